Context: an optimization exercise on an open-source flow, tuned for small area, a short achievable clock period and few clock cycles. The choices shown serve that exercise and are no tape-out recipe. Function was checked by simulation only, so behaviour that the tests miss may differ from the original. The runs stand in the order in which they began. Some may have run side by side, so a run need not build on the results above it, and the first need not be the original design. Not every run is shown, and edits may drop behaviour that the tests do not exercise. Power figures rest on the tool's default switching activity, not on a simulated workload.

<file path="config.mk">
export PLATFORM = sky130hd
export DESIGN_NAME = instruction_cache
export DESIGN_NICKNAME = instruction_cache
export VERILOG_FILES = /design/flow/design.v
export SDC_FILE = /design/flow/constraint.sdc
export NUM_CORES = 4
export LEC_CHECK = 0
export CAP_MARGIN = 20
export CORE_MARGIN = 2
export CORE_UTILIZATION = 40
export SLEW_MARGIN = 20
</file>
<file path="constraint.sdc">
create_clock -name core_clock -period 8.0 [get_ports {clock}]
set_input_delay 1.6000 -clock core_clock [delete_from_list [all_inputs] [get_ports {clock}]]
set_output_delay 1.6000 -clock core_clock [all_outputs]
set_load 0.01 [all_outputs]
</file>
<file path="design.v">
module instruction_cache #(
   parameter int ADDR_W         = 32,
   parameter int DATA_W         = 32,
   parameter int LINES          = 16,
   parameter int WORDS_PER_LINE = 4
) (
   input  logic              clock,
   input  logic              reset,
   input  logic [ADDR_W-1:0] pc_addr,
   input  logic              pc_valid,
   output logic [DATA_W-1:0] instruction_out,
   output logic              stall,
   input  logic              flush,
   output logic              mem_req,
   output logic [ADDR_W-1:0] mem_addr,
   input  logic              mem_ack,
   input  logic [DATA_W-1:0] mem_rdata,
   output logic [31:0]       hit_count,
   output logic [31:0]       miss_count
);
   localparam int WORD_W = $clog2(WORDS_PER_LINE);
   localparam int IDX_W  = $clog2(LINES);
   localparam int OFF_W  = 2 + WORD_W;
   localparam int TAG_W  = ADDR_W - OFF_W - IDX_W;
   localparam int LINE_W = ADDR_W - OFF_W;
   typedef enum logic [0:0] {
      IDLE   = 1'b0,
      REFILL = 1'b1
   } state_t;
   state_t             state_r;
   state_t             state_next_s;
   logic [LINES-1:0]   valid_r;
   logic [TAG_W-1:0]   tag_r  [LINES];
   logic [DATA_W-1:0]  data_r [LINES][WORDS_PER_LINE];
   logic [LINE_W-1:0]  line_r;
   logic [WORD_W-1:0]  cnt_r;
   logic               abort_r;
   logic [31:0]        hit_r;
   logic [31:0]        miss_r;
   logic [TAG_W-1:0]   pc_tag_s;
   logic [IDX_W-1:0]   pc_idx_s;
   logic [WORD_W-1:0]  pc_word_s;
   logic [IDX_W-1:0]   refill_idx_s;
   logic [TAG_W-1:0]   refill_tag_s;
   logic               last_s;
   logic               hit_s;
   logic               miss_s;
   logic               unused_byte_bits_s;
   assign pc_tag_s           = pc_addr[ADDR_W-1:OFF_W+IDX_W];
   assign pc_idx_s           = pc_addr[OFF_W+IDX_W-1:OFF_W];
   assign pc_word_s          = pc_addr[OFF_W-1:2];
   assign refill_idx_s       = line_r[IDX_W-1:0];
   assign refill_tag_s       = line_r[LINE_W-1:IDX_W];
   assign last_s             = (cnt_r == WORD_W'(WORDS_PER_LINE - 1));
   assign unused_byte_bits_s = ^pc_addr[1:0];
   assign hit_count          = hit_r;
   assign miss_count         = miss_r;
   always_ff @(posedge clock or negedge reset) begin
      if (!reset) begin
         state_r <= IDLE;
      end else begin
         state_r <= state_next_s;
      end
   end
   always_comb begin
      state_next_s    = state_r;
      hit_s           = 1'b0;
      miss_s          = 1'b0;
      stall           = 1'b0;
      instruction_out = '0;
      mem_req         = 1'b0;
      mem_addr        = '0;
      case (state_r)
         IDLE: begin
            if (pc_valid) begin
               if (valid_r[pc_idx_s] && (tag_r[pc_idx_s] == pc_tag_s) && !flush) begin
                  hit_s           = 1'b1;
                  instruction_out = data_r[pc_idx_s][pc_word_s];
               end else begin
                  miss_s       = 1'b1;
                  stall        = 1'b1;
                  state_next_s = REFILL;
               end
            end else begin
               stall = 1'b0;
            end
         end
         REFILL: begin
            stall    = 1'b1;
            mem_req  = 1'b1;
            mem_addr = {line_r, cnt_r, 2'b00};
            if (mem_ack && last_s) begin
               state_next_s = IDLE;
            end else begin
               state_next_s = REFILL;
            end
         end
         default: begin
            state_next_s = IDLE;
         end
      endcase
   end
   always_ff @(posedge clock or negedge reset) begin
      if (!reset) begin
         valid_r <= '0;
         line_r  <= '0;
         cnt_r   <= '0;
         abort_r <= 1'b0;
         hit_r   <= 32'd0;
         miss_r  <= 32'd0;
      end else begin
         if (hit_s) begin
            hit_r <= hit_r + 32'd1;
         end
         if (miss_s) begin
            miss_r <= miss_r + 32'd1;
            line_r <= pc_addr[ADDR_W-1:OFF_W];
            cnt_r  <= '0;
         end
         if (flush) begin
            valid_r <= '0;
         end else if ((state_r == REFILL) && mem_ack && last_s && !abort_r) begin
            valid_r[refill_idx_s] <= 1'b1;
         end
         if (state_r == REFILL) begin
            if (mem_ack) begin
               cnt_r <= cnt_r + WORD_W'(1);
            end
            if (mem_ack && last_s) begin
               abort_r <= 1'b0;
            end else if (flush) begin
               abort_r <= 1'b1;
            end
         end
      end
   end
   always_ff @(posedge clock) begin
      if ((state_r == REFILL) && mem_ack) begin
         data_r[refill_idx_s][cnt_r] <= mem_rdata;
         if (last_s) begin
            tag_r[refill_idx_s] <= refill_tag_s;
         end
      end
   end
endmodule
</file>
<file path="run.sh">
#!/bin/bash
# synth_recipe.tcl (not shown) runs the flow's synth.tcl, then flattens the netlist and writes it again
# the make line also repeats each setting of config.mk as NAME=value (left out here)
make -C /OpenROAD-flow-scripts/flow DESIGN_CONFIG=/design/flow/config.mk WORK_HOME=/design/flow/orfs CLKGATE_MAP_FILE= SYNTH_SCRIPT=/design/flow/synth_recipe.tcl finish
</file>
==> metrics.md, run 1 <==
| Metric | Value |
|---|---|
| Final period util | `0.9165` |
| Number of buffers on the longest clock path | `4` |
| Drt first pass iters | `5` |
| RePlAce Congestion | `0.7930` |
| Crit path DAT | `5.73 ns` |
| Hold_buf cts | `0` |
| Reg-to-reg endpoint | `hit_r[25]` |
| Dpl cells | `7619` |
| Final std cells w/o fill | `8099` |
| Starting Density | `0.4020` |
| DR vias | `46340` |
| CP max FO | `58` |
| DR iter-0 viols | `4974` |
| VDD IR max | `0.0002270 V` |
| Hold WC Path Type | `reg2reg` |
| Largest net degree at the start of global routing | `81` |
| Syn Std Cell Area | `98780 sq um` |
| Cell Pwr Density | `265.6 nW/um^2` |
| Slew Limit Headroom | `0.2651` |
| Post-DRT Antenna Nets | `0` |
| Tot GR Track Use | `0.1920` |
| Initial antenna violation count | `32` |
| Boundary pin count | `199` |
| Setup Viol. Count Final | `0` |
| Fin area | `113900 sq um` |
| Detailed Place HPWL | `135400 um` |
| Clock Sink Count | `2544` |
| Syn. warnings | `1` |
| P&R area growth vs syn | `15.34%` |
| Post-synth top flop | `edfxtp_1` |
| Crit start category | `primary input` |
| Max frequency | `136.4 MHz` |
| Worst Setup SP | `pc_addr[4]` |
| CTS tree | `done` |
| Post-synth EDFFs | `2432` |
| CP Class | `in2out` |
| Crit path to | `instruction_out[13]` |
| Worst-path clk slew | `0.05 ns` |
| Number of buffers added on ports | `194` |
| CP Capture Type | `output pin` |
| Register area share after synthesis | `0.7677` |
| Status | `no timing/DRC/antenna violations` |
| Vias in the first global route | `46930` |
| Total power | `30.26 mW` |
| Setup TNS | `0 ns` |
| Syn avg cell area | `23.09 sq um` |
| Hold Vio Cnt, Final | `0` |
| Worst r2r src | `tag_r[5][16]` |
| Chip Height | `500.9 um` |
| Pre-CTS setup slack | `0.6267 ns` |
| Drt via density | `5.721` |
| Htree depth | `5` |
| Slew of the pin with the lowest slew margin | `1.102 ns` |
| Crit path required time | `6.40 ns` |
| FFs w/ async S/R, synth | `0.04403` |
| DP Area | `105600 sq um` |
| CTS root buf | `clkbuf_16` |
| Total CTS buffers | `278` |
| First-pass GRT wire length | `345000 um` |
| Worst-case reg-to-reg path depth | `11` |
| Max Cap Violations | `0` |
| Post-Route WL | `241400 um` |
| Unrepaired setup endpoints after global routing | `no` |
| Seq cells post-synth | `2544` |
| Setup bufs post-CTS | `0` |
| Global route overflow | `0` |
| DRC viols | `0` |
| Clk_skew | `0.07213 ns` |
| Share of cells above drive strength 1 | `0.2886` |
| Worst skew pair latency | `0.93 ns` |
| Minimum clock period | `7.332 ns` |
| Fill cell count | `19970` |
| Final Slew Violations | `0` |
| Hold Slack | `0.4703 ns` |
| R2r setup slk | `4.00 ns` |
| Utilization after layout | `0.4637` |
| Worst setup margin | `0.6679 ns` |
| Nets@finish | `4757` |
| Wire per inst | `29.81 um` |
| Hold path startpoint | `hit_r[31]` |
| Core Region | `245700 sq um` |
| Die width | `500.9 um` |
| Die ar. | `250900 sq um` |
| CTS resizes | `0` |
| Post-synth cell types | `70` |
| Syn Inst Count | `4277` |
| Static leakage | `35.76 nW` |
| Std-Cell Rows | `182` |
[critical path, stage by stage]
cell             delay, ns
buf_8                 0.45
buf_4                 0.39
mux4_2                0.53
nor2b_1               0.21
o21ai_0               0.15
a22oi_1               0.21
nand2_1               0.12
nor4_1                0.50
nand4_4               0.40
buf_12                0.32
nor2b_1               0.14
clkdlybuf4s50_1       0.56
[sequential cells by signal, summed over array words and instances, names as in the netlist]
name	count
data_r	2048
tag_r	384
hit_r	32
miss_r	32
line_r	28
valid_r	16
cnt_r	2
abort_r	1
state_r	1
[Yosys cell counts, types with 6 or more instances]
master / n / area share
o21ai_0: 9 / 0.00046
nand4_1: 23 / 0.0015
mux2_2: 31 / 0.0035
a211o_1: 6 / 0.00053
clkbuf_1: 168 / 0.0064
nand2b_1: 13 / 0.00082
a221oi_1: 8 / 0.00071
xnor2_1: 55 / 0.0049
a21oi_1: 18 / 0.00091
xor2_1: 34 / 0.0030
buf_1: 6 / 0.00023
and4_1: 10 / 0.00089
and3_1: 22 / 0.0014
and2_1: 38 / 0.0024
nand3_1: 36 / 0.0018
mux4_2: 746 / 0.17
or3_1: 6 / 0.00038
nor2b_1: 50 / 0.0032
mux2i_1: 76 / 0.0077
ha_1: 8 / 0.0010
nor2_1: 120 / 0.0046
nor4_1: 10 / 0.00063
nor3_1: 38 / 0.0019
edfxtp_1: 2432 / 0.74
buf_2: 35 / 0.0018
nand2_1: 61 / 0.0023
inv_1: 8 / 0.00030
a22oi_1: 13 / 0.00099
dfrtp_1: 112 / 0.028
buf_4: 8 / 0.00061
[layout make-up]
type	instances	area (sq um)	share of cell area
flip-flops and latches	2544	75830	0.6656
multi-input cells	1501	22500	0.1975
clock buffers	348	7315	0.06420
well taps	3220	4029	0.03536
repair buffers	346	3293	0.02891
clock inverters	113	883.3	0.007753
diodes	18	45.04	0.0003954
inverters	9	35.03	0.0003075
[placed cells by master (no fill, tap or decap), drive strengths merged, types with 36 or more instances in the layout]
cell and instances:
clkdlybuf4s50 155, nand2 61, clkbuf 348, xnor2 55, nor2b 50, dfrtp 112, mux2i 76, mux4 747
nor2 120, and2 38, edfxtp 2432, clkinv 89, nand3 36, buf 191, nor3 39
[cell families after synthesis]
kind of cell	Yosys count	synth area share
AOI/OAI and AO/OA	93	0.007030
xor gates and xnor gates	89	0.007892
adders and majority gates	8	0.001013
buffers and inverters	233	0.01040
DFF	2544	0.7677
muxes	856	0.1818
other	1	0.00003796
and+or+nand+nor	453	0.02408
[how the worst min path moves through the flow]
stage                             to  slack [ns]  depth (start not counted)
after global placement     hit_r[31]        0.46                          1
after CTS                  hit_r[31]        0.47                          1
after global routing       hit_r[31]        0.49                          1
after floorplan           valid_r[5]        0.46                          2
after detailed placement   hit_r[31]        0.46                          1
final                      hit_r[31]        0.47                          1
[power by group]
group          switching, mW  internal [mW]  total [mW]
combinational           1.55           1.01        2.57
sequential             0.525           15.4        15.9
clock                   4.93           6.86        11.8
[routing by layer]
metal  up-vias  wire (um)  global-route usage
met5         -         10                   0
met4         2       6649             0.06217
met3       395      18320             0.04234
met2      1734     117100              0.3055
met1     25210      99300              0.2639
li1      18990          -                   -
Testbench counts, summed over its fixed seeds: cycles 52,259.
==> run 2, diff against run 1 <==
==> design.v (replaced) <==
module instruction_cache #(
   parameter int ADDR_W         = 32,
   parameter int DATA_W         = 32,
   parameter int LINES          = 16,
   parameter int WORDS_PER_LINE = 4
) (
   input  logic              clock,
   input  logic              reset,
   input  logic [ADDR_W-1:0] pc_addr,
   input  logic              pc_valid,
   output logic [DATA_W-1:0] instruction_out,
   output logic              stall,
   input  logic              flush,
   output logic              mem_req,
   output logic [ADDR_W-1:0] mem_addr,
   input  logic              mem_ack,
   input  logic [DATA_W-1:0] mem_rdata,
   output logic [31:0]       hit_count,
   output logic [31:0]       miss_count
);
   localparam int WORD_W = $clog2(WORDS_PER_LINE);
   localparam int IDX_W  = $clog2(LINES);
   localparam int OFF_W  = 2 + WORD_W;
   localparam int TAG_W  = ADDR_W - OFF_W - IDX_W;
   localparam int LINE_W = ADDR_W - OFF_W;
   localparam int WA_W   = ADDR_W - 2;
   logic [LINES-1:0]   valid_r;
   logic [TAG_W-1:0]   tag_r  [LINES];
   logic [DATA_W-1:0]  data_r [LINES][WORDS_PER_LINE];
   logic               av_r;       
   logic [LINE_W-1:0]  al_r;       
   logic [WORD_W-1:0]  aw_r;       
   logic [LINE_W-1:0]  anl_r;      
   logic [DATA_W-1:0]  d_r;        
   logic               v_r;        
   logic               aeq_r;      
   logic               rf_act_r;
   logic [LINE_W-1:0]  rf_line_r;
   logic [WORD_W-1:0]  rf_word_r;
   logic [WORD_W-1:0]  rf_n_r;
   logic               rf_abort_r;
   logic [31:0]        hit_r;
   logic [31:0]        miss_r;
   logic               w3_s;
   logic               str_s;
   logic               sel_nl_s;
   logic [LINE_W-1:0]  rd_line_s;
   logic [WORD_W-1:0]  rd_word_s;
   logic [LINE_W-1:0]  sq_line_s;
   logic [WORD_W-1:0]  sq_word_s;
   logic               pc_rf_s;
   logic [DATA_W-1:0]  rd_data_s;
   logic               rd_hit_s;
   logic               eq_s;
   logic               mispred_s;
   logic               fwd_s;
   logic               done_s;
   logic               rf_ack_s;
   logic               rf_last_s;
   logic               rf_free_s;
   logic               rf_load_s;
   logic               rf_start_s;
   logic [IDX_W-1:0]   rf_idx_s;
   logic               unused_byte_bits_s;
   assign unused_byte_bits_s = ^pc_addr[1:0];
   assign w3_s      = (aw_r == WORD_W'(WORDS_PER_LINE - 1));
   assign str_s     = rf_act_r && aeq_r;
   assign sel_nl_s  = v_r ? w3_s : str_s;
   assign sq_line_s = sel_nl_s ? anl_r : al_r;
   assign sq_word_s = v_r ? (aw_r + WORD_W'(1)) : (str_s ? WORD_W'(0) : aw_r);
   assign rd_line_s = mispred_s ? pc_addr[ADDR_W-1:OFF_W] : sq_line_s;
   assign rd_word_s = mispred_s ? pc_addr[OFF_W-1:2] : sq_word_s;
   logic [LINES-1:0]          rd_lsel_s;
   logic [WORDS_PER_LINE-1:0] rd_wsel_s;
   logic [LINES-1:0]          pc_lsel_s;
   logic [WORDS_PER_LINE-1:0] pc_wsel_s;
   logic [LINES-1:0]          sq_lsel_s;
   logic [WORDS_PER_LINE-1:0] sq_wsel_s;
   logic [TAG_W-1:0]          rd_tag_s;
   logic                      rd_valid_s;
   always_comb begin
      rd_lsel_s  = '0;
      rd_wsel_s  = '0;
      pc_lsel_s  = '0;
      pc_wsel_s  = '0;
      sq_lsel_s  = '0;
      sq_wsel_s  = '0;
      pc_lsel_s[pc_addr[OFF_W +: IDX_W]]   = 1'b1;
      pc_wsel_s[pc_addr[OFF_W-1:2]]        = 1'b1;
      sq_lsel_s[sq_line_s[IDX_W-1:0]]      = 1'b1;
      sq_wsel_s[sq_word_s]                 = 1'b1;
      rd_lsel_s  = mispred_s ? pc_lsel_s : sq_lsel_s;
      rd_wsel_s  = mispred_s ? pc_wsel_s : sq_wsel_s;
      rd_data_s  = '0;
      rd_tag_s   = '0;
      rd_valid_s = 1'b0;
      for (int i = 0; i < LINES; i++) begin
         rd_tag_s   = rd_tag_s | ({TAG_W{rd_lsel_s[i]}} & tag_r[i]);
         rd_valid_s = rd_valid_s | (rd_lsel_s[i] & valid_r[i]);
         for (int w = 0; w < WORDS_PER_LINE; w++) begin
            rd_data_s = rd_data_s | ({DATA_W{rd_lsel_s[i] & rd_wsel_s[w]}} & data_r[i][w]);
         end
      end
   end
   assign rd_hit_s  = rd_valid_s && (rd_tag_s == rd_line_s[LINE_W-1:IDX_W]);
   assign eq_s      = pc_valid && av_r && (pc_addr[ADDR_W-1:2] == {al_r, aw_r});
   assign mispred_s = pc_valid && !eq_s;
   assign fwd_s     = mem_ack && str_s && (aw_r == rf_word_r);
   assign done_s    = eq_s && (v_r || fwd_s);
   assign stall     = !done_s;
   assign instruction_out = v_r ? d_r : mem_rdata;
   assign rf_idx_s   = rf_line_r[IDX_W-1:0];
   assign rf_ack_s   = rf_act_r && mem_ack;
   assign rf_last_s  = (rf_n_r == WORD_W'(WORDS_PER_LINE - 1));
   assign rf_free_s  = !rf_act_r || (mem_ack && rf_last_s);
   assign pc_rf_s    = (pc_addr[ADDR_W-1:OFF_W] == rf_line_r);
   assign rf_load_s  = rf_free_s;
   assign rf_start_s = rf_free_s && !rd_hit_s &&
                       (mispred_s ? !(rf_act_r && pc_rf_s) : (av_r && !v_r));
   assign mem_req    = rf_act_r;
   assign mem_addr   = {rf_line_r, rf_word_r, 2'b00};
   assign hit_count  = hit_r;
   assign miss_count = miss_r;
   always_ff @(posedge clock or negedge reset) begin
      if (!reset) begin
         av_r       <= 1'b0;
         v_r        <= 1'b0;
         aeq_r      <= 1'b0;
         valid_r    <= '0;
         rf_act_r   <= 1'b0;
         rf_n_r     <= '0;
         rf_abort_r <= 1'b0;
         hit_r      <= 32'd0;
         miss_r     <= 32'd0;
      end else begin
         if (done_s) begin
            hit_r <= hit_r + 32'd1;
            v_r   <= v_r && rd_hit_s && !flush;
         end else if (mispred_s) begin
            av_r  <= 1'b1;
            v_r   <= rd_hit_s && !flush;
         end else if (!v_r) begin
            v_r   <= rd_hit_s && !str_s && !flush;
         end else if (flush) begin
            v_r   <= 1'b0;
         end
         if (rf_load_s) begin
            aeq_r <= mispred_s || ((done_s && w3_s) == sel_nl_s);
         end else if (mispred_s) begin
            aeq_r <= pc_rf_s;
         end else if (done_s && w3_s) begin
            aeq_r <= (anl_r == rf_line_r);
         end
         if (rf_act_r && (rf_n_r == '0)) begin
            valid_r[rf_idx_s] <= 1'b0;
         end
         if (rf_ack_s) begin
            rf_n_r <= rf_n_r + WORD_W'(1);
            if (rf_last_s) begin
               miss_r <= miss_r + 32'd1;
               if (!rf_abort_r) valid_r[rf_idx_s] <= 1'b1;
            end
         end
         if (rf_act_r && flush) rf_abort_r <= 1'b1;
         if (rf_free_s) begin
            rf_act_r   <= rf_start_s;
            rf_n_r     <= '0;
            rf_abort_r <= 1'b0;
         end
         if (flush) valid_r <= '0;
      end
   end
   always_ff @(posedge clock) begin
      if (done_s) begin
         aw_r <= aw_r + WORD_W'(1);
         if (w3_s) begin
            al_r  <= anl_r;
            anl_r <= anl_r + LINE_W'(1);
         end
         d_r  <= rd_data_s;
      end else if (mispred_s) begin
         al_r  <= pc_addr[ADDR_W-1:OFF_W];
         aw_r  <= pc_addr[OFF_W-1:2];
         anl_r <= pc_addr[ADDR_W-1:OFF_W] + LINE_W'(1);
         d_r   <= rd_data_s;
      end else if (!v_r) begin
         d_r  <= rd_data_s;
      end
   end
   always_ff @(posedge clock) begin
      if (rf_act_r) begin
         data_r[rf_idx_s][rf_word_r] <= mem_rdata;
         tag_r[rf_idx_s]             <= rf_line_r[LINE_W-1:IDX_W];
      end
      if (rf_ack_s) begin
         rf_word_r <= rf_word_r + WORD_W'(1);
      end
      if (rf_load_s) begin
         rf_line_r <= rd_line_s;
         rf_word_r <= rd_word_s;
      end
   end
endmodule
--- a/config.mk
+++ b/config.mk
@@ -7,5 +7,7 @@
 export LEC_CHECK = 0
+export ABC_CLOCK_PERIOD_IN_PS = 4000
 export CAP_MARGIN = 20
 export CORE_MARGIN = 2
-export CORE_UTILIZATION = 40
+export CORE_UTILIZATION = 60
+export SETUP_SLACK_MARGIN = 3.8
 export SLEW_MARGIN = 20
==> run 2 against run 1 <==
  * Non-clock buffer count is 643 higher
  * Clock-buffer cell count is 5 higher
  * First-iteration DRC count grew to 3.1 times the previous value
  * Critical path depth is 4 higher
  * Global-route usage is 30 points higher
  * Sequential share of layout area is 2.7 points lower
  * Worst hold slack worse by 0.0092 ns
  * Sequential power hardly changed
  * Total power is 6.4% higher
  * Fmax is 46% higher
==> metrics.md, run 2 <==
| Metric | Value |
|---|---|
| Core Region | `164400 sq um` |
| Most flops, register | `data_r` |
| CP Class | `in2reg` |
| Post-Route WL | `417900 um` |
| Boundary pin count | `199` |
| Drt first pass iters | `11` |
| Starting Density | `0.6024` |
| Crit start category | `primary input` |
| First-pass GRT wire length | `548300 um` |
| CP max FO | `8` |
| Largest regs | `data_r: 2048 flops, tag_r: 384 flops` |
| Htree depth | `5` |
| Multi-input gate area | `22700 sq um` |
| Largest net degree at the start of global routing | `66` |
| Crit path DAT | `5.87 ns` |
| Wire per inst | `46.33 um` |
| Max reg flops | `2048` |
| Worst skew pair latency | `0.96 ns` |
| Seq cells post-synth | `2639` |
| Cell Pwr Density | `261.0 nW/um^2` |
| Clock Sink Count | `2639` |
| VDD IR max | `0.0002528 V` |
| Share of cells above drive strength 1 | `0.2605` |
| Max frequency | `198.5 MHz` |
| Hold WC Path Type | `reg2reg` |
| Post-synth top flop | `edfxtp_1` |
| Synth top area cells | `edfxtp_1, a22oi_1, dfrtp_1, a222oi_1, a221oi_1` |
| FFs w/ async S/R, synth | `0.03297` |
| Chip Height | `410.3 um` |
| Syn Std Cell Area | `99050 sq um` |
| Register area share after synthesis | `0.7957` |
| Detailed Place HPWL | `222400 um` |
| Drt via density | `7.744` |
| Final period util | `0.6297` |
| Initial antenna violation count | `33` |
| Static leakage | `40.87 nW` |
| Syn avg cell area | `17.52 sq um` |
| Pre-CTS setup slack | `0.8122 ns` |
| Nets@finish | `6712` |
| Post-synth top area share | `0.7737` |
| Clk_skew | `0.05588 ns` |
| Crit path required time | `8.83 ns` |
| Worst r2r src | `v_r` |
| P&R area growth vs syn | `24.51%` |
| Post-DRT Antenna Nets | `0` |
| Syn Inst Count | `5654` |
| Syn. warnings | `1` |
| Die width | `410.3 um` |
| Commonest non-fill, non-tap cell in the layout | `edfxtp_1` |
| Slew Limit Headroom | `0.1361` |
| Hold path startpoint | `miss_r[31]` |
| Std-Cell Rows | `149` |
| Leading cell types in the layout, fill and taps excluded | `edfxtp_1, a22oi_1, buf_4` |
| Slew of the pin with the lowest slew margin | `1.296 ns` |
| Largest area contributor in the netlist | `edfxtp_1` |
| Tot GR Track Use | `0.4921` |
| RePlAce Congestion | `0.9419` |
| Global route overflow | `0` |
| Die ar. | `168300 sq um` |
| CTS root buf | `clkbuf_16` |
| Worst-path clk slew | `0.06 ns` |
| Top cells by count, synth | `edfxtp_1, a22oi_1, nor2_1` |
| Minimum clock period | `5.038 ns` |
| Hold Slack | `0.4612 ns` |
| Number of buffers on the longest clock path | `4` |
| Number of buffers added on ports | `194` |
| DR vias | `69850` |
| Setup TNS | `0 ns` |
| Post-synth EDFFs | `2552` |
| Unrepaired setup endpoints after global routing | `yes` |
| Setup Viol. Count Final | `0` |
| Hold Vio Cnt, Final | `0` |
| Count leader, synth | `edfxtp_1` |
| Hold_buf cts | `0` |
| Fill cell count | `9802` |
| CTS tree | `done` |
| Final Slew Violations | `0` |
| Vias in the first global route | `63010` |
| Total CTS buffers | `280` |
| Worst Setup SP | `pc_addr[14]` |
| CP Capture Type | `flop` |
| Post-synth cell types | `80` |
| DR iter-0 viols | `15560` |
| DRC viols | `0` |
| Status | `no timing/DRC/antenna violations` |
| Sequential cell area | `78810 sq um` |
| Max Cap Violations | `0` |
| Worst setup margin | `2.962 ns` |
[run 2: cell types whose count changed after synthesis, sizes merged, moves of 112 or more]
cell and change:
nand4 +181, mux4 -747, edfxtp +120, a22o +161, a221oi +156, nand3 +112, a22oi +595, nand2 +155
a222oi +166
[run 2: critical path, stage by stage]
cell and delay [ns]:
buf_4 0.14, xor2_2 0.16, nor4_4 0.41, nand4_4 0.20, o21ai_4 0.26, buf_6 0.15
buf_12 0.15, mux2_4 0.42, buf_4 0.24, a222oi_1 0.41, nand4_1 0.19, nor4_2 0.34
xnor2_1 0.11, a2111o_1 0.42, or4_4 0.54, o22ai_2 0.10
[run 2: what timing repair did]
action	CTS	global route
setup buffers	355	84
endpoints found under the hold margin	0	0
gates resized for setup	822	153
setup endpoints to repair	211	80
pin swaps	231	151
gates cloned	28	1
[run 2: path summary, 6_finish.rpt]
path / endpoint / cells after the start / slack, ns
worst max-delay path: v_r / 16 / 2.96
worst min-delay path: miss_r[31] / 1 / 0.46
worst max register to register: v_r / 18 / 2.97
worst min register to register: miss_r[31] / 1 / 0.46
max in group asynchronous: miss_r[9] / 2 / 6.17
min in group asynchronous: valid_r[7] / 1 / 0.66
[run 2: final cells by class]
class                   count  area share
repair buffers            989     0.08599
flip-flops and latches   2639      0.6391
well taps                2189     0.02221
multi-input cells        2673      0.1841
clock buffers             353     0.05980
clock inverters           112    0.006940
inverters                  45    0.001512
diodes                     20   0.0004058
[run 2: metal layers]
metal  wire (um)  GRT usage
met3       78380     0.2131
met5         621    0.01034
met2      171500     0.6757
met4       32350     0.2895
met1      135100     0.6534
[run 2: through the flow]
step                      area (sq um)  cells  utilization  power [mW]
after global placement          106600   8061       0.6485       19.29
after CTS                       121800   8914       0.7408       31.72
after detailed placement        106700   8066       0.6491       19.33
after global routing            123300   9001       0.7497       32.65
after floorplan                 100400   5655            -       17.60
final                           123300   9020       0.7500       32.18
[run 2: power breakdown]
group,internal [mW],total [mW],switching [mW]
combinational,1.36,4.07,2.72
clock,6.93,12.2,5.23
sequential,15.7,15.9,0.228
[run 2: kinds of logic (layout without fill, tap and decap cells)]
family | count (synthesis) | count (layout) | share of synthesized area
xor gates and xnor gates | 206 | 206 | 0.01822
adders and majority gates | 15 | 15 | 0.001895
other | 1 | 22 | 0.00003786
muxes | 92 | 94 | 0.01000
and+or+nand+nor | 1040 | 1043 | 0.05340
AOI/OAI and AO/OA | 1312 | 1313 | 0.1066
DFF | 2639 | 2639 | 0.7957
buffers and inverters | 349 | 1499 | 0.01417
Testbench counts for the RTL of run 2, summed over its fixed seeds: cycles 42,619.
==> run 3, diff against run 2 <==
--- a/design.v
+++ b/design.v
@@ -32,3 +32,2 @@
    logic [WORD_W-1:0]  aw_r;       
-   logic [LINE_W-1:0]  anl_r;      
    logic [DATA_W-1:0]  d_r;        
@@ -44,2 +43,3 @@
    logic               w3_s;
+   logic [LINE_W-1:0]  anl_s;      
    logic               str_s;
@@ -52,6 +52,5 @@
    logic [DATA_W-1:0]  rd_data_s;
-   logic               rd_hit_s;
    logic               eq_s;
    logic               mispred_s;
-   logic               fwd_s;
+   logic               psel_s;
    logic               done_s;
@@ -66,8 +65,10 @@
    assign w3_s      = (aw_r == WORD_W'(WORDS_PER_LINE - 1));
+   assign anl_s     = al_r + LINE_W'(1);
    assign str_s     = rf_act_r && aeq_r;
    assign sel_nl_s  = v_r ? w3_s : str_s;
-   assign sq_line_s = sel_nl_s ? anl_r : al_r;
+   assign sq_line_s = sel_nl_s ? anl_s : al_r;
    assign sq_word_s = v_r ? (aw_r + WORD_W'(1)) : (str_s ? WORD_W'(0) : aw_r);
-   assign rd_line_s = mispred_s ? pc_addr[ADDR_W-1:OFF_W] : sq_line_s;
-   assign rd_word_s = mispred_s ? pc_addr[OFF_W-1:2] : sq_word_s;
+   assign psel_s    = pc_valid && (pc_addr[OFF_W+IDX_W-1:2] != {al_r[IDX_W-1:0], aw_r});
+   assign rd_line_s = psel_s ? pc_addr[ADDR_W-1:OFF_W] : sq_line_s;
+   assign rd_word_s = psel_s ? pc_addr[OFF_W-1:2] : sq_word_s;
    logic [LINES-1:0]          rd_lsel_s;
@@ -78,34 +79,48 @@
    logic [WORDS_PER_LINE-1:0] sq_wsel_s;
-   logic [TAG_W-1:0]          rd_tag_s;
-   logic                      rd_valid_s;
-   always_comb begin
-      rd_lsel_s  = '0;
-      rd_wsel_s  = '0;
-      pc_lsel_s  = '0;
-      pc_wsel_s  = '0;
-      sq_lsel_s  = '0;
-      sq_wsel_s  = '0;
-      pc_lsel_s[pc_addr[OFF_W +: IDX_W]]   = 1'b1;
-      pc_wsel_s[pc_addr[OFF_W-1:2]]        = 1'b1;
-      sq_lsel_s[sq_line_s[IDX_W-1:0]]      = 1'b1;
-      sq_wsel_s[sq_word_s]                 = 1'b1;
-      rd_lsel_s  = mispred_s ? pc_lsel_s : sq_lsel_s;
-      rd_wsel_s  = mispred_s ? pc_wsel_s : sq_wsel_s;
-      rd_data_s  = '0;
-      rd_tag_s   = '0;
-      rd_valid_s = 1'b0;
+   logic [LINES*WORDS_PER_LINE*DATA_W-1:0] data_flat_s;
+   logic [LINES*TAG_W-1:0]                 tag_flat_s;
+   instruction_cache_dec #(.N(LINES)) u_pc_ldec (
+      .a(pc_addr[OFF_W +: IDX_W]), .y(pc_lsel_s)
+   );
+   instruction_cache_dec #(.N(WORDS_PER_LINE)) u_pc_wdec (
+      .a(pc_addr[OFF_W-1:2]), .y(pc_wsel_s)
+   );
+   instruction_cache_dec #(.N(LINES)) u_sq_ldec (
+      .a(sq_line_s[IDX_W-1:0]), .y(sq_lsel_s)
+   );
+   instruction_cache_dec #(.N(WORDS_PER_LINE)) u_sq_wdec (
+      .a(sq_word_s), .y(sq_wsel_s)
+   );
+   always_comb begin
+      rd_lsel_s  = psel_s ? pc_lsel_s : sq_lsel_s;
+      rd_wsel_s  = psel_s ? pc_wsel_s : sq_wsel_s;
       for (int i = 0; i < LINES; i++) begin
-         rd_tag_s   = rd_tag_s | ({TAG_W{rd_lsel_s[i]}} & tag_r[i]);
-         rd_valid_s = rd_valid_s | (rd_lsel_s[i] & valid_r[i]);
+         tag_flat_s[i*TAG_W +: TAG_W] = tag_r[i];
          for (int w = 0; w < WORDS_PER_LINE; w++) begin
-            rd_data_s = rd_data_s | ({DATA_W{rd_lsel_s[i] & rd_wsel_s[w]}} & data_r[i][w]);
-         end
-      end
-   end
-   assign rd_hit_s  = rd_valid_s && (rd_tag_s == rd_line_s[LINE_W-1:IDX_W]);
-   assign eq_s      = pc_valid && av_r && (pc_addr[ADDR_W-1:2] == {al_r, aw_r});
+            data_flat_s[(i*WORDS_PER_LINE+w)*DATA_W +: DATA_W] = data_r[i][w];
+         end
+      end
+   end
+   instruction_cache_read #(
+      .LINES(LINES), .WORDS_PER_LINE(WORDS_PER_LINE), .DATA_W(DATA_W)
+   ) u_read (
+      .lsel(rd_lsel_s), .wsel(rd_wsel_s), .data(data_flat_s), .rd_data(rd_data_s)
+   );
+   logic sq_hit_s;
+   logic pc_hit_s;
+   instruction_cache_tag #(.LINES(LINES), .TAG_W(TAG_W)) u_tag_sq (
+      .lsel(sq_lsel_s), .tag(tag_flat_s), .valid(valid_r),
+      .cmp_tag(sq_line_s[LINE_W-1:IDX_W]), .hit(sq_hit_s)
+   );
+   instruction_cache_tag #(.LINES(LINES), .TAG_W(TAG_W)) u_tag_pc (
+      .lsel(pc_lsel_s), .tag(tag_flat_s), .valid(valid_r),
+      .cmp_tag(pc_addr[ADDR_W-1:OFF_W+IDX_W]), .hit(pc_hit_s)
+   );
+   instruction_cache_match #(.WA_W(WA_W)) u_match (
+      .pc(pc_addr[ADDR_W-1:2]), .expect_addr({al_r, aw_r}), .pc_valid(pc_valid),
+      .expect_valid(av_r), .data_valid(v_r), .mem_ack(mem_ack),
+      .fwd_ok(str_s && (aw_r == rf_word_r)),
+      .eq(eq_s), .done(done_s), .stall(stall)
+   );
    assign mispred_s = pc_valid && !eq_s;
-   assign fwd_s     = mem_ack && str_s && (aw_r == rf_word_r);
-   assign done_s    = eq_s && (v_r || fwd_s);
-   assign stall     = !done_s;
    assign instruction_out = v_r ? d_r : mem_rdata;
@@ -116,5 +131,5 @@
    assign pc_rf_s    = (pc_addr[ADDR_W-1:OFF_W] == rf_line_r);
-   assign rf_load_s  = rf_free_s;
-   assign rf_start_s = rf_free_s && !rd_hit_s &&
-                       (mispred_s ? !(rf_act_r && pc_rf_s) : (av_r && !v_r));
+   assign rf_load_s  = rf_free_s && (psel_s || !mispred_s);
+   assign rf_start_s = psel_s ? (rf_free_s && !(rf_act_r && pc_rf_s) && !pc_hit_s) :
+                                (rf_free_s && !mispred_s && av_r && !v_r && !sq_hit_s);
    assign mem_req    = rf_act_r;
@@ -137,8 +152,14 @@
             hit_r <= hit_r + 32'd1;
-            v_r   <= v_r && rd_hit_s && !flush;
+         end
+         if (mispred_s) begin
+            av_r  <= 1'b1;
+         end
+         if (psel_s) begin
+            v_r   <= !flush && pc_hit_s;
          end else if (mispred_s) begin
-            av_r  <= 1'b1;
-            v_r   <= rd_hit_s && !flush;
+            v_r   <= 1'b0;
+         end else if (done_s) begin
+            v_r   <= v_r && !flush && sq_hit_s;
          end else if (!v_r) begin
-            v_r   <= rd_hit_s && !str_s && !flush;
+            v_r   <= !str_s && !flush && sq_hit_s;
          end else if (flush) begin
@@ -147,3 +168,3 @@
          if (rf_load_s) begin
-            aeq_r <= mispred_s || ((done_s && w3_s) == sel_nl_s);
+            aeq_r <= psel_s || ((done_s && w3_s) == sel_nl_s);
          end else if (mispred_s) begin
@@ -151,3 +172,3 @@
          end else if (done_s && w3_s) begin
-            aeq_r <= (anl_r == rf_line_r);
+            aeq_r <= (anl_s == rf_line_r);
          end
@@ -176,4 +197,3 @@
          if (w3_s) begin
-            al_r  <= anl_r;
-            anl_r <= anl_r + LINE_W'(1);
+            al_r  <= anl_s;
          end
@@ -183,3 +203,2 @@
          aw_r  <= pc_addr[OFF_W-1:2];
-         anl_r <= pc_addr[ADDR_W-1:OFF_W] + LINE_W'(1);
          d_r   <= rd_data_s;
@@ -203 +222,73 @@
 endmodule
+module instruction_cache_match #(
+   parameter int WA_W = 30
+) (
+   input  logic [WA_W-1:0] pc,
+   input  logic [WA_W-1:0] expect_addr,
+   input  logic            pc_valid,
+   input  logic            expect_valid,
+   input  logic            data_valid,
+   input  logic            mem_ack,
+   input  logic            fwd_ok,
+   output logic            eq,
+   output logic            done,
+   output logic            stall
+);
+   assign eq    = pc_valid && expect_valid && (pc == expect_addr);
+   assign done  = eq && (data_valid || (mem_ack && fwd_ok));
+   assign stall = !done;
+endmodule
+module instruction_cache_dec #(
+   parameter int N = 16
+) (
+   input  logic [$clog2(N)-1:0] a,
+   output logic [N-1:0]         y
+);
+   always_comb begin
+      for (int i = 0; i < N; i++) begin
+         y[i] = (a == i);
+      end
+   end
+endmodule
+module instruction_cache_read #(
+   parameter int LINES          = 16,
+   parameter int WORDS_PER_LINE = 4,
+   parameter int DATA_W         = 32
+) (
+   input  logic [LINES-1:0]                       lsel,
+   input  logic [WORDS_PER_LINE-1:0]              wsel,
+   input  logic [LINES*WORDS_PER_LINE*DATA_W-1:0] data,
+   output logic [DATA_W-1:0]                      rd_data
+);
+   always_comb begin
+      rd_data = '0;
+      for (int i = 0; i < LINES; i++) begin
+         for (int w = 0; w < WORDS_PER_LINE; w++) begin
+            rd_data = rd_data | ({DATA_W{lsel[i] & wsel[w]}} &
+                                 data[(i*WORDS_PER_LINE+w)*DATA_W +: DATA_W]);
+         end
+      end
+   end
+endmodule
+module instruction_cache_tag #(
+   parameter int LINES = 16,
+   parameter int TAG_W = 24
+) (
+   input  logic [LINES-1:0]       lsel,
+   input  logic [LINES*TAG_W-1:0] tag,
+   input  logic [LINES-1:0]       valid,
+   input  logic [TAG_W-1:0]       cmp_tag,
+   output logic                   hit
+);
+   logic [TAG_W-1:0] rd_tag;
+   logic             rd_valid;
+   always_comb begin
+      rd_tag   = '0;
+      rd_valid = 1'b0;
+      for (int i = 0; i < LINES; i++) begin
+         rd_tag   = rd_tag | ({TAG_W{lsel[i]}} & tag[i*TAG_W +: TAG_W]);
+         rd_valid = rd_valid | (lsel[i] & valid[i]);
+      end
+   end
+   assign hit = rd_valid && (rd_tag == cmp_tag);
+endmodule
--- a/config.mk
+++ b/config.mk
@@ -10,4 +10,6 @@
 export CORE_MARGIN = 2
-export CORE_UTILIZATION = 60
-export SETUP_SLACK_MARGIN = 3.8
+export CORE_UTILIZATION = 50
+export SETUP_SLACK_MARGIN = 3.6
 export SLEW_MARGIN = 20
+export SYNTH_HIERARCHICAL = 1
+export SYNTH_MINIMUM_KEEP_SIZE = 0
==> run 3 against run 2 <==
  * Final area down 3.9%
  * Via count fell by 9.2%
  * Global-route usage decreased by 18 points
  * Clock skew is 0.024 ns higher
  * Final cell count increased by 1.8%
  * Register-to-register slack improved by 0.56 ns
  * Die area increased by 23%
  * Synthesized area increased by 3.0%
  * Clock-buffer cell count rose by 6
  * Clock power barely moved
  * Total power is 2.8% higher
==> metrics.md, run 3 <==
| Metric | Value |
|---|---|
| Hold WC Path Type | `reg2reg` |
| Nets@finish | `6404` |
| Utilization after layout | `0.5853` |
| VDD IR max | `0.0002452 V` |
| Max frequency | `212.3 MHz` |
| Clock Sink Count | `2611` |
| R2r setup slk | `3.53 ns` |
| Number of buffers on the longest clock path | `4` |
| DP Area | `107500 sq um` |
| Largest net degree at the start of global routing | `97` |
| Fill cell count | `15150` |
| Total power | `33.09 mW` |
| Tot GR Track Use | `0.3111` |
| Worst r2r src | `aw_r[0]` |
| CP max FO | `2` |
| Post-synth top flop | `edfxtp_1` |
| Chip Height | `455.7 um` |
| Htree depth | `5` |
| Wire per inst | `36.64 um` |
| Boundary pin count | `199` |
| Clk_skew | `0.07989 ns` |
| Status | `no timing/DRC/antenna violations` |
| DRC viols | `0` |
| Detailed Place HPWL | `184200 um` |
| Largest regs | `data_r: 2048 flops, tag_r: 384 flops` |
| Final Slew Violations | `0` |
| Cell Pwr Density | `279.2 nW/um^2` |
| Hold Slack | `0.4755 ns` |
| Share of cells above drive strength 1 | `0.1656` |
| CP Capture Type | `output pin` |
| Worst setup margin | `3.290 ns` |
| Worst skew pair latency | `0.93 ns` |
| Global route overflow | `0` |
| Die ar. | `207600 sq um` |
| Drt via density | `6.906` |
| DR iter-0 viols | `10150` |
| First-pass GRT wire length | `460300 um` |
| Final period util | `0.5888` |
| Crit path required time | `6.40 ns` |
| Hold path startpoint | `hit_r[31]` |
| Crit path DAT | `3.11 ns` |
| Post-synth cell types | `81` |
| Count leader, synth | `edfxtp_1` |
| Die width | `455.7 um` |
| Starting Density | `0.5037` |
| Number of buffers added on ports | `194` |
| Slew of the pin with the lowest slew margin | `1.153 ns` |
| Seq cells post-synth | `2611` |
| CTS tree | `done` |
| Post-Route WL | `336600 um` |
| WHS Endpoint | `hit_r[31]` |
| Most flops, register | `data_r` |
| Worst-path clk slew | `0.06 ns` |
| Syn Inst Count | `5942` |
| Minimum clock period | `4.710 ns` |
| Vias in the first global route | `60380` |
| Register area share after synthesis | `0.7644` |
| Hold Vio Cnt, Final | `0` |
| Max Cap Violations | `0` |
| P&R area growth vs syn | `16.20%` |
| Syn Std Cell Area | `102000 sq um` |
| Static leakage | `37.77 nW` |
| Post-synth EDFFs | `2524` |
| Commonest non-fill, non-tap cell in the layout | `edfxtp_1` |
| Worst-case reg-to-reg path depth | `21` |
| CP Class | `in2out` |
| Setup TNS | `0 ns` |
| Top cells by count, synth | `edfxtp_1, a22oi_1, a22o_1` |
| Pre-CTS setup slack | `1.083 ns` |
| RePlAce Congestion | `0.8819` |
| Max reg flops | `2048` |
| Slew Limit Headroom | `0.2315` |
| FFs w/ async S/R, synth | `0.03332` |
| Largest area contributor in the netlist | `edfxtp_1` |
| Total CTS buffers | `283` |
| Initial antenna violation count | `13` |
| Post-synth top area share | `0.7430` |
| Unrepaired setup endpoints after global routing | `yes` |
| Reg-to-reg endpoint | `v_r` |
| Leading cell types in the layout, fill and taps excluded | `edfxtp_1, a22oi_1, a22o_1` |
| Hold Path Cell Cnt | `1` |
| Fin area | `118500 sq um` |
| Setup Viol. Count Final | `0` |
| DR vias | `63440` |
| Std-Cell Rows | `165` |
| Syn. warnings | `11` |
| Syn avg cell area | `17.17 sq um` |
| Synth top area cells | `edfxtp_1, a22oi_1, a22o_1, a222oi_1, dfrtp_1` |
| Dpl cells | `8627` |
| Crit start category | `primary input` |
| Final std cells w/o fill | `9186` |
| Post-DRT Antenna Nets | `0` |
| Drt first pass iters | `9` |
| Core Region | `202500 sq um` |
| CTS root buf | `clkbuf_16` |
run 3: cell type report:
| class | instances | area [sq um] | share of cell area |
|---|---|---|---|
| tap | 2672 | 3343 | 0.02820 |
| clock inverter | 110 | 979.7 | 0.008265 |
| multi-input combinational | 2877 | 23230 | 0.1960 |
| timing repair buffer | 532 | 5439 | 0.04589 |
| antenna | 5 | 12.51 | 0.0001056 |
| sequential | 2611 | 77970 | 0.6578 |
| clock buffer | 359 | 7483 | 0.06313 |
| inverter | 20 | 77.57 | 0.0006544 |
run 3: worst max-delay path by stage:
stage | start | to | slack [ns] | depth (start not counted)
finish | pc_addr[4] | stall | 3.29 | 7
global placement | pc_addr[6] | d_r[18] | 1.13 | 12
detailed placement | pc_addr[6] | d_r[18] | 1.08 | 12
global route | pc_addr[24] | stall | 3.27 | 6
CTS | pc_addr[6] | stall | 3.24 | 7
floorplan | pc_addr[28] | d_r[0] | 3.60 | 7
run 3: repair_timing:
action	CTS	global route
gates resized for setup	345	208
hold buffers	0	0
pin swaps	29	38
endpoints found under the setup margin	167	77
gates cloned	8	18
setup buffers	22	37
run 3: critical path, stage by stage:
cell,delay [ns]
buf_12,0.12
buf_12,0.12
xor2_1,0.13
nor4_1,0.29
nand4_1,0.24
or3_4,0.45
buf_6,0.14
run 3: report_power, final:
part	internal, mW	switching, mW
Clock	7.13	5.15
Combinational	1.46	3.29
Sequential	15.7	0.328
run 3: metal layers:
metal	GRT usage	routed length [um]
met1	0.4206	126100
met5	0	14
met4	0.1298	16240
met3	0.05632	35610
met2	0.4999	158700
run 3: cells by family after synthesis:
logic type	share of synthesized area
buffers and inverters	0.02387
DFF	0.7644
adders and majority gates	0.001227
AOI/OAI and AO/OA	0.1302
xor gates and xnor gates	0.02279
muxes	0.007286
and+or+nand+nor	0.05020
other	0.00003676
Testbench counts for the RTL of run 3, summed over its fixed seeds: cycles 42,624.
==> run 4, diff against run 3 <==
--- a/config.mk
+++ b/config.mk
@@ -11,2 +11,4 @@
 export CORE_UTILIZATION = 50
+export CTS_CLUSTER_DIAMETER = 70
+export CTS_CLUSTER_SIZE = 20
 export SETUP_SLACK_MARGIN = 3.6
==> run 4 against run 3 <==
  * Still clean on timing, DRC and antenna
  * Critical endpoint is now instruction_out[24]
  * Worst hold slack better by 0.0026 ns
  * Setup slack got worse by 0.021 ns
  * Core utilization is 2.2 points lower
==> metrics.md, run 4 <==
| Metric | Value |
|---|---|
| Largest net degree at the start of global routing | `97` |
| CTS root buf | `clkbuf_16` |
| Worst r2r src | `aw_r[0]` |
| Worst Path Buf+Inv | `2` |
| CTS tree | `done` |
| FFs w/ async S/R, synth | `0.03332` |
| Starting Density | `0.5037` |
| Worst Setup SP | `v_r` |
| DR iter-0 viols | `10010` |
| Critical path, cell by cell | `buf_4, mux2_2, clkdlybuf4s50_1` |
| Hold_buf cts | `0` |
| Max reg flops | `2048` |
| Chip Height | `455.7 um` |
| Std-Cell Rows | `165` |
| CP delay by family, top | `buffers and inverters` |
| Crit path to | `instruction_out[24]` |
| Sequential cell area | `77970 sq um` |
| Max Cap Violations | `0` |
| Slew of the pin with the lowest slew margin | `1.297 ns` |
| Detailed Place HPWL | `184200 um` |
| Register area share after synthesis | `0.7644` |
| DR vias | `61860` |
| Commonest non-fill, non-tap cell in the layout | `edfxtp_1` |
| Post-Route WL | `327400 um` |
| Syn avg cell area | `17.17 sq um` |
| Clock share of power | `0.287` |
| Syn Std Cell Area | `102000 sq um` |
| Post-DRT Antenna Nets | `0` |
| Wire per inst | `36.75 um` |
| Htree depth | `4` |
| Status | `no timing/DRC/antenna violations` |
| Slew Limit Headroom | `0.1354` |
| Number of buffers on the longest clock path | `3` |
| Slowest CP cell | `buf_4` |
| Count leader, synth | `edfxtp_1` |
| Hold Slack | `0.4781 ns` |
| Psw | `8.024 mW` |
| Multi-input gate area | `23310 sq um` |
| Hold WC Path Type | `reg2reg` |
| Cell Pwr Density | `254.7 nW/um^2` |
| Utilization after layout | `0.5631` |
| RePlAce Congestion | `0.8819` |
| P&R area growth vs syn | `11.81%` |
| Synth top area cells | `edfxtp_1, a22oi_1, a22o_1, a222oi_1, dfrtp_1` |
| Post-synth EDFFs | `2524` |
| Unrepaired setup endpoints after global routing | `yes` |
| CP Class | `reg2out` |
| Largest area contributor in the netlist | `edfxtp_1` |
| Post-synth top flop | `edfxtp_1` |
| Post-synth top area share | `0.7430` |
| Crit path required time | `6.40 ns` |
| Vias in the first global route | `59060` |
| Cell depth of the worst setup path | `3` |
| R2r setup slk | `3.50 ns` |
| Reg power frac | `0.552` |
| Leading cell types in the layout, fill and taps excluded | `edfxtp_1, a22oi_1, a22o_1` |
| Setup Viol. Count Final | `0` |
| Seq cells post-synth | `2611` |
| Minimum clock period | `4.731 ns` |
| Die width | `455.7 um` |
| Die ar. | `207600 sq um` |
| Setup TNS | `0 ns` |
| Crit start category | `flop` |
| Fill cell count | `15590` |
| Syn. warnings | `11` |
| Static leakage | `35.59 nW` |
| Final period util | `0.5914` |
| Worst-case reg-to-reg path depth | `24` |
| Clock Sink Count | `2611` |
| Reg-to-reg endpoint | `v_r` |
| VDD IR max | `0.0002338 V` |
| Total CTS buffers | `158` |
| Crit path DAT | `3.13 ns` |
| Top cells by count, synth | `edfxtp_1, a22oi_1, a22o_1` |
| Worst skew pair latency | `0.86 ns` |
| Global route overflow | `0` |
| Max frequency | `211.4 MHz` |
| Most flops, register | `data_r` |
| CP max FO | `42` |
| Core Region | `202500 sq um` |
| First-pass GRT wire length | `453600 um` |
| Largest regs | `data_r: 2048 flops, tag_r: 384 flops` |
| Switching Share | `0.2763` |
| Share of cells above drive strength 1 | `0.1456` |
| CP Capture Type | `output pin` |
| Hold Vio Cnt, Final | `0` |
| Initial antenna violation count | `13` |
| Worst-path clk slew | `0.08 ns` |
| Final Slew Violations | `0` |
| Drt via density | `6.943` |
| DRC viols | `0` |
| Gate power share | `0.161` |
| Drt first pass iters | `10` |
| Pint | `21.02 mW` |
| Number of buffers added on ports | `194` |
| Nets@finish | `6246` |
| Post-synth cell types | `81` |
| Clk_skew | `0.03492 ns` |
| Boundary pin count | `199` |
| Syn Inst Count | `5942` |
| Tot GR Track Use | `0.3068` |
| Crit-path max cell delay | `0.74 ns` |
[run 4: cell counts after synthesis]
No cell type changed its count.
[run 4: stage by stage]
stage	total power [mW]	cell area (sq um)	worst slack, ns	instances
floorplan	18.46	102000	3.597	5943
global placement	20.56	107500	1.126	8627
detailed placement	20.63	107500	1.083	8627
CTS	28.93	113400	3.235	8880
global route	29.79	114000	3.265	8904
finish	29.04	114100	3.269	8909
[run 4: logic make-up after synthesis]
family	count (synthesis)	share of synthesized area
mux	67	0.007286
buf+inv	460	0.02387
simple gates	927	0.05020
compound gates	1607	0.1302
other cells	1	0.00003676
xor+xnor	259	0.02279
fa+ha+maj	10	0.001227
flops	2611	0.7644
[run 4: final cells by class]
type | count | share of cell area
sequential | 2611 | 0.6836
multi-input combinational | 2877 | 0.2044
timing repair buffer | 499 | 0.04116
clock buffer | 179 | 0.03592
tap | 2672 | 0.02931
clock inverter | 44 | 0.004772
inverter | 20 | 0.0006802
antenna | 7 | 0.0001536
[run 4: power by group through the flow]
| stage | combinational (mW) | clock [mW] | sequential, mW |
|---|---|---|---|
| floorplan | 2.21 | 0 | 16.3 |
| global placement | 4.24 | 0 | 16.3 |
| detailed placement | 4.28 | 0 | 16.3 |
| CTS | 4.47 | 8.42 | 16.0 |
| global route | 4.83 | 8.87 | 16.1 |
| finish | 4.67 | 8.34 | 16.0 |
[run 4: worst min-delay path by stage]
stage	start	endpoint	slack (ns)	cells past startpoint
6_report	hit_r[31]	hit_r[31]	0.48	1
5_1_grt	hit_r[31]	hit_r[31]	0.50	1
4_1_cts	hit_r[31]	hit_r[31]	0.48	1
3_5_place_dp	hit_r[31]	hit_r[31]	0.47	1
3_3_place_gp	hit_r[31]	hit_r[31]	0.46	1
2_1_floorplan	av_r	av_r	0.46	1
[run 4: layer usage]
| layer | vias to the layer above | track usage | routed length (um) |
|---|---|---|---|
| li1 | 25290 | - | - |
| met1 | 32120 | 0.4202 | 125400 |
| met2 | 3849 | 0.4946 | 155300 |
| met3 | 607 | 0.04996 | 32600 |
| met4 | 2 | 0.1202 | 14160 |
| met5 | - | 0 | 13 |
[run 4: worst reg2reg max path, stage by stage (launching register included)]
cell	delay, ns
edfxtp_1	0.42
ha_2	0.21
nand2_2	0.09
o21ai_2	0.06
buf_6	0.12
nand2_1	0.10
xnor2_2	0.13
buf_4	0.16
buf_6	0.14
buf_4	0.12
nor4b_4	0.04
buf_4	0.18
buf_6	0.18
a22o_1	0.22
a221oi_2	0.20
nand4_1	0.35
xor2_1	0.28
nor4_2	0.41
nand3_2	0.18
nor4_4	0.16
buf_4	0.17
a21oi_1	0.06
o21ai_1	0.19
nand3_1	0.11
a21oi_2	0.14
[run 4: repair_timing]
action,CTS,global route
cloned,7,4
setup buffers,23,18
pin swaps,29,45
gates resized for setup,359,126
setup endpoints to repair,176,77
==> run 5, diff against run 4 <==
--- a/design.v
+++ b/design.v
@@ -236,5 +236,46 @@
 );
-   assign eq    = pc_valid && expect_valid && (pc == expect_addr);
-   assign done  = eq && (data_valid || (mem_ack && fwd_ok));
-   assign stall = !done;
+   localparam int NG = (WA_W + 3) / 4;
+   logic [4*NG-1:0] pc_pad;
+   logic [4*NG-1:0] ex_pad;
+   logic [NG-1:0]   grp_eq;
+   logic [1:0]      differs;
+   logic            ok;
+   assign pc_pad = {{(4*NG-WA_W){1'b0}}, pc};
+   assign ex_pad = {{(4*NG-WA_W){1'b0}}, expect_addr};
+   for (genvar g = 0; g < NG; g++) begin : g_grp
+      instruction_cache_eq4 u_eq (.a(pc_pad[4*g +: 4]), .b(ex_pad[4*g +: 4]), .eq(grp_eq[g]));
+   end
+   instruction_cache_nand4 u_d0 (.a(grp_eq[3:0]), .y(differs[0]));
+   instruction_cache_nand4 u_d1 (.a(grp_eq[NG-1:4]), .y(differs[1]));
+   assign ok = pc_valid && expect_valid && (data_valid || (mem_ack && fwd_ok));
+   logic same;
+   instruction_cache_nor2  u_same  (.a(differs), .y(same));
+   instruction_cache_nand2 u_stall (.a({same, ok}), .y(stall));
+   assign done = !differs[0] && !differs[1] && ok;
+   assign eq   = !differs[0] && !differs[1] && pc_valid && expect_valid;
+endmodule
+module instruction_cache_eq4 (
+   input  logic [3:0] a,
+   input  logic [3:0] b,
+   output logic       eq
+);
+   assign eq = (a == b);
+endmodule
+module instruction_cache_nand4 (
+   input  logic [3:0] a,
+   output logic       y
+);
+   assign y = !(&a);
+endmodule
+module instruction_cache_nor2 (
+   input  logic [1:0] a,
+   output logic       y
+);
+   assign y = !(a[0] || a[1]);
+endmodule
+module instruction_cache_nand2 (
+   input  logic [1:0] a,
+   output logic       y
+);
+   assign y = !(a[0] && a[1]);
 endmodule
==> run 5 against run 4 <==
  * Total power is 3.7% higher
  * Setup slack better by 0.15 ns
  * Wire length grew 5.0%
  * Sequential cell count did not move
  * Die area increased by 0.15%
  * Worst hold slack improved by 0.0034 ns
  * Non-clock buffer count is 118 higher
  * Critical path depth is 19 higher
  * Clock-buffer cell count increased by 1
  * Critical path type is now reg2reg
  * Critical endpoint is now v_r
  * Largest power group unchanged
==> metrics.md, run 5 <==
| Metric | Value |
|---|---|
| Std-Cell Rows | `165` |
| CP max FO | `9` |
| Largest regs | `data_r: 2048 flops, tag_r: 384 flops` |
| Crit path required time | `8.76 ns` |
| Clk_skew | `0.06277 ns` |
| CP Capture Type | `flop` |
| Most flops, register | `data_r` |
| Hold WC Path Type | `reg2reg` |
| Seq cells post-synth | `2611` |
| Syn. warnings | `11` |
| VDD IR max | `0.0002481 V` |
| CTS tree | `done` |
| Setup TNS | `0 ns` |
| CP Class | `reg2reg` |
| Post-synth top flop | `edfxtp_1` |
| Largest area contributor in the netlist | `edfxtp_1` |
| Boundary pin count | `199` |
| Crit start category | `flop` |
| Synth top area cells | `edfxtp_1, a22oi_1, a22o_1, a222oi_1, dfrtp_1` |
| Share of cells above drive strength 1 | `0.1652` |
| Minimum clock period | `4.584 ns` |
| Syn avg cell area | `17.29 sq um` |
| Crit path DAT | `5.34 ns` |
| Max frequency | `218.1 MHz` |
| Setup Viol. Count Final | `0` |
| Starting Density | `0.5039` |
| Initial antenna violation count | `20` |
| Final period util | `0.5730` |
| Chip Height | `456.0 um` |
| Post-Route WL | `343800 um` |
| Leading cell types in the layout, fill and taps excluded | `edfxtp_1, a22oi_1, a22o_1` |
| Slew Limit Headroom | `0.2755` |
| Largest net degree at the start of global routing | `90` |
| Register area share after synthesis | `0.7632` |
| Total power | `30.13 mW` |
| Syn Inst Count | `5910` |
| Number of buffers added on ports | `194` |
| Die width | `456.0 um` |
| Slew of the pin with the lowest slew margin | `1.087 ns` |
| CTS root buf | `clkbuf_16` |
| Syn Std Cell Area | `102200 sq um` |
| DR vias | `63550` |
| Post-DRT Antenna Nets | `0` |
| Worst-path clk slew | `0.08 ns` |
| Global route overflow | `0` |
| Post-synth cell types | `78` |
| Core Region | `202700 sq um` |
| Hold_buf cts | `0` |
| Static leakage | `36.92 nW` |
| FFs w/ async S/R, synth | `0.03332` |
| First-pass GRT wire length | `466900 um` |
| Tot GR Track Use | `0.3177` |
| Die ar. | `208000 sq um` |
| Post-synth EDFFs | `2524` |
| P&R area growth vs syn | `14.14%` |
| Drt first pass iters | `9` |
| Unrepaired setup endpoints after global routing | `yes` |
| Number of buffers on the longest clock path | `3` |
| Status | `no timing/DRC/antenna violations` |
| Htree depth | `4` |
| Drt via density | `7.045` |
| Vias in the first global route | `60000` |
| Top cells by count, synth | `edfxtp_1, a22oi_1, a22o_1` |
| Post-synth top area share | `0.7419` |
| Max Cap Violations | `0` |
| DRC viols | `0` |
| Count leader, synth | `edfxtp_1` |
| Nets@finish | `6348` |
| Worst skew pair latency | `0.87 ns` |
| Final Slew Violations | `0` |
| Detailed Place HPWL | `179300 um` |
| Total CTS buffers | `165` |
| Clock Sink Count | `2611` |
| Hold Vio Cnt, Final | `0` |
| Max reg flops | `2048` |
| Cell Pwr Density | `258.4 nW/um^2` |
| Commonest non-fill, non-tap cell in the layout | `edfxtp_1` |
| Wire per inst | `38.11 um` |
| DR iter-0 viols | `10350` |
| RePlAce Congestion | `0.8974` |
==> run 5: cell count changes after synthesis, moves of 7 or more <==
| cell | change |
|---|---|
| or3_1 | +7 |
| nand3_1 | +9 |
| mux2_2 | +30 |
| buf_2 | -10 |
| and3_1 | -7 |
| buf_1 | +8 |
| nand2_1 | -78 |
| nor2_1 | -14 |
==> run 5: per-module statistics from Yosys, one instance, submodules excluded, excerpt <==
| module | cell area [sq um] | flip-flops and latches | cells inside |
|---|---|---|---|
| instruction_cache | 84000 | 2611 | 3536 |
| instruction_cache_eq4 | 47.55 | 0 | 5 |
| instruction_cache_nand4 | 6.256 | 0 | 1 |
| instruction_cache_nor2 | 3.754 | 0 | 1 |
| instruction_cache_nand2 | 3.754 | 0 | 1 |
==> run 5: where the power goes <==
part / total [mW] / internal, mW / switching (mW)
combinational: 5.16 / 1.68 / 3.47
clock: 8.91 / 4.23 / 4.68
sequential: 16.1 / 15.7 / 0.342
total: 30.1 / 21.6 / 8.49
==> run 5: area by class of cell <==
class | count | area [sq um]
inverter | 24 | 92.59
antenna | 6 | 15.01
clock buffer | 180 | 4280
multi-input combinational | 2850 | 23330
sequential | 2611 | 77970
tap | 2672 | 3343
clock inverter | 60 | 862.1
fill | 15470 | 86120
timing repair buffer | 617 | 6710
==> run 5: routing by layer <==
metal | up-vias | global-route usage | part of all wire
met3 | 796 | 0.05906 | 0.12
met1 | 32840 | 0.4281 | 0.37
li1 | 25520 | - | -
met2 | 4391 | 0.5041 | 0.46
met4 | 0 | 0.1463 | 0.055
met5 | - | 0 | 0
==> run 5: timing repair <==
item,CTS,global route
setup endpoints to repair,182,83
resized for setup,453,133
setup buffers,76,40
pin swaps,46,67
cloned,38,17
==> run 5: cells by family after synthesis <==
logic type	share of synthesized area
xor gates and xnor gates	0.02236
other	0.00007351
and+or+nand+nor	0.04796
adders and majority gates	0.001225
buffers and inverters	0.02409
AOI/OAI and AO/OA	0.1306
muxes	0.01048
DFF	0.7632
==> run 5: final timing paths <==
| path | slack, ns | start | to | cells after the start |
|---|---|---|---|---|
| worst min register to register | 0.48 | miss_r[31] | miss_r[31] | 1 |
| worst min-delay path | 0.48 | miss_r[31] | miss_r[31] | 1 |
| worst max-delay path | 3.42 | v_r | v_r | 22 |
| min in group asynchronous | 0.72 | reset | hit_r[18] | 1 |
| max in group asynchronous | 6.15 | reset | hit_r[19] | 2 |
| worst max register to register | 3.42 | v_r | v_r | 22 |
==> run 5: per-stage QoR <==
step	hold WS [ns]	std cells	utilization	worst slack, ns	instance area [sq um]
floorplan	0.4564	5914	-	3.614	102200
global placement	0.4617	8603	0.5309	0.9585	107600
detailed placement	0.4753	8603	0.5309	0.9015	107600
CTS	0.4905	8957	0.5698	3.462	115500
global route	0.5058	9017	0.5752	3.359	116600
finish	0.4815	9020	0.5752	3.416	116600
==> run 5: critical path, cell delays in order, from the launching register on <==
cell	delay, ns
dfrtp_4	0.52
buf_16	0.15
o21a_1	0.18
buf_8	0.13
nor2_4	0.12
xnor2_2	0.07
buf_4	0.16
buf_6	0.13
buf_12	0.14
and4b_4	0.27
buf_6	0.15
a22o_1	0.20
a221oi_2	0.23
nand4_1	0.45
xor2_2	0.33
nor4_4	0.20
nand3_2	0.18
nor4_4	0.24
buf_4	0.18
a21oi_1	0.07
o21ai_1	0.15
a31oi_1	0.11
nor2_1	0.12
Testbench counts for the RTL of run 5, summed over its fixed seeds: cycles 42,624.
==> run 6, diff against run 5 <==
--- a/design.v
+++ b/design.v
@@ -70,3 +70,16 @@
    assign sq_word_s = v_r ? (aw_r + WORD_W'(1)) : (str_s ? WORD_W'(0) : aw_r);
-   assign psel_s    = pc_valid && (pc_addr[OFF_W+IDX_W-1:2] != {al_r[IDX_W-1:0], aw_r});
+   logic psel_l_s;
+   logic psel_w_s;
+   instruction_cache_psel #(.W(OFF_W+IDX_W-2)) u_psel (
+      .pc_valid(pc_valid), .pc_low(pc_addr[OFF_W+IDX_W-1:2]),
+      .exp_low({al_r[IDX_W-1:0], aw_r}), .psel(psel_s)
+   );
+   instruction_cache_psel #(.W(OFF_W+IDX_W-2)) u_psel_l (
+      .pc_valid(1'b1), .pc_low(pc_addr[OFF_W+IDX_W-1:2]),
+      .exp_low({al_r[IDX_W-1:0], aw_r}), .psel(psel_l_s)
+   );
+   instruction_cache_psel #(.W(OFF_W+IDX_W-2)) u_psel_w (
+      .pc_valid(1'b1), .pc_low(pc_addr[OFF_W+IDX_W-1:2]),
+      .exp_low({al_r[IDX_W-1:0], aw_r}), .psel(psel_w_s)
+   );
    assign rd_line_s = psel_s ? pc_addr[ADDR_W-1:OFF_W] : sq_line_s;
@@ -94,4 +107,2 @@
    always_comb begin
-      rd_lsel_s  = psel_s ? pc_lsel_s : sq_lsel_s;
-      rd_wsel_s  = psel_s ? pc_wsel_s : sq_wsel_s;
       for (int i = 0; i < LINES; i++) begin
@@ -103,2 +114,8 @@
    end
+   instruction_cache_selmux #(.N(LINES)) u_lsel (
+      .s(psel_l_s), .a(pc_lsel_s), .b(sq_lsel_s), .y(rd_lsel_s)
+   );
+   instruction_cache_selmux #(.N(WORDS_PER_LINE)) u_wsel (
+      .s(psel_w_s), .a(pc_wsel_s), .b(sq_wsel_s), .y(rd_wsel_s)
+   );
    instruction_cache_read #(
@@ -163,3 +180,3 @@
          end else if (!v_r) begin
-            v_r   <= !str_s && !flush && sq_hit_s;
+            v_r   <= !str_s && !flush && sq_hit_s && !psel_l_s;
          end else if (flush) begin
@@ -281,2 +298,22 @@
 endmodule
+module instruction_cache_psel #(
+   parameter int W = 6
+) (
+   input  logic         pc_valid,
+   input  logic [W-1:0] pc_low,
+   input  logic [W-1:0] exp_low,
+   output logic         psel
+);
+   assign psel = pc_valid && (pc_low != exp_low);
+endmodule
+module instruction_cache_selmux #(
+   parameter int N = 16
+) (
+   input  logic         s,
+   input  logic [N-1:0] a,
+   input  logic [N-1:0] b,
+   output logic [N-1:0] y
+);
+   assign y = s ? a : b;
+endmodule
 module instruction_cache_dec #(
==> run 6 against run 5 <==
  * Sequential share of layout area grew 0.22 points
  * Via count decreased by 0.73%
  * Clock-buffer cell count decreased by 7
  * Global-route usage fell by 0.65 points
  * Combinational power shrank 31%
  * Final area shrank 0.34%
  * Wire length shrank 0.35%
  * Core utilization shrank 0.19 points
  * First-iteration DRC count decreased by 1.9%
  * Worst hold slack lost 0.010 ns
  * Die area barely moved
  * Critical endpoint is now rf_act_r
  * Largest power group unchanged
==> metrics.md, run 6 <==
| Metric | Value |
|---|---|
| Crit start category | `primary input` |
| Core Region | `202700 sq um` |
| Psw | `7.344 mW` |
| Nets@finish | `6338` |
| Share of cells above drive strength 1 | `0.1638` |
| Setup TNS | `0 ns` |
| Starting Density | `0.5043` |
| DR iter-0 viols | `10160` |
| Top cells by count, synth | `edfxtp_1, a22oi_1, a22o_1` |
| Post-DRT Antenna Nets | `0` |
| Die ar. | `208100 sq um` |
| DR vias | `63090` |
| CP Class | `in2reg` |
| Worst-path clk slew | `0.07 ns` |
| Final period util | `0.5746` |
| Count leader, synth | `edfxtp_1` |
| Critical path, cell by cell | `buf_6, buf_12, buf_4, buf_6, and4b_4, buf_12, a22o_1, a221oi_2, nand4_1, xor2_1, nor4_1, nand3_1, nor4_4, buf_4, inv_1, o211a_1, a221o_1` |
| RePlAce Congestion | `0.8837` |
| Post-synth top flop | `edfxtp_1` |
| Setup Viol. Count Final | `0` |
| Pint | `20.75 mW` |
| Sequential cell area | `77970 sq um` |
| Number of buffers added on ports | `194` |
| Unrepaired setup endpoints after global routing | `yes` |
| Crit path DAT | `5.29 ns` |
| P&R area growth vs syn | `13.67%` |
| Slew Limit Headroom | `0.2288` |
| Reg power frac | `0.565` |
| Multi-input gate area | `23530 sq um` |
| Worst Setup SP | `pc_addr[4]` |
| Htree depth | `4` |
| Boundary pin count | `199` |
| Max frequency | `217.5 MHz` |
| Largest net degree at the start of global routing | `97` |
| Chip Height | `456.2 um` |
| Hold Vio Cnt, Final | `0` |
| Fill cell count | `15420` |
| Synth top area cells | `edfxtp_1, a22oi_1, a22o_1, a222oi_1, dfrtp_1` |
| Reg-to-reg endpoint | `v_r` |
| Std-Cell Rows | `165` |
| Number of buffers on the longest clock path | `3` |
| Max reg flops | `2048` |
| Post-synth EDFFs | `2524` |
| Syn Inst Count | `5903` |
| Status | `no timing/DRC/antenna violations` |
| Most flops, register | `data_r` |
| CP max FO | `23` |
| Hold path startpoint | `miss_r[31]` |
| Total CTS buffers | `166` |
| R2r setup slk | `3.48 ns` |
| Clk_skew | `0.04737 ns` |
| Wire per inst | `38.06 um` |
| CP Capture Type | `flop` |
| Crit path to | `rf_act_r` |
| Commonest non-fill, non-tap cell in the layout | `edfxtp_1` |
| Hold WC Path Type | `reg2reg` |
| Worst r2r src | `aw_r[0]` |
| Minimum clock period | `4.597 ns` |
| Vias in the first global route | `59210` |
| Post-Route WL | `342600 um` |
| Post-synth top area share | `0.7413` |
| CTS root buf | `clkbuf_16` |
| Syn. warnings | `11` |
| FFs w/ async S/R, synth | `0.03332` |
| Worst-case reg-to-reg path depth | `22` |
| Switching Share | `0.2614` |
| Drt first pass iters | `10` |
| Register area share after synthesis | `0.7626` |
| Leading cell types in the layout, fill and taps excluded | `edfxtp_1, a22oi_1, a22o_1` |
| DRC viols | `0` |
| Cell Pwr Density | `241.7 nW/um^2` |
| Post-synth cell types | `80` |
| Global route overflow | `0` |
| Clock Sink Count | `2611` |
| Syn Std Cell Area | `102200 sq um` |
| Detailed Place HPWL | `177100 um` |
| Slowest CP cell | `nand4_1` |
| Seq cells post-synth | `2611` |
| CTS tree | `done` |
| Tot GR Track Use | `0.3112` |
| First-pass GRT wire length | `458400 um` |
| Slew of the pin with the lowest slew margin | `1.157 ns` |
| Syn avg cell area | `17.32 sq um` |
| Largest regs | `data_r: 2048 flops, tag_r: 384 flops` |
| Clock share of power | `0.307` |
| Die width | `456.2 um` |
| Final Slew Violations | `0` |
| Static leakage | `36.72 nW` |
| Crit path required time | `8.69 ns` |
| VDD IR max | `0.0002471 V` |
| Drt via density | `7.010` |
| Largest area contributor in the netlist | `edfxtp_1` |
| Gate power share | `0.127` |
| Max Cap Violations | `0` |
| Total power | `28.09 mW` |
| Worst skew pair latency | `0.86 ns` |
| Crit-path max cell delay | `0.44 ns` |
| Initial antenna violation count | `25` |
-- run 6: cell types whose count changed after synthesis, sizes merged, moves of 4 or more --
cell,delta
buf,-4
inv,-4
nand2,+8
nor2,-8
nor4,-10
or3,-5
or4,-4
xnor2,+6
xor2,+11
-- run 6: kinds of logic after synthesis --
group	count (synthesis)	share of synthesized area
and+or+nand+nor	840	0.04723
buffers and inverters	454	0.02379
other	3	0.0001101
DFF	2611	0.7626
xor gates and xnor gates	271	0.02335
adders and majority gates	10	0.001224
AOI/OAI and AO/OA	1620	0.1310
muxes	94	0.01062
-- run 6: per-layer routing --
metal	vias to the layer above	wire, um	global-route usage
met5	-	27	0
met2	4239	161400	0.4971
li1	25500	-	-
met4	4	17630	0.1437
met1	32600	125600	0.4124
met3	741	37900	0.06299
-- run 6: worst min-delay path by stage --
stage | to | slack (ns) | depth (start not counted)
finish | miss_r[31] | 0.47 | 1
global route | miss_r[31] | 0.49 | 1
CTS | miss_r[31] | 0.48 | 1
detailed placement | miss_r[31] | 0.47 | 1
global placement | miss_r[31] | 0.46 | 1
floorplan | av_r | 0.45 | 1
-- run 6: through the flow --
stage / cell area [sq um] / utilization / hold WS (ns) / setup slack, ns / std cells
floorplan: 102300 / - / 0.4486 / 3.773 / 5908
detailed placement: 107700 / 0.5312 / 0.4661 / 1.325 / 8599
finish: 116200 / 0.5733 / 0.4711 / 3.403 / 9000
global placement: 107700 / 0.5311 / 0.4603 / 1.358 / 8598
global route: 116200 / 0.5732 / 0.4889 / 3.292 / 8996
CTS: 114800 / 0.5665 / 0.4758 / 3.427 / 8912
-- run 6: worst max-delay path, delay by kind of cell --
| kind | cells | cell delay (ns) |
|---|---|---|
| buffers and inverters | 7 | 0.96 |
| xor gates and xnor gates | 1 | 0.28 |
| and+or+nand+nor | 5 | 1.50 |
| AOI/OAI and AO/OA | 4 | 0.90 |
-- run 6: power by group through the flow --
stage                     Combinational (mW)  Sequential (mW)  Clock, mW
after detailed placement                3.09             16.2          0
final                                   3.57             15.9       8.63
after global placement                  3.06             16.2          0
after CTS                               3.35             15.9       8.68
after global routing                    3.66             15.9       9.16
after floorplan                         1.55             16.1          0
-- run 6: per-module statistics from Yosys, one instance, submodules excluded, a selection --
| module | flops+latches | times used | cells | area (sq um) |
|---|---|---|---|---|
| instruction_cache | 2611 | 1 | 3483 | 83570 |
| instruction_cache_nand4 | 0 | 2 | 1 | 6.256 |
| instruction_cache_eq4 | 0 | 8 | 5 | 47.55 |
| instruction_cache_nand2 | 0 | 1 | 1 | 3.754 |
| instruction_cache_nor2 | 0 | 1 | 1 | 3.754 |
-- run 6: layout make-up --
| class | instances | share of cell area |
|---|---|---|
| Sequential cell | 2611 | 0.6709 |
| Tap cell | 2672 | 0.02877 |
| Clock inverter | 56 | 0.005997 |
| Inverter | 20 | 0.0006460 |
| Clock buffer | 173 | 0.03597 |
| Antenna cell | 8 | 0.0001723 |
| Multi-Input combinational cell | 2858 | 0.2025 |
| Timing Repair Buffer | 602 | 0.05509 |
-- run 6: what timing repair did --
item / in CTS / in global routing
setup endpoints to repair: 145 / 54
hold buffers: 0 / 0
pin swaps: 54 / 83
resized for setup: 434 / 123
gates cloned: 24 / 24
setup buffers: 60 / 56
Testbench counts for the RTL of run 6, summed over its fixed seeds: cycles 42,624.
==> run 7, diff against run 6 <==
==> flow/run.sh (new file) <==
#!/bin/bash
# The standard layout, with the port buffers that placement inserts made plain
# sky130_fd_sc_hd__buf_2 cells rather than the tool's default pick (a delay
# buffer); repair may resize them as usual.  The make output goes to
# standard_flow.log here; ORFS keeps each step's log under orfs/logs/.
set -euo pipefail
export BUFFER_PORTS_ARGS="-buffer_cell sky130_fd_sc_hd__buf_2"
bash standard.sh > standard_flow.log 2>&1
==> standard.sh (new file) <==
#!/bin/bash
# synth_recipe.tcl (not shown) runs the flow's synth.tcl, then flattens the netlist and writes it again
# the make line also repeats each setting of config.mk as NAME=value (left out here)
make -C /OpenROAD-flow-scripts/flow DESIGN_CONFIG=/design/flow/config.mk WORK_HOME=/design/flow/orfs CLKGATE_MAP_FILE= SYNTH_SCRIPT=/design/flow/synth_recipe.tcl "${@:-finish}"
removed: run.sh
==> run 7 against run 6 <==
  * Critical path type unchanged
  * Non-clock buffer count is 74 lower
  * Worst hold slack worse by 0.0056 ns
  * Largest cell class unchanged
  * Critical path depth is 3 lower
  * Still clean on timing, DRC and antenna
  * Critical endpoint unchanged
==> metrics.md, run 7 <==
| Metric | Value |
|---|---|
| Leading cell types in the layout, fill and taps excluded | `edfxtp_1, a22oi_1, a22o_1` |
| Fin area | `114000 sq um` |
| Boundary pin count | `199` |
| Post-Route WL | `327800 um` |
| Global route overflow | `0` |
| Final Slew Violations | `0` |
| Unrepaired setup endpoints after global routing | `yes` |
| Detailed Place HPWL | `177400 um` |
| Vias in the first global route | `59190` |
| Hold Vio Cnt, Final | `0` |
| Static leakage | `36.01 nW` |
| Number of buffers added on ports | `194` |
| Hold WC Path Type | `reg2reg` |
| WHS Endpoint | `miss_r[31]` |
| Drt via density | `6.927` |
| Tot GR Track Use | `0.3046` |
| Minimum clock period | `4.652 ns` |
| Synth top area cells | `edfxtp_1, a22oi_1, a22o_1, a222oi_1, dfrtp_1` |
| Crit-path max cell delay | `0.69 ns` |
| Post-synth top flop | `edfxtp_1` |
| Post-synth top area share | `0.7413` |
| Die ar. | `208100 sq um` |
| Std-Cell Rows | `165` |
| Wire per inst | `36.71 um` |
| FFs w/ async S/R, synth | `0.03332` |
| VDD IR max | `0.0002552 V` |
| Number of buffers on the longest clock path | `3` |
| Max reg flops | `2048` |
| Worst skew pair latency | `0.88 ns` |
| Total CTS buffers | `164` |
| Worst r2r src | `v_r` |
| Syn. warnings | `11` |
| Seq cells post-synth | `2611` |
| Syn Inst Count | `5903` |
| Hold Path Cell Cnt | `1` |
| Most flops, register | `data_r` |
| Die width | `456.2 um` |
| DP Area | `106800 sq um` |
| Multi-input gate area | `23430 sq um` |
| DR vias | `61850` |
| RePlAce Congestion | `0.8985` |
| CTS tree | `done` |
| Worst setup margin | `3.348 ns` |
| CTS root buf | `clkbuf_16` |
| R2r setup slk | `3.45 ns` |
| Nets@finish | `6252` |
| Slew of the pin with the lowest slew margin | `1.150 ns` |
| DR iter-0 viols | `9811` |
| Post-synth EDFFs | `2524` |
| Chip Height | `456.2 um` |
| Top cells by count, synth | `edfxtp_1, a22oi_1, a22o_1` |
| Critical path, cell by cell | `buf_12, bufbuf_16, nor4b_4, buf_4, a22o_1, a221oi_2, nand4_1, xor2_1, nor4_1, nand3_1, nor4_4, inv_1, o211a_1, a221o_1` |
| Initial antenna violation count | `13` |
| Htree depth | `4` |
| P&R area growth vs syn | `11.47%` |
| Worst-path clk slew | `0.09 ns` |
| Clk_skew | `0.06614 ns` |
| Largest area contributor in the netlist | `edfxtp_1` |
| Sequential cell area | `77970 sq um` |
| Crit start category | `primary input` |
| Final std cells w/o fill | `8928` |
| Syn avg cell area | `17.32 sq um` |
| Largest regs | `data_r: 2048 flops, tag_r: 384 flops` |
| Cell Pwr Density | `244.9 nW/um^2` |
| First-pass GRT wire length | `451900 um` |
| Max Cap Violations | `0` |
| Crit path DAT | `5.39 ns` |
| Count leader, synth | `edfxtp_1` |
| Setup TNS | `0 ns` |
| Crit path required time | `8.74 ns` |
| Dpl cells | `8589` |
| Starting Density | `0.5043` |
| Syn Std Cell Area | `102200 sq um` |
| DRC viols | `0` |
| Hold path startpoint | `miss_r[31]` |
| Drt first pass iters | `10` |
| Register area share after synthesis | `0.7626` |
| CP Class | `in2reg` |
| Reg-to-reg endpoint | `v_r` |
| Slowest CP cell | `nor4b_4` |
| Clock Sink Count | `2611` |
| Slew Limit Headroom | `0.2336` |
| Final period util | `0.5815` |
| CP Capture Type | `flop` |
| Largest net degree at the start of global routing | `84` |
| Post-synth cell types | `80` |
| Status | `no timing/DRC/antenna violations` |
| Core Region | `202700 sq um` |
| Worst-case reg-to-reg path depth | `23` |
| Fill cell count | `15520` |
| Commonest non-fill, non-tap cell in the layout | `edfxtp_1` |
| Max frequency | `215.0 MHz` |
| Pre-CTS setup slack | `1.809 ns` |
| Share of cells above drive strength 1 | `0.1738` |
| CP max FO | `25` |
| Setup Viol. Count Final | `0` |
| Post-DRT Antenna Nets | `0` |
[run 7: cell count changes in the layout (fill, tap and decap cells not counted), sizes merged, moves of 4 or more]
cell / change
buf: +89
bufbuf: -11
clkbuf: -4
clkdlybuf4s50: -123
clkinv: +8
dlygate4sd2: -5
inv: -7
mux2: -7
[run 7: final cells by class]
type | count | share of cell area
flip-flops and latches | 2611 | 0.6842
multi-input cells | 2848 | 0.2056
clock buffers | 189 | 0.03721
repair buffers | 528 | 0.03673
well taps | 2672 | 0.02934
clock inverters | 54 | 0.006093
inverters | 20 | 0.0007027
diodes | 6 | 0.0001318
[run 7: through the flow]
| step | utilization | hold slack, ns | power [mW] |
|---|---|---|---|
| after floorplan | - | 0.4486 | 17.63 |
| after detailed placement | 0.5266 | 0.4582 | 19.23 |
| final | 0.5621 | 0.4655 | 27.91 |
| after global routing | 0.5621 | 0.4811 | 28.61 |
| after CTS | 0.5578 | 0.4722 | 27.79 |
| after global placement | 0.5266 | 0.4548 | 19.18 |
[run 7: kinds of logic after synthesis]
logic type | after synthesis | synth area share
flops | 2611 | 0.7626
compound gates | 1620 | 0.1310
simple gates | 840 | 0.04723
buf+inv | 454 | 0.02379
xor+xnor | 271 | 0.02335
mux | 94 | 0.01062
fa+ha+maj | 10 | 0.001224
other cells | 3 | 0.0001101
[run 7: modules after synthesis (local to each module, per instance), excerpt]
module / area [sq um] / copies in the design / flops+latches
instruction_cache: 83570 / 1 / 2611
instruction_cache_nor2: 3.754 / 1 / 0
instruction_cache_eq4: 47.55 / 8 / 0
instruction_cache_nand4: 6.256 / 2 / 0
instruction_cache_nand2: 3.754 / 1 / 0
[run 7: routing by layer]
layer	track usage	wire, um	vias up
met5	0.002755	99	-
met4	0.1262	15910	6
met2	0.4926	156200	3832
li1	-	-	25300
met1	0.4063	122100	32000
met3	0.05820	33480	701
[run 7: report_power, final]
group / leakage (nW) / internal, mW / switching (mW)
Clock: 2.40 / 4.00 / 4.64
Combinational: 9.56 / 1.01 / 2.34
Sequential: 24.0 / 15.6 / 0.333
[run 7: worst max path at each step]
stage	endpoint	from	slack [ns]	cells past startpoint
2_1_floorplan	al_r[0]	pc_addr[27]	3.77	7
3_5_place_dp	v_r	aw_r[0]	1.81	20
4_1_cts	v_r	rf_act_r	3.46	24
5_1_grt	v_r	v_r	3.31	22
3_3_place_gp	v_r	aw_r[0]	1.79	20
6_report	rf_act_r	pc_addr[7]	3.35	14
[run 7: repair_timing]
| item | 4_1_cts | 5_1_grt |
|---|---|---|
| cloned | 4 | 10 |
| setup buffers | 50 | 26 |
| resized for setup | 213 | 97 |
| setup endpoints to repair | 53 | 40 |
| hold buffers | 0 | 0 |
| pin swaps | 39 | 44 |
[run 7: worst max-delay path: cells and delay by family]
kind,cells,cell delay (ns)
AND/OR/NAND/NOR,5,1.82
buffers and inverters,4,1.12
AO/OA/AOI/OAI,4,0.70
XOR/XNOR,1,0.13
==> run 8, diff against run 7 <==
--- a/design.v
+++ b/design.v
@@ -60,3 +60,2 @@
    logic               rf_load_s;
-   logic               rf_start_s;
    logic [IDX_W-1:0]   rf_idx_s;
@@ -149,4 +148,17 @@
    assign rf_load_s  = rf_free_s && (psel_s || !mispred_s);
-   assign rf_start_s = psel_s ? (rf_free_s && !(rf_act_r && pc_rf_s) && !pc_hit_s) :
-                                (rf_free_s && !mispred_s && av_r && !v_r && !sq_hit_s);
+   logic v_next_s;
+   logic act_next_s;
+   instruction_cache_vnext u_v_next (
+      .s(psel_s), .en(!flush), .h(pc_hit_s),
+      .b(mispred_s ? 1'b0 :
+         done_s    ? (v_r && !flush && sq_hit_s) :
+         !v_r      ? (!str_s && !flush && sq_hit_s && !psel_l_s) :
+                     !flush),
+      .y(v_next_s)
+   );
+   instruction_cache_anext u_act_next (
+      .hold(!rf_free_s), .s(psel_s), .en(!(rf_act_r && pc_rf_s)), .h(pc_hit_s),
+      .b(!mispred_s && av_r && !v_r && !sq_hit_s),
+      .y(act_next_s)
+   );
    assign mem_req    = rf_act_r;
@@ -173,13 +185,4 @@
          end
-         if (psel_s) begin
-            v_r   <= !flush && pc_hit_s;
-         end else if (mispred_s) begin
-            v_r   <= 1'b0;
-         end else if (done_s) begin
-            v_r   <= v_r && !flush && sq_hit_s;
-         end else if (!v_r) begin
-            v_r   <= !str_s && !flush && sq_hit_s && !psel_l_s;
-         end else if (flush) begin
-            v_r   <= 1'b0;
-         end
+         v_r      <= v_next_s;
+         rf_act_r <= act_next_s;
          if (rf_load_s) begin
@@ -203,3 +206,2 @@
          if (rf_free_s) begin
-            rf_act_r   <= rf_start_s;
             rf_n_r     <= '0;
@@ -318,2 +320,21 @@
 endmodule
+module instruction_cache_vnext (
+   input  logic s,
+   input  logic en,
+   input  logic h,
+   input  logic b,
+   output logic y
+);
+   assign y = s ? (en && h) : b;
+endmodule
+module instruction_cache_anext (
+   input  logic hold,
+   input  logic s,
+   input  logic en,
+   input  logic h,
+   input  logic b,
+   output logic y
+);
+   assign y = hold || (s ? (en && !h) : b);
+endmodule
 module instruction_cache_dec #(
==> run.sh (new file) <==
#!/bin/bash
# synth_recipe.tcl (not shown) runs the flow's synth.tcl, then flattens the netlist and writes it again
# the make line also repeats each setting of config.mk as NAME=value (left out here)
make -C /OpenROAD-flow-scripts/flow DESIGN_CONFIG=/design/flow/config.mk WORK_HOME=/design/flow/orfs CLKGATE_MAP_FILE= SYNTH_SCRIPT=/design/flow/synth_recipe.tcl finish
removed: flow/run.sh
removed: standard.sh
==> run 8 against run 7 <==
  * Clock skew down 0.020 ns
  * Core utilization is 0.44 points higher
  * Critical path type is now reg2reg
  * Sequential cell count unchanged
  * Combinational power grew 11%
  * Final cell count is 0.32% higher
  * Synthesized cell count barely moved
  * Setup slack improved by 0.11 ns
  * Synthesized area barely moved
  * Register-to-register slack hardly changed
==> metrics.md, run 8 <==
| Metric | Value |
|---|---|
| Status | `no timing/DRC/antenna violations` |
| Tot GR Track Use | `0.3118` |
| Wire per inst | `37.46 um` |
| Boundary pin count | `199` |
| Max Cap Violations | `0` |
| Initial antenna violation count | `14` |
| Seq cells post-synth | `2611` |
| Global route overflow | `0` |
| Setup Viol. Count Final | `0` |
| Largest regs | `data_r: 2048 flops, tag_r: 384 flops` |
| Post-DRT Antenna Nets | `0` |
| Unrepaired setup endpoints after global routing | `yes` |
| Final Slew Violations | `0` |
| GRT met1 Usage | `0.4209` |
| Syn Std Cell Area | `102300 sq um` |
| CP Class | `reg2reg` |
| Syn avg cell area | `17.32 sq um` |
| Hold path startpoint | `miss_r[31]` |
| Top cells by count, synth | `edfxtp_1, a22oi_1, a22o_1` |
| Post-Route WL | `335500 um` |
| DP Area | `107700 sq um` |
| Die width | `456.3 um` |
| GRT Max-Usage Layer | `met2` |
| Chip Height | `456.3 um` |
| Utilization after layout | `0.5665` |
| Worst skew pair latency | `0.85 ns` |
| Synth top area cells | `edfxtp_1, a22oi_1, a22o_1, a222oi_1, dfrtp_1` |
| Slew of the pin with the lowest slew margin | `1.310 ns` |
| Largest area contributor in the netlist | `edfxtp_1` |
| Drt via density | `6.985` |
| WHS Endpoint | `miss_r[31]` |
| CP max FO | `8` |
| Share of cells above drive strength 1 | `0.1556` |
| Std-Cell Rows | `166` |
| Crit path DAT | `5.27 ns` |
| Syn. warnings | `11` |
| Fin area | `115500 sq um` |
| Syn Inst Count | `5907` |
| Post-synth top flop | `edfxtp_1` |
| Cell Pwr Density | `242.3 nW/um^2` |
| Core Region | `204000 sq um` |
| Post-synth top area share | `0.7409` |
| Count leader, synth | `edfxtp_1` |
| Starting Density | `0.5016` |
| Crit path required time | `8.73 ns` |
| Most flops, register | `data_r` |
| Worst-path clk slew | `0.08 ns` |
| Commonest non-fill, non-tap cell in the layout | `edfxtp_1` |
| Post-synth cell types | `82` |
| DRC viols | `0` |
| Max reg flops | `2048` |
| Leading cell types in the layout, fill and taps excluded | `edfxtp_1, a22oi_1, a22o_1` |
| Crit start category | `flop` |
| Number of buffers on the longest clock path | `3` |
| First-pass GRT wire length | `460100 um` |
| R2r setup slk | `3.46 ns` |
| DR iter-0 viols | `9835` |
| RePlAce Congestion | `0.8782` |
| Slew Limit Headroom | `0.1238` |
| Hold Slack | `0.4767 ns` |
| Clock Sink Count | `2611` |
| M2 GR Usage | `0.4975` |
| Hold Path Cell Cnt | `1` |
| FFs w/ async S/R, synth | `0.03332` |
| Vias in the first global route | `60200` |
| Number of buffers added on ports | `194` |
| Drt first pass iters | `8` |
| DR vias | `62560` |
| Nets@finish | `6285` |
| Minimum clock period | `4.540 ns` |
| Total CTS buffers | `161` |
| Worst r2r src | `aw_r[0]` |
| Largest net degree at the start of global routing | `81` |
| Die ar. | `208200 sq um` |
| Post-synth EDFFs | `2524` |
| Htree depth | `4` |
| P&R area growth vs syn | `12.94%` |
| CTS tree | `done` |
| Setup TNS | `0 ns` |
| Reg-to-reg endpoint | `v_r` |
| Hold Vio Cnt, Final | `0` |
| Static leakage | `36.23 nW` |
| Worst-case reg-to-reg path depth | `25` |
| Worst setup margin | `3.460 ns` |
| Detailed Place HPWL | `178700 um` |
| Final period util | `0.5675` |
| VDD IR max | `0.0002426 V` |
| Register area share after synthesis | `0.7622` |
| Max frequency | `220.3 MHz` |
| Clk_skew | `0.04641 ns` |
| CP Capture Type | `flop` |
| Hold WC Path Type | `reg2reg` |
| CTS root buf | `clkbuf_16` |
| Met3 Use GR | `0.05126` |
| Pre-CTS setup slack | `1.392 ns` |
-- run 8: through the flow --
step / cells / total power, mW
2_1_floorplan: 5912 / 17.75
3_3_place_gp: 8615 / 19.38
3_5_place_dp: 8615 / 19.43
4_1_cts: 8923 / 27.90
5_1_grt: 8953 / 28.69
6_report: 8957 / 27.99
-- run 8: modules after synthesis (local to each module, per instance), a selection --
module | cells | copies in the design | flip-flops and latches | area, sq um
instruction_cache_nand2 | 1 | 1 | 0 | 3.754
instruction_cache_eq4 | 5 | 8 | 0 | 47.55
instruction_cache | 3481 | 1 | 2611 | 83600
instruction_cache_nor2 | 1 | 1 | 0 | 3.754
instruction_cache_anext | 3 | 1 | 0 | 20.02
instruction_cache_vnext | 3 | 1 | 0 | 13.76
instruction_cache_nand4 | 1 | 2 | 0 | 6.256
-- run 8: cells by family (layout without fill, tap and decap cells) --
group                      after synthesis  after routing  share of synthesized area
DFF                                   2611           2611                     0.7622
xor gates and xnor gates               270            270                    0.02340
and+or+nand+nor                        846            848                    0.04826
other                                    3             16                  0.0001101
adders and majority gates               10             10                   0.001223
muxes                                   86             88                   0.009797
buffers and inverters                  455            800                    0.02395
AOI/OAI and AO/OA                     1626           1626                     0.1311
-- run 8: worst max path at each step --
stage,end,depth (start not counted),from,slack (ns)
after floorplan,al_r[0],7,pc_addr[31],3.74
after global placement,rf_act_r,13,pc_addr[7],1.37
after detailed placement,rf_act_r,13,pc_addr[7],1.39
after CTS,v_r,23,aw_r[1],3.43
after global routing,v_r,25,aw_r[0],3.35
final,v_r,25,aw_r[0],3.46
-- run 8: layer usage --
| metal | routed length (um) | share of wire |
|---|---|---|
| met1 | 124700 | 0.37 |
| met2 | 158200 | 0.47 |
| met3 | 34420 | 0.10 |
| met4 | 18200 | 0.054 |
| met5 | 9 | 0.000027 |
-- run 8: layout make-up --
class / count / area, sq um
diodes: 8 / 20.02
well taps: 2688 / 3363
repair buffers: 556 / 5836
clock buffers: 173 / 4138
clock inverters: 45 / 530.5
fillers: 15720 / 88420
flip-flops and latches: 2611 / 77970
multi-input cells: 2850 / 23590
inverters: 26 / 97.59
-- run 8: worst max-delay path: stages, from the launching register on --
cell	delay, ns
edfxtp_1	0.40
ha_2	0.21
nand2_2	0.08
o21a_4	0.17
nor2_4	0.06
xor2_4	0.17
buf_12	0.17
buf_6	0.11
buf_6	0.11
and4b_4	0.20
buf_12	0.15
buf_8	0.13
a22o_1	0.18
a221oi_2	0.18
nand4_1	0.34
xor2_1	0.27
nor4_2	0.28
nand3_1	0.16
nor4_4	0.29
buf_4	0.19
nand3b_1	0.09
a21oi_1	0.15
a21oi_1	0.05
nor3_1	0.13
inv_1	0.06
o21ai_1	0.11
-- run 8: repair_timing --
item | 4_1_cts | 5_1_grt
setup endpoints to repair | 163 | 66
hold buffers | 0 | 0
cloned | 20 | 12
pin swaps | 52 | 54
setup buffers | 70 | 14
gates resized for setup | 474 | 84
-- run 8: where the power goes --
group          switching (mW)  total, mW  internal [mW]  leakage [nW]
Combinational            2.56       3.73           1.17          9.93
Clock                    4.55       8.39           3.84          2.26
Sequential              0.276       15.9           15.6          24.0
Testbench counts for the RTL of run 8, summed over its fixed seeds: cycles 42,624.
==> run 9, diff against run 8 <==
--- a/design.v
+++ b/design.v
@@ -60,2 +60,3 @@
    logic               rf_load_s;
+   logic               rf_start_s;
    logic [IDX_W-1:0]   rf_idx_s;
@@ -148,17 +149,4 @@
    assign rf_load_s  = rf_free_s && (psel_s || !mispred_s);
-   logic v_next_s;
-   logic act_next_s;
-   instruction_cache_vnext u_v_next (
-      .s(psel_s), .en(!flush), .h(pc_hit_s),
-      .b(mispred_s ? 1'b0 :
-         done_s    ? (v_r && !flush && sq_hit_s) :
-         !v_r      ? (!str_s && !flush && sq_hit_s && !psel_l_s) :
-                     !flush),
-      .y(v_next_s)
-   );
-   instruction_cache_anext u_act_next (
-      .hold(!rf_free_s), .s(psel_s), .en(!(rf_act_r && pc_rf_s)), .h(pc_hit_s),
-      .b(!mispred_s && av_r && !v_r && !sq_hit_s),
-      .y(act_next_s)
-   );
+   assign rf_start_s = psel_s ? (rf_free_s && !(rf_act_r && pc_rf_s) && !pc_hit_s) :
+                                (rf_free_s && !mispred_s && av_r && !v_r && !sq_hit_s);
    assign mem_req    = rf_act_r;
@@ -185,4 +173,13 @@
          end
-         v_r      <= v_next_s;
-         rf_act_r <= act_next_s;
+         if (psel_s) begin
+            v_r   <= !flush && pc_hit_s;
+         end else if (mispred_s) begin
+            v_r   <= 1'b0;
+         end else if (done_s) begin
+            v_r   <= v_r && !flush && sq_hit_s;
+         end else if (!v_r) begin
+            v_r   <= !str_s && !flush && sq_hit_s && !psel_l_s;
+         end else if (flush) begin
+            v_r   <= 1'b0;
+         end
          if (rf_load_s) begin
@@ -206,2 +203,3 @@
          if (rf_free_s) begin
+            rf_act_r   <= rf_start_s;
             rf_n_r     <= '0;
@@ -320,21 +318,2 @@
 endmodule
-module instruction_cache_vnext (
-   input  logic s,
-   input  logic en,
-   input  logic h,
-   input  logic b,
-   output logic y
-);
-   assign y = s ? (en && h) : b;
-endmodule
-module instruction_cache_anext (
-   input  logic hold,
-   input  logic s,
-   input  logic en,
-   input  logic h,
-   input  logic b,
-   output logic y
-);
-   assign y = hold || (s ? (en && !h) : b);
-endmodule
 module instruction_cache_dec #(
==> flow/run.sh (new file) <==
#!/bin/bash
# The standard layout, with the port buffers that placement inserts made plain
# sky130_fd_sc_hd__buf_2 cells rather than the tool's default pick (a delay
# buffer); repair may resize them as usual.  The make output goes to
# standard_flow.log here; ORFS keeps each step's log under orfs/logs/.
set -euo pipefail
export BUFFER_PORTS_ARGS="-buffer_cell sky130_fd_sc_hd__buf_2"
bash standard.sh > standard_flow.log 2>&1
==> standard.sh (new file) <==
#!/bin/bash
# synth_recipe.tcl (not shown) runs the flow's synth.tcl, then flattens the netlist and writes it again
# the make line also repeats each setting of config.mk as NAME=value (left out here)
make -C /OpenROAD-flow-scripts/flow DESIGN_CONFIG=/design/flow/config.mk WORK_HOME=/design/flow/orfs CLKGATE_MAP_FILE= SYNTH_SCRIPT=/design/flow/synth_recipe.tcl "${@:-finish}"
--- a/config.mk
+++ b/config.mk
@@ -11,4 +11,4 @@
 export CORE_UTILIZATION = 50
-export CTS_CLUSTER_DIAMETER = 70
-export CTS_CLUSTER_SIZE = 20
+export CTS_CLUSTER_DIAMETER = 100
+export CTS_CLUSTER_SIZE = 25
 export SETUP_SLACK_MARGIN = 3.6
removed: run.sh
==> run 9 against run 8 <==
  * Final area shrank 2.9%
  * Clock-buffer cell count shrank 40
  * Synthesized cell count about the same
  * Setup slack lost 0.15 ns
  * Sequential power barely moved
  * Largest power group unchanged
  * Core utilization shrank 1.3 points
  * Die area about the same
  * Sequential share of layout area up 2.0 points
  * Clock power is 18% lower
  * Still clean
  * Via count down 1.4%
  * Worst hold slack lost 0.0085 ns
==> metrics.md, run 9 <==
| Metric | Value |
|---|---|
| Status | `no timing/DRC/antenna violations` |
| Wire per inst | `36.76 um` |
| Gate power share | `0.127` |
| Htree depth | `3` |
| Global route overflow | `0` |
| Hold Vio Cnt, Final | `0` |
| Final period util | `0.5858` |
| Syn. warnings | `11` |
| Pint | `19.34 mW` |
| Most flops, register | `data_r` |
| Setup TNS | `0 ns` |
| Total CTS buffers | `117` |
| Commonest non-fill, non-tap cell in the layout | `edfxtp_1` |
| Cell Pwr Density | `233.2 nW/um^2` |
| Hold_buf cts | `0` |
| Max frequency | `213.4 MHz` |
| Largest net degree at the start of global routing | `84` |
| Synth top area cells | `edfxtp_1, a22oi_1, a22o_1, a222oi_1, dfrtp_1` |
| Max reg flops | `2048` |
| Slew Limit Headroom | `0.2420` |
| Post-Route WL | `324500 um` |
| CTS tree | `done` |
| Largest regs | `data_r: 2048 flops, tag_r: 384 flops` |
| Clock Sink Count | `2611` |
| Crit path required time | `8.71 ns` |
| Nets@finish | `6198` |
| Register area share after synthesis | `0.7626` |
| Fill cell count | `15660` |
| Setup Viol. Count Final | `0` |
| Detailed Place HPWL | `177400 um` |
| Vias in the first global route | `58690` |
| Initial antenna violation count | `12` |
| Static leakage | `35.17 nW` |
| DR vias | `61670` |
| Std-Cell Rows | `165` |
| Clock share of power | `0.264` |
| CP Class | `in2reg` |
| Tot GR Track Use | `0.3011` |
| Leading cell types in the layout, fill and taps excluded | `edfxtp_1, a22oi_1, a22o_1` |
| Number of buffers on the longest clock path | `3` |
| Crit path DAT | `5.40 ns` |
| Psw | `6.838 mW` |
| Post-synth top flop | `edfxtp_1` |
| Top cells by count, synth | `edfxtp_1, a22oi_1, a22o_1` |
| Chip Height | `456.2 um` |
| Boundary pin count | `199` |
| Max Cap Violations | `0` |
| Reg power frac | `0.609` |
| Worst-path clk slew | `0.10 ns` |
| Drt via density | `6.987` |
| RePlAce Congestion | `0.8985` |
| Syn Inst Count | `5903` |
| Share of cells above drive strength 1 | `0.1630` |
| Largest area contributor in the netlist | `edfxtp_1` |
| Post-synth top area share | `0.7413` |
| Post-DRT Antenna Nets | `0` |
| Switching Share | `0.2613` |
| CP max FO | `20` |
| Drt first pass iters | `9` |
| Hold WC Path Type | `reg2reg` |
| CP Capture Type | `flop` |
| Count leader, synth | `edfxtp_1` |
| Die ar. | `208100 sq um` |
| Post-synth cell types | `80` |
| P&R area growth vs syn | `9.784%` |
| FFs w/ async S/R, synth | `0.03332` |
| Hold Slack | `0.4682 ns` |
| Worst skew pair latency | `0.84 ns` |
| First-pass GRT wire length | `447900 um` |
| Number of buffers added on ports | `194` |
| M2 GR Usage | `0.4889` |
| Post-synth EDFFs | `2524` |
| Clk_skew | `0.07435 ns` |
| GRT met1 Usage | `0.4061` |
| Slew of the pin with the lowest slew margin | `1.137 ns` |
| Core Region | `202700 sq um` |
| Crit start category | `primary input` |
| Met3 Use GR | `0.05172` |
| Unrepaired setup endpoints after global routing | `yes` |
| DRC viols | `0` |
| Seq cells post-synth | `2611` |
| Syn avg cell area | `17.32 sq um` |
| Minimum clock period | `4.686 ns` |
| CTS root buf | `clkbuf_16` |
| DR iter-0 viols | `9451` |
| Syn Std Cell Area | `102200 sq um` |
| GRT Max-Usage Layer | `met2` |
| Final Slew Violations | `0` |
| Die width | `456.2 um` |
| VDD IR max | `0.0001872 V` |
| Starting Density | `0.5043` |
[run 9: cell count changes in the layout (fill, tap and decap cells not counted), moves of 11 or more]
cell,before,now
xor2_1,108,122
buf_2,25,174
clkdlybuf4s50_1,125,0
a21boi_2,1,12
clkbuf_16,174,124
bufbuf_16,16,2
buf_12,46,24
a21boi_0,48,36
[run 9: modules after synthesis (local to each module, per instance), a selection]
module,cells inside,times used,flip-flops and latches,cell area [sq um]
instruction_cache,3483,1,2611,83570
instruction_cache_eq4,5,8,0,47.55
instruction_cache_nand4,1,2,0,6.256
instruction_cache_nand2,1,1,0,3.754
instruction_cache_nor2,1,1,0,3.754
[run 9: area by class of cell]
cell class | count | area [sq um] | share of cell area
Antenna cell | 6 | 15.01 | 0.0001338
Clock buffer | 133 | 3040 | 0.02709
Clock inverter | 15 | 234.0 | 0.002085
Inverter | 20 | 80.08 | 0.0007134
Multi-Input combinational cell | 2845 | 23400 | 0.2085
Sequential cell | 2611 | 77970 | 0.6947
Tap cell | 2672 | 3343 | 0.02979
Timing Repair Buffer | 524 | 4151 | 0.03699
[run 9: final timing paths]
check                                 from         end  slack (ns)  depth (start not counted)
worst min-delay path            miss_r[31]  miss_r[31]        0.47                          1
worst max register to register    rf_act_r         v_r        3.44                         24
worst min register to register  miss_r[31]  miss_r[31]        0.47                          1
min in group asynchronous            reset  miss_r[10]        0.61                          1
max in group asynchronous            reset         v_r        6.36                          2
worst max-delay path            pc_addr[7]    rf_act_r        3.31                         13
[run 9: worst max-delay path, cell delays in order]
cell,delay [ns]
buf_4,0.16
buf_12,0.17
and4bb_1,0.44
buf_4,0.41
a221oi_1,0.34
nand4_1,0.51
xor2_1,0.30
nor4_1,0.24
nand3_1,0.28
nor4_4,0.43
inv_1,0.08
o211a_1,0.14
a221o_1,0.26
[run 9: cells by family after synthesis]
group / synth area share
fa+ha+maj: 0.001224
buf+inv: 0.02379
flops: 0.7626
mux: 0.01062
simple gates: 0.04723
compound gates: 0.1310
other cells: 0.0001101
xor+xnor: 0.02335
[run 9: power by group through the flow]
stage / combinational (mW) / sequential, mW / clock [mW]
6_report: 3.33 / 15.9 / 6.92
4_1_cts: 3.13 / 15.9 / 7.00
3_3_place_gp: 2.96 / 16.2 / 0
2_1_floorplan: 1.55 / 16.1 / 0
3_5_place_dp: 2.99 / 16.2 / 0
5_1_grt: 3.44 / 16.0 / 7.42
[run 9: repair_timing]
item | in CTS | in global routing
pin swaps | 26 | 54
endpoints found under the setup margin | 54 | 41
setup buffers | 31 | 40
resized for setup | 195 | 124
cloned | 3 | 9
[run 9: per-stage QoR]
stage                     power [mW]  setup WS [ns]  instances  utilization  area, sq um
after floorplan                17.63          3.773       5908            -       102300
after global placement         19.18          1.786       8589       0.5266       106800
after detailed placement       19.23          1.809       8589       0.5266       106800
after CTS                      26.05          3.264       8771       0.5485       111200
after global routing           26.82          3.270       8823       0.5536       112200
final                          26.17          3.314       8826       0.5536       112200
[run 9: routing by layer]
layer  part of all wire  up-vias
met3              0.099      647
li1                   -    25110
met1               0.38    32080
met4              0.047        2
met5            0.00025        -
met2               0.48     3826
Testbench counts for the RTL of run 9, summed over its fixed seeds: cycles 42,624.
==> run 10, diff against run 9 <==
--- a/design.v
+++ b/design.v
@@ -60,3 +60,2 @@
    logic               rf_load_s;
-   logic               rf_start_s;
    logic [IDX_W-1:0]   rf_idx_s;
@@ -149,4 +148,17 @@
    assign rf_load_s  = rf_free_s && (psel_s || !mispred_s);
-   assign rf_start_s = psel_s ? (rf_free_s && !(rf_act_r && pc_rf_s) && !pc_hit_s) :
-                                (rf_free_s && !mispred_s && av_r && !v_r && !sq_hit_s);
+   logic v_next_s;
+   logic act_next_s;
+   instruction_cache_vnext u_v_next (
+      .s(psel_s), .en(!flush), .h(pc_hit_s),
+      .b(mispred_s ? 1'b0 :
+         done_s    ? (v_r && !flush && sq_hit_s) :
+         !v_r      ? (!str_s && !flush && sq_hit_s && !psel_l_s) :
+                     !flush),
+      .y(v_next_s)
+   );
+   instruction_cache_anext u_act_next (
+      .hold(!rf_free_s), .s(psel_s), .en(!(rf_act_r && pc_rf_s)), .h(pc_hit_s),
+      .b(!mispred_s && av_r && !v_r && !sq_hit_s),
+      .y(act_next_s)
+   );
    assign mem_req    = rf_act_r;
@@ -173,13 +185,4 @@
          end
-         if (psel_s) begin
-            v_r   <= !flush && pc_hit_s;
-         end else if (mispred_s) begin
-            v_r   <= 1'b0;
-         end else if (done_s) begin
-            v_r   <= v_r && !flush && sq_hit_s;
-         end else if (!v_r) begin
-            v_r   <= !str_s && !flush && sq_hit_s && !psel_l_s;
-         end else if (flush) begin
-            v_r   <= 1'b0;
-         end
+         v_r      <= v_next_s;
+         rf_act_r <= act_next_s;
          if (rf_load_s) begin
@@ -203,3 +206,2 @@
          if (rf_free_s) begin
-            rf_act_r   <= rf_start_s;
             rf_n_r     <= '0;
@@ -318,2 +320,21 @@
 endmodule
+module instruction_cache_vnext (
+   input  logic s,
+   input  logic en,
+   input  logic h,
+   input  logic b,
+   output logic y
+);
+   assign y = s ? (en && h) : b;
+endmodule
+module instruction_cache_anext (
+   input  logic hold,
+   input  logic s,
+   input  logic en,
+   input  logic h,
+   input  logic b,
+   output logic y
+);
+   assign y = hold || (s ? (en && !h) : b);
+endmodule
 module instruction_cache_dec #(
--- a/config.mk
+++ b/config.mk
@@ -11,4 +11,4 @@
 export CORE_UTILIZATION = 50
-export CTS_CLUSTER_DIAMETER = 100
-export CTS_CLUSTER_SIZE = 25
+export CTS_CLUSTER_DIAMETER = 70
+export CTS_CLUSTER_SIZE = 20
 export SETUP_SLACK_MARGIN = 3.6
==> run 10 against run 9 <==
  * Clock-buffer cell count rose by 49
  * Worst hold slack improved by 0.0031 ns
  * Synthesized area barely moved
  * Core utilization rose by 0.89 points
  * Setup slack improved by 0.056 ns
  * Via count rose by 1.5%
  * First-iteration DRC count rose by 2.9%
  * Non-clock buffer count rose by 9
  * Wire length rose by 2.6%
  * Clock skew fell by 0.029 ns
  * Critical path type is now reg2reg
==> metrics.md, run 10 <==
| Metric | Value |
|---|---|
| Cell Pwr Density | `246.6 nW/um^2` |
| Final period util | `0.5788` |
| First-pass GRT wire length | `455000 um` |
| Starting Density | `0.5016` |
| Crit start category | `flop` |
| Number of buffers added on ports | `194` |
| Post-synth top flop | `edfxtp_1` |
| Post-synth top area share | `0.7409` |
| Chip Height | `456.3 um` |
| Crit path required time | `8.75 ns` |
| WHS Endpoint | `miss_r[31]` |
| DR iter-0 viols | `9721` |
| Psw | `7.522 mW` |
| CP Class | `reg2reg` |
| Share of cells above drive strength 1 | `0.1798` |
| Max frequency | `215.9 MHz` |
| Top cells by count, synth | `edfxtp_1, a22oi_1, a22o_1` |
| Core Region | `204000 sq um` |
| Largest area contributor in the netlist | `edfxtp_1` |
| Tot GR Track Use | `0.3077` |
| Switching Share | `0.2659` |
| Max reg flops | `2048` |
| Largest net degree at the start of global routing | `97` |
| Unrepaired setup endpoints after global routing | `yes` |
| Crit path DAT | `5.38 ns` |
| Count leader, synth | `edfxtp_1` |
| Std-Cell Rows | `166` |
| Reg power frac | `0.563` |
| Wire per inst | `37.17 um` |
| FFs w/ async S/R, synth | `0.03332` |
| Clock Sink Count | `2611` |
| Initial antenna violation count | `14` |
| Gate power share | `0.130` |
| CTS tree | `done` |
| Die ar. | `208200 sq um` |
| Setup TNS | `0 ns` |
| Total power | `28.29 mW` |
| R2r setup slk | `3.37 ns` |
| CP Capture Type | `flop` |
| Hold path startpoint | `miss_r[31]` |
| CP max FO | `10` |
| Htree depth | `4` |
| Detailed Place HPWL | `175200 um` |
| Clk_skew | `0.04499 ns` |
| Post-synth cell types | `82` |
| Die width | `456.3 um` |
| Syn Inst Count | `5907` |
| Commonest non-fill, non-tap cell in the layout | `edfxtp_1` |
| Worst-case reg-to-reg path depth | `23` |
| Boundary pin count | `199` |
| Syn Std Cell Area | `102300 sq um` |
| Hold_buf cts | `0` |
| Hold Path Cell Cnt | `1` |
| Nets@finish | `6270` |
| Hold WC Path Type | `reg2reg` |
| Setup Viol. Count Final | `0` |
| VDD IR max | `0.0002360 V` |
| Worst skew pair latency | `0.88 ns` |
| Total CTS buffers | `164` |
| Static leakage | `36.22 nW` |
| Minimum clock period | `4.631 ns` |
| Worst r2r src | `aw_r[0]` |
| DRC viols | `0` |
| Slew of the pin with the lowest slew margin | `1.171 ns` |
| Slew Limit Headroom | `0.2162` |
| Seq cells post-synth | `2611` |
| Post-DRT Antenna Nets | `0` |
| Post-Route WL | `332900 um` |
| Max Cap Violations | `0` |
| Drt via density | `6.990` |
| Syn avg cell area | `17.32 sq um` |
| Leading cell types in the layout, fill and taps excluded | `edfxtp_1, a22oi_1, a22o_1` |
| Hold Slack | `0.4713 ns` |
| Most flops, register | `data_r` |
| CTS root buf | `clkbuf_16` |
| Pint | `20.77 mW` |
| Clock share of power | `0.308` |
| Reg-to-reg endpoint | `v_r` |
| Vias in the first global route | `59770` |
| Global route overflow | `0` |
| Hold Vio Cnt, Final | `0` |
| Register area share after synthesis | `0.7622` |
| Syn. warnings | `11` |
| Largest regs | `data_r: 2048 flops, tag_r: 384 flops` |
| Post-synth EDFFs | `2524` |
| Dpl cells | `8590` |
| Number of buffers on the longest clock path | `3` |
| Final std cells w/o fill | `8958` |
| DR vias | `62620` |
| Drt first pass iters | `7` |
| Worst-path clk slew | `0.08 ns` |
| P&R area growth vs syn | `12.16%` |
| RePlAce Congestion | `0.8760` |
| Synth top area cells | `edfxtp_1, a22oi_1, a22o_1, a222oi_1, dfrtp_1` |
| Final Slew Violations | `0` |
| Status | `no timing/DRC/antenna violations` |
run 10: kinds of logic after synthesis:
| group | count (synthesis) | synth area share |
|---|---|---|
| fa+ha+maj | 10 | 0.001223 |
| compound gates | 1626 | 0.1311 |
| xor+xnor | 270 | 0.02340 |
| buf+inv | 455 | 0.02395 |
| other cells | 3 | 0.0001101 |
| flops | 2611 | 0.7622 |
| mux | 86 | 0.009797 |
| simple gates | 846 | 0.04826 |
run 10: per-layer routing:
metal,up-vias,share of wire,GRT usage
met5,-,0.00037,0
met1,32430,0.37,0.4112
li1,25360,-,-
met2,3998,0.47,0.4946
met3,827,0.11,0.05915
met4,14,0.053,0.1337
run 10: per-module statistics from Yosys (local to each module, per instance), excerpt:
module / copies in the design / flip-flops and latches / cells
instruction_cache_vnext: 1 / 0 / 3
instruction_cache_nand4: 2 / 0 / 1
instruction_cache_eq4: 8 / 0 / 5
instruction_cache_nor2: 1 / 0 / 1
instruction_cache_nand2: 1 / 0 / 1
instruction_cache_anext: 1 / 0 / 3
instruction_cache: 1 / 2611 / 3481
run 10: what timing repair did:
action                                  in CTS  in global routing
endpoints found under the hold margin        0                  0
pin swaps                                   42                 59
resized for setup                          246                126
gates cloned                                18                 11
endpoints found under the setup margin      54                 48
setup buffers                               62                 31
run 10: cell type report:
cell class / instances / area (sq um)
Sequential cell: 2611 / 77970
Inverter: 26 / 102.6
Tap cell: 2688 / 3363
Clock inverter: 56 / 732.0
Multi-Input combinational cell: 2855 / 23790
Fill cell: 15660 / 89220
Timing Repair Buffer: 533 / 4509
Clock buffer: 182 / 4257
Antenna cell: 7 / 17.52
run 10: power by group through the flow:
stage	Sequential [mW]	Clock [mW]	Combinational, mW
6_report	15.9	8.71	3.67
5_1_grt	16.0	9.26	3.77
4_1_cts	15.9	8.80	3.44
3_5_place_dp	16.2	0	3.12
3_3_place_gp	16.2	0	3.09
2_1_floorplan	16.1	0	1.65
run 10: worst max-delay path by stage:
stage | cells past startpoint | to | slack [ns] | startpoint
finish | 23 | v_r | 3.37 | aw_r[0]
global route | 23 | v_r | 3.28 | aw_r[0]
CTS | 22 | v_r | 3.41 | rf_act_r
detailed placement | 21 | v_r | 1.70 | aw_r[0]
global placement | 11 | d_r[10] | 1.72 | pc_addr[3]
floorplan | 7 | al_r[0] | 3.74 | pc_addr[31]
run 10: through the flow:
stage	area, sq um	setup slack, ns	util
3_3_place_gp	106600	1.725	0.5228
2_1_floorplan	102300	3.741	-
3_5_place_dp	106600	1.701	0.5228
4_1_cts	113700	3.409	0.5577
5_1_grt	114700	3.283	0.5625
6_report	114700	3.369	0.5626
run 10: worst max-delay path: stages (launching register included):
cell and delay (ns):
edfxtp_1 0.41, ha_2 0.21, nand2_2 0.09, o21a_4 0.20, nor2_4 0.06, xor2_4 0.18, buf_6 0.15, buf_16 0.12
and4bb_4 0.24, buf_6 0.17, bufbuf_16 0.30, a22o_1 0.21, a221oi_2 0.18, nand4_1 0.41, xnor2_1 0.31, nand4_1 0.17
nor4_4 0.30, buf_4 0.19, nand3b_1 0.10, a21oi_2 0.12, a21oi_1 0.05, nor3_1 0.17, inv_1 0.06, o21ai_1 0.13
Testbench counts for the RTL of run 10, summed over its fixed seeds: cycles 42,624.

-- static timing again, ports no longer ideal --
How much do the figures lean on ideal ports? The routed layouts below were timed once more, with nothing changed but the port constraints. Step 1, drivers: a clkbuf_16 drives clock and a buf_2 each remaining input, both assumed. Step 2 times the ports against the registers' clock, not the clock port: input delays grow and output delays shrink by t, the midpoint of the rising clock arrivals with the driver on. Three values: ideal, step 1, step 2; two values: the first two.
run | shift t [ns] | setup WS [ns] | worst slew at a driven data input, ns
run 1 | 0.992 | 0.668 / 0.613 / 0.613 | 0.24
run 2 | 1.020 | 2.962 / 2.973 / 2.012 | 0.16
run 3 | 0.988 | 3.290 / 3.199 / 2.467 | 0.12
run 4 | 0.929 | 3.269 / 3.177 / 2.571 | 0.13
run 5 | 0.939 | 3.416 / 3.416 / 2.636 | 0.13
run 6 | 0.930 | 3.403 / 3.425 / 2.532 | 0.14
run 7 | 0.941 | 3.348 / 3.340 / 2.400 | 0.21
run 8 | 0.916 | 3.460 / 3.453 / 2.559 | 0.14
run 9 | 0.901 | 3.314 / 3.296 / 2.395 | 0.20
run 10 | 0.943 | 3.369 / 3.349 / 2.406 | 0.18
After both steps setup and hold are still met in every run listed. The setup slack of run 10, which loses most, moves by -0.020 ns with the drivers and by -0.963 ns with both steps.
